Context: an optimization exercise on an open-source flow, tuned for small area and few clock cycles per item. The choices shown serve that exercise and are no tape-out recipe.
At most, simulation tests tie the RTL to the original design; equivalence was not proved.
Order is by start time. A run may have started before the one above it ended, and the first run may already hold edits.
The series may have gaps, and a smaller design here may also do less where the tests do not look.
For runs 2 and 3, only the layout was checked, not whether the RTL still works.
Power is estimated from default activity; no workload was simulated.

$ cat config.mk
export PLATFORM = sky130hd
export DESIGN_NAME = swt16_top
export DESIGN_NICKNAME = swt16_top
export VERILOG_FILES = /design/flow/design.v
export SDC_FILE = /design/flow/constraint.sdc
export NUM_CORES = 4
export LEC_CHECK = 0
export CAP_MARGIN = 20
export CORE_MARGIN = 2
export CORE_UTILIZATION = 40
export SLEW_MARGIN = 20
$ cat constraint.sdc
create_clock -name core_clock -period 6.0 [get_ports {clock}]
set_input_delay 1.2000 -clock core_clock [delete_from_list [all_inputs] [get_ports {clock}]]
set_output_delay 1.2000 -clock core_clock [all_outputs]
set_load 0.01 [all_outputs]
$ cat design.v
`timescale 1ns/1ps
`default_nettype none
module swt16_top (
   input  wire        clock,
   input  wire        rst,
   input  wire        instr_valid,
   input  wire [15:0] instr,
   output wire        instr_ready,
   output wire        wb_valid,
   input  wire        wb_ready,
   output wire [3:0]  wb_reg_idx,
   output wire [15:0] wb_data
);
   logic [15:0] regs [16];
   logic        out_valid;
   logic [3:0]  out_idx;
   logic [15:0] out_data;
   wire [3:0] opcode = instr[15:12];
   wire [3:0] rd     = instr[11:8];
   wire [15:0] a     = regs[instr[7:4]];
   wire [15:0] b     = regs[instr[3:0]];
   wire [3:0] sh     = b[3:0];
   wire has_res = (opcode >= 4'd1) && (opcode <= 4'd9);
   assign instr_ready = !out_valid || wb_ready;
   wire take = instr_valid && instr_ready && has_res;
   wire        is_sub = (opcode == 4'd3);
   wire [15:0] bx     = b ^ {16{is_sub}};
   wire [16:0] sum17  = {a, 1'b1} + {bx, is_sub};
   wire [15:0] sum    = sum17[16:1];
   wire        is_sll = (opcode == 4'd7);
   wire        fill   = (opcode == 4'd9) & a[15];
   logic [15:0] a_rev, shr, shr_rev;
   always_comb begin
      for (int i = 0; i < 16; i++) a_rev[i] = a[15-i];
   end
   wire [15:0] sh_in = is_sll ? a_rev : a;
   assign shr = 16'($signed({fill, sh_in}) >>> sh);
   always_comb begin
      for (int i = 0; i < 16; i++) shr_rev[i] = shr[15-i];
   end
   wire [15:0] shres = is_sll ? shr_rev : shr;
   wire s_ldi = !rst && opcode == 4'd1;
   wire s_add = !rst && (opcode == 4'd2 || opcode == 4'd3);
   wire s_and = !rst && opcode == 4'd4;
   wire s_or  = !rst && opcode == 4'd5;
   wire s_xor = !rst && opcode == 4'd6;
   wire s_sh  = !rst && (opcode == 4'd7 || opcode == 4'd8 || opcode == 4'd9);
   wire [15:0] res = ({16{s_ldi}} & {8'h00, instr[7:0]})
                   | ({16{s_add}} & sum)
                   | ({16{s_and}} & (a & b))
                   | ({16{s_or}}  & (a | b))
                   | ({16{s_xor}} & (a ^ b))
                   | ({16{s_sh}}  & shres);
   always_ff @(posedge clock) begin
      if (rst) out_valid <= 1'b0;
      else if (instr_ready) out_valid <= instr_valid && has_res;
   end
   always_ff @(posedge clock) begin
      for (int i = 0; i < 16; i++)
         if (rst || (take && rd == 4'(i))) regs[i] <= res;
   end
   always_ff @(posedge clock) begin
      if (take) begin
         out_idx  <= rd;
         out_data <= res;
      end
   end
   assign wb_valid   = out_valid;
   assign wb_reg_idx = out_idx;
   assign wb_data    = out_data;
endmodule
`default_nettype wire
$ cat run.sh
#!/bin/bash
# synth_recipe.tcl (not shown) runs the flow's synth.tcl, then flattens the netlist and writes it again
# the make line also repeats each setting of config.mk as NAME=value (left out here)
make -C /OpenROAD-flow-scripts/flow DESIGN_CONFIG=/design/flow/config.mk WORK_HOME=/design/flow/orfs CLKGATE_MAP_FILE= SYNTH_SCRIPT=/design/flow/synth_recipe.tcl finish
==> impl_metrics.toml, run 1 <==
[sta]
post-route-period-util_pct = 92.7
rsz0062_at_grt = "false"
worst_pin_slew_ps = 1120
fmax_ghz = 0.180
finClkSkew_ps = 22.2
hold_viol = 0
finalSetupTns_ps = 0
drv_slew = 0
final-setup-viol-count = 0
maxSlewHeadroom_pct = 24.9
layout_min_cycle_time_ps = 5560

[grt]
busiest_layer = "met2"
grt_use_met3_pct = 4.76
first_global_vias = 12900
grt_pass1_wl_mm = 88.9
use_met1_pct = 40.4
grt_use_total_pct = 29.2
overflow = 0
grtUsageMet2_pct = 45.7
antenna_found_initial = 0
grt_max_degree = 34

[setup_path]
cp.required_ps = 6290
critPathArrivalTime_ps = 5850
crit_path_max_fanout = 17
endpoint_kind = "flip-flop"
slowest_delay_ps = 470
cpMaxStageDelayCell = "clkdlybuf4s50_1"
cpMostUsedCell = "buf_4"
r2r_cells = 18
cp_num_buf_inv = 6
crit_type = "input pin to flip-flop"
cp_cell_sequence = "clkdlybuf4s50_1, buf_4, and2_1, and2_1, buf_4, a222oi_1, o21ai_1, o32ai_2, xnor2_1, ha_1, inv_1, nand2_1, a21oi_1, a31o_2, buf_4, o21ai_0, mux2_2, o21ai_0, nand3_1, buf_4"
path_delay_family = "compound AO/OA/AOI/OAI gates"
startpoint_type = "input pin"
crit_cells = 20

[detailed_routing]
firstDrtPassIters = 6
detail_route.wl_per_cell_um = 30.6
routed_wl_mm = 61.5
ant_nets = 0
drtIter0Drc = 1930
drc = 0
vias = 13500
vias_per_cell = 6.71

[logic_synthesis]
synth-edff-count = 276
ys_ff_latch = 277
syn_area_um2 = 16100
syn-num-nets = 1417
yosysSeqAreaShare_pct = 51.6
async_flop_share_pct = 0
yosysTopAreaCellShare_pct = 51.5
syn_area_per_cell_um2 = 11.9
ys_top_cells_by_area = "edfxtp_1 (52%), mux2i_1 (5.9%), ha_1 (3.7%)"
syn_inst = 1350
synth_top_area_cell = "edfxtp_1"
ys_warn_count = 2
synth_cell_types = 93
synth_flop_cell = "edfxtp_1"

[clock_network]
htree_levels = 1
cts_buffers = 28
cts_buffer_depth = 3
cts_tree = "done"
cts_hold_buf = 0
cts_root_buf = "clkbuf_16"
clock-sinks = 277
cts.repair.resized = 0
cts_setup_buffers = 0
clk_pin_slew_worst_paths_ps = 70
clock_latency_ps = 570

[place]
place_inst = 1961
io_buffers = 41
place_congestion = 0.964
hpwl_mm = 42.4

[floorplanning]
coreArea_um2 = 39700
die_w_um = 205
start_util_pct = 40.5
row_count = 73
io_pins = 42
fp.dieH_um = 205
die-area_um2 = 41800

[layout]
final-seq-area_um2 = 8310
area_growth_pct = 17.6
layout-drive-gt1-share_pct = 17.0
fill_cells = 3547
multiInputGateArea_um2 = 7180
nets = 1533
antennaDiodeCount = 0
fin_cells = 2010

[pwr]
ir_drop_mv = 0.240
leakage_nw = 7.16
p_per_area_nw_per_um2 = 311

[hold_path]
worst_hold_path_type = "flip-flop to flip-flop"
whs_path_depth = 2

[flow_run]
drv_cap = 0

[run_status]
status = "timing/DRC/antenna clean"
-- worst reg2reg max path, cell delays in order (launching register included) --
cell	delay (ps)
edfxtp_1	410
mux2i_1	160
o21ai_0	110
a221o_1	300
a2111oi_0	670
buf_4	230
nor2_1	60
clkinv_1	70
xnor2_1	60
ha_1	350
nand3_1	90
a2bb2oi_1	160
a31o_2	280
buf_4	160
o21ai_0	200
mux2_2	350
o21ai_0	160
nand3_1	100
buf_4	210
-- layer usage --
layer	routed length [um]	vias up	share of wire [%]
met5	0	-	0
met4	2840	0	4.6
met3	6370	208	10
met2	27500	933	45
met1	24800	6691	40
li1	-	5650	-
-- layout make-up --
type | count | share of cell area, %
repair buffers | 185 | 8.78
multi-input cells | 931 | 37.9
clock inverters | 17 | 1.30
flip-flops and latches | 277 | 43.9
inverters | 43 | 0.853
well taps | 525 | 3.47
clock buffers | 32 | 3.78
-- Yosys cell counts, types with 12 or more instances --
library cell,n
a21oi_1,40
a22o_1,38
o22ai_1,34
a221oi_1,41
buf_2,34
nand3b_1,22
nor2_1,56
mux2i_1,95
xor2_1,18
a22oi_1,70
nor2b_1,16
nand2_1,70
nand3_1,36
edfxtp_1,276
xnor2_1,12
nand4_1,26
o21ai_0,22
a21o_1,28
ha_1,47
mux2_2,20
clkbuf_1,42
o22a_1,17
nand2b_1,18
inv_1,39
-- sequential cells by signal, indices dropped and copies added, names as in the netlist --
signal,flops
regs,256
out_data,16
out_idx,4
out_valid,1
-- where the power goes --
| group | switching (mW) | leakage (nW) | internal (mW) |
|---|---|---|---|
| combinational | 0.888 | 3.86 | 0.581 |
| sequential | 0.131 | 2.84 | 2.41 |
| clock | 0.753 | 0.466 | 1.11 |
-- placed cells by master, fill, tap and decap left out, drive strengths merged, types with 22 or more instances in the layout --
master,instances
a221oi,41
mux2,23
nand3b,22
mux2i,95
nand2,70
o21ai,29
clkdlybuf4s50,37
clkbuf,32
edfxtp,276
o22ai,34
a22oi,70
buf,148
nand3,36
ha,47
a22o,38
a21o,28
inv,43
nand4,26
a21oi,42
nor2,58
-- through the flow --
step | util (%) | total power, mW | hold WS (ps) | area (um^2) | worst slack [ps]
after global routing | 47.6 | 6.08 | 599 | 18900 | 141
final | 47.6 | 5.88 | 528 | 18900 | 440
after CTS | 47.6 | 5.86 | 531 | 18900 | 513
after detailed placement | 45.2 | 4.01 | 514 | 18000 | -48.6
after floorplan | - | 3.41 | 596 | 16100 | 480
after global placement | 45.2 | 4.01 | 524 | 18000 | -20.1
-- logic make-up (layout without fill, tap and decap cells) --
group | Yosys count | in the layout | synth area share (%)
compound gates | 412 | 412 | 19.6
xor+xnor | 30 | 30 | 1.63
fa+ha+maj | 47 | 47 | 3.65
buf+inv | 142 | 277 | 4.23
flops | 277 | 277 | 51.6
mux | 124 | 124 | 8.38
simple gates | 318 | 318 | 10.9
-- worst paths after layout --
| kind | from | to | slack, ps |
|---|---|---|---|
| max | instr[0] | regs[10][9] | 440 |
| min | out_valid | out_valid | 530 |
| max reg2reg | regs[11][2] | regs[10][9] | 1620 |
| min reg2reg | out_valid | out_valid | 530 |
Testbench counts, summed over its fixed seeds: cycles 40,008, items 40,000.
==> run 2, diff against run 1 <==
--- a/design.v
+++ b/design.v
@@ -19,4 +19,11 @@
    wire [3:0] rd     = instr[11:8];
-   wire [15:0] a     = regs[instr[7:4]];
-   wire [15:0] b     = regs[instr[3:0]];
+   logic [15:0] a, b;
+   always_comb begin
+      a = '0;
+      b = '0;
+      for (int i = 0; i < 16; i++) begin
+         a = a | ({16{instr[7:4] == 4'(i)}} & regs[i]);
+         b = b | ({16{instr[3:0] == 4'(i)}} & regs[i]);
+      end
+   end
    wire [3:0] sh     = b[3:0];
@@ -27,4 +34,11 @@
    wire [15:0] bx     = b ^ {16{is_sub}};
-   wire [16:0] sum17  = {a, 1'b1} + {bx, is_sub};
-   wire [15:0] sum    = sum17[16:1];
+   logic [16:0] cy;
+   logic [15:0] sum;
+   always_comb begin
+      cy[0] = is_sub;
+      for (int i = 0; i < 16; i++) begin
+         sum[i]   = a[i] ^ bx[i] ^ cy[i];
+         cy[i+1]  = (a[i] & bx[i]) | (cy[i] & (a[i] ^ bx[i]));
+      end
+   end
    wire        is_sll = (opcode == 4'd7);
@@ -49,5 +63,5 @@
                    | ({16{s_add}} & sum)
-                   | ({16{s_and}} & (a & b))
-                   | ({16{s_or}}  & (a | b))
-                   | ({16{s_xor}} & (a ^ b))
+                   | ({16{s_and}} & (a & bx))
+                   | ({16{s_or}}  & (a | bx))
+                   | ({16{s_xor}} & (a ^ bx))
                    | ({16{s_sh}}  & shres);
==> flow/run.sh (new file) <==
#!/bin/bash
# Own layout flow: the standard flow, with an area-oriented ABC mapping
# script in synthesis and smaller buffers in the layout. Each step's output
# goes to a log file of its own in the work folder.
set -euo pipefail
W=$PWD
F=$W/flow

# Synthesis: ORFS's synth.tcl with only the ABC script replaced
sed -e "s#log_cmd abc {\*}\$abc_args#set abc_args [lreplace \$abc_args 1 1 $F/area.abc]; log_cmd abc {*}\$abc_args#" \
   "$FLOW_HOME/scripts/synth.tcl" > "$W/own_synth.tcl"
grep -q "$F/area.abc" "$W/own_synth.tcl"
sed -e "s#source \$::env(SCRIPTS_DIR)/synth.tcl#source $W/own_synth.tcl#" synth_recipe.tcl > "$W/own_synth_recipe.tcl"
grep -q "own_synth.tcl" "$W/own_synth_recipe.tcl"
sed -e "s#SYNTH_SCRIPT=[^ ]*#SYNTH_SCRIPT=$W/own_synth_recipe.tcl#" standard.sh > "$W/own_standard.sh"
grep -q "own_synth_recipe.tcl" "$W/own_standard.sh"

source "$F/knobs.sh"

bash "$W/own_standard.sh" synth > "$W/synth.log" 2>&1
bash "$W/own_standard.sh" "${KNOBS[@]}" finish > "$W/layout.log" 2>&1
==> flow/area.abc (new file) <==
strash
balance
dch
&get -n
&nf -a -R 1000
&put
==> flow/knobs.sh (new file) <==
KNOBS=()
==> standard.sh (new file) <==
#!/bin/bash
# synth_recipe.tcl (not shown) runs the flow's synth.tcl, then flattens the netlist and writes it again
# the make line also repeats each setting of config.mk as NAME=value (left out here)
make -C /OpenROAD-flow-scripts/flow DESIGN_CONFIG=/design/flow/config.mk WORK_HOME=/design/flow/orfs CLKGATE_MAP_FILE= SYNTH_SCRIPT=/design/flow/synth_recipe.tcl "${@:-finish}"
removed: run.sh
==> impl_metrics.toml, run 2 <==
[logic_synthesis]
ys_top_cells_by_count = "edfxtp_1 (276), a22oi_1 (221), nor2_1 (90)"
synth-simple-area-share_pct = 9.01
synthAdderAreaFrac_pct = 5.05
syn-num-nets = 1108
syn_area_per_cell_um2 = 12.9
ys_top_cells_by_area = "edfxtp_1 (61%), a22oi_1 (12%), ha_1 (3.0%)"
synth_top_area_cell = "edfxtp_1"
syn_area_um2 = 13500
synth_mux_area_share_pct = 1.86
synth_comb_area_leader = "compound AO/OA/AOI/OAI gates"
yosysTopAreaCellShare_pct = 61.5
ys_ff_latch = 277
yosysSeqAreaShare_pct = 61.6
synth-edff-count = 276
synth_flop_cell = "edfxtp_1"
yosysMostFrequentCell = "edfxtp_1"
synth_cell_types = 33
async_flop_share_pct = 0
ys_warn_count = 2
synth_xor_xnor_area_share_pct = 1.04
syn_inst = 1042
synth-compound-area-share_pct = 20.3

[hold_path]
worst_hold_path_type = "flip-flop to flip-flop"
whs_path_depth = 2

[place]
io_buffers = 41
hpwl_mm = 34.7
place_congestion = 0.985
pre_cts_ws_ps = -3120
place_inst = 1720
post_dp_cell_area_um2 = 16300

[pwr]
p_int_mw = 3.86
clkPwrFrac_pct = 32.8
power_switching_mw = 1.60
p_per_area_nw_per_um2 = 312
seqPwrFrac_pct = 46.6
total_power_mw = 5.46
ir_drop_mv = 0.217
combinationalPowerShare_pct = 20.6
leakage_nw = 6.33
switching_share_pct = 29.3

[flow_run]
drv_cap = 0

[sta]
rsz0062_at_grt = "true"
fmax_ghz = 0.125
layout_min_cycle_time_ps = 8000
maxSlewHeadroom_pct = 37.1
whs_ps = 543
post-route-worst-setup-slack_ps = -2000
hold_viol = 0
finalSetupTns_ps = -162630
worst_pin_slew_ps = 943
finClkSkew_ps = 16.6
drv_slew = 0
post-route-period-util_pct = 133
final-setup-viol-count = 136

[layout]
final_common_cell = "edfxtp_1"
layout-drive-gt1-share_pct = 25.0
reg_top3 = "regs x256, out_data x16, out_idx x4"
area_growth_pct = 29.7
fin_cells = 1783
largest_reg_flops = 256
post-route-util_pct = 52.4
design_area_um2 = 17500
mostFrequentLayoutCells = "edfxtp_1 (276), a22oi_1 (220), buf_4 (183), nor2_1 (77), nand4_1 (47)"
nets = 1378
top_register = "regs"
antennaDiodeCount = 0

[detailed_routing]
drtIter0Drc = 2066
vias = 11800
ant_nets = 0
routed_wl_mm = 53.7
firstDrtPassIters = 7
drc = 0
detail_route.wl_per_cell_um = 30.1
vias_per_cell = 6.61

[clock_network]
clock_latency_ps = 570
cts_tree = "done"
htree_levels = 1
cts_buffer_depth = 3
cts_hold_buf = 0
clock-sinks = 277
cts_root_buf = "clkbuf_16"
cts_buffers = 29
clk_pin_slew_worst_paths_ps = 60

[floorplanning]
coreArea_um2 = 33400
die_w_um = 188
die-area_um2 = 35200
fp.dieH_um = 188
io_pins = 42
start_util_pct = 40.4
row_count = 67

[grt]
antenna_found_initial = 0
grt_max_degree = 50
grt_use_total_pct = 29.9
grt_pass1_wl_mm = 76.9
overflow = 0
first_global_vias = 11600

[setup_path]
r2r_cells = 26
critPathArrivalTime_ps = 8270
startpoint_type = "input pin"
cp.required_ps = 6270
crit_path_max_fanout = 5
endpoint_kind = "flip-flop"
crit_type = "input pin to flip-flop"

[run_status]
status = "failed layout checks"
failed_checks = "negative setup slack"
[run 2: cell count changes after synthesis, moves of 21 or more]
| cell | change |
|---|---|
| a21o_1 | -26 |
| inv_1 | -39 |
| o22ai_1 | -26 |
| nand4_1 | +21 |
| clkbuf_1 | -42 |
| o21ai_0 | +23 |
| nor2_1 | +34 |
| mux2i_1 | -70 |
| clkinv_1 | +37 |
| a22oi_1 | +151 |
| buf_2 | -34 |
[run 2: power groups by stage]
stage	Clock, mW	Sequential (mW)	Combinational, mW
floorplan	0	2.53	0.565
global placement	0	2.57	1.05
detailed placement	0	2.57	1.06
CTS	1.81	2.53	1.10
global route	1.88	2.56	1.22
finish	1.79	2.54	1.12
[run 2: path summary, 6_finish.rpt]
kind	slack, ps	from	endpoint
worst min-delay path	540	out_valid	out_valid
worst max-delay path	-2000	instr[4]	regs[14][14]
worst max register to register	-1470	regs[5][1]	regs[14][14]
worst min register to register	540	out_valid	out_valid
[run 2: critical path: stages]
cell           delay (ps)
dlygate4sd2_1         310
nand2b_1              260
nor2_1                200
a22oi_1               110
nand4_1               170
nor2_4                 80
nor2_2                120
a21oi_2                50
fa_2                  360
fa_2                  380
fa_2                  380
fa_2                  370
fa_2                  370
fa_2                  370
fa_2                  370
fa_2                  380
fa_2                  380
fa_2                  370
fa_2                  370
fa_2                  370
clkinv_2               60
fa_2                  210
fa_1                  390
clkinv_1               70
o22ai_2                70
a221oi_2              200
buf_4                 190
nand2_2                90
[run 2: cells by family (layout without fill, tap and decap cells)]
| kind of cell | count (synthesis) | in the layout |
|---|---|---|
| buffers and inverters | 38 | 327 |
| adders and majority gates | 46 | 46 |
| xor gates and xnor gates | 16 | 16 |
| and+or+nand+nor | 257 | 259 |
| AOI/OAI and AO/OA | 383 | 385 |
| DFF | 277 | 277 |
| muxes | 25 | 25 |
[run 2: per-layer routing]
metal | up-vias | wire, um | track usage, % | share of wire (%)
li1 | 4893 | - | - | -
met1 | 5733 | 20600 | 41.1 | 38
met2 | 960 | 23100 | 44.8 | 43
met3 | 203 | 7140 | 7.67 | 13
met4 | 0 | 2800 | 13.1 | 5.2
met5 | - | 0 | 0 | 0
[run 2: layout make-up]
type | instances | area, um^2
clock buffers | 32 | 737
clock inverters | 22 | 210
fillers | 2871 | 15900
inverters | 38 | 145
multi-input cells | 731 | 5570
flip-flops and latches | 277 | 8310
well taps | 448 | 561
repair buffers | 235 | 1950
[run 2: repair_timing]
| action | CTS | global route |
|---|---|---|
| gates cloned | 4 | 0 |
| resized for setup | 57 | 2 |
| pin swaps | 6 | 2 |
| setup endpoints to repair | 153 | 153 |
| setup buffers | 4 | 0 |
==> run 3, diff against run 2 <==
==> flow/knobs.sh (replaced) <==
KNOBS=(
  "BUFFER_PORTS_ARGS=-buffer_cell sky130_fd_sc_hd__buf_1"
  "CTS_ARGS=-sink_clustering_enable -repair_clock_nets -dont_use_dummy_load -buf_list {sky130_fd_sc_hd__clkbuf_4 sky130_fd_sc_hd__clkbuf_8}"
  "GPL_TIMING_DRIVEN=0"
)
==> impl_metrics.toml, run 3 <==
[sta]
finClkSkew_ps = 74.9
worst_pin_slew_ps = 1430
hold_viol = 0
fmax_ghz = 0.119
drv_slew = 0
final-setup-viol-count = 153
post-route-period-util_pct = 140
finalSetupTns_ps = -211200
layout_min_cycle_time_ps = 8400
post-route-worst-setup-slack_ps = -2400
rsz0062_at_grt = "true"
maxSlewHeadroom_pct = 3.86

[layout]
largest_reg_flops = 256
nets = 1362
layout-drive-gt1-share_pct = 25.9
area_growth_pct = 30.1
multiInputGateArea_um2 = 6130
antennaDiodeCount = 0
fill_cells = 2816
final_common_cell = "edfxtp_1"
top_register = "regs"
final-seq-area_um2 = 8310
mostFrequentLayoutCells = "edfxtp_1 (276), a22oi_1 (218), buf_4 (109), nor2_1 (68), nand4_1 (47)"
design_area_um2 = 17500
reg_top3 = "regs x256, out_data x16, out_idx x4"

[grt]
grt_max_degree = 23
first_global_vias = 11800
overflow = 0
grt_use_total_pct = 31.4
antenna_found_initial = 0
grt_pass1_wl_mm = 78.9

[logic_synthesis]
yosysMostFrequentCell = "edfxtp_1"
ys_ff_latch = 277
ys_top_cells_by_count = "edfxtp_1 (276), a22oi_1 (221), nor2_1 (90)"
synth_flop_cell = "edfxtp_1"
async_flop_share_pct = 0
synth-edff-count = 276
yosysSeqAreaShare_pct = 61.6
yosysTopAreaCellShare_pct = 61.5
ys_top_cells_by_area = "edfxtp_1 (61%), a22oi_1 (12%), ha_1 (3.0%)"
syn-num-nets = 1108
syn_inst = 1042
syn_area_per_cell_um2 = 12.9
syn_area_um2 = 13500
synth_cell_types = 33
ys_warn_count = 2
synth_top_area_cell = "edfxtp_1"

[place]
io_buffers = 41
place_congestion = 0.939
hpwl_mm = 32.6
post_dp_cell_area_um2 = 15300
pre_cts_ws_ps = -4240

[run_status]
status = "failed layout checks"
failed_checks = "negative setup slack"

[setup_path]
path_delay_family = "adder cells"
critPathArrivalTime_ps = 8710
cp.required_ps = 6310
cp_num_buf_inv = 5
startpoint_type = "input pin"
endpoint_kind = "flip-flop"
crit_path_max_fanout = 17
slowest_delay_ps = 410
cpMostUsedCell = "fa_2"
crit_type = "input pin to flip-flop"
cpMaxStageDelayCell = "fa_2"

[detailed_routing]
vias_per_cell = 6.98
routed_wl_mm = 57.8
detail_route.wl_per_cell_um = 33.2
vias = 12200
drc = 0
drtIter0Drc = 2208
ant_nets = 0
firstDrtPassIters = 8

[floorplanning]
die_w_um = 188
fp.dieH_um = 188
row_count = 67
start_util_pct = 40.4
io_pins = 42
die-area_um2 = 35200
coreArea_um2 = 33400

[clock_network]
clock-sinks = 277
cts_tree = "done"
cts_buffers = 45
cts_hold_buf = 0
clk_pin_slew_worst_paths_ps = 60
clock_latency_ps = 570
cts_root_buf = "clkbuf_8"
htree_levels = 2
cts_buffer_depth = 3

[pwr]
p_per_area_nw_per_um2 = 288
ir_drop_mv = 0.148
leakage_nw = 6.18

[hold_path]
worst_hold_path_type = "flip-flop to flip-flop"

[flow_run]
drv_cap = 0
==> run 3: cell counts after synthesis <==
No cell type changed its count.
==> run 3: stage by stage <==
stage / cells / power, mW / hold WS (ps) / utilization (%)
6_report: 1742 / 5.04 / 516 / 52.5
5_1_grt: 1742 / 5.22 / 551 / 52.5
4_1_cts: 1718 / 4.92 / 517 / 51.3
3_5_place_dp: 1567 / 3.49 / 510 / 46.0
3_3_place_gp: 1531 / 3.41 / 499 / 43.5
2_1_floorplan: 1042 / 3.09 / 589 / -
==> run 3: logic make-up after synthesis <==
logic type / after synthesis / synth area share (%)
AOI/OAI and AO/OA: 383 / 20.3
adders and majority gates: 46 / 5.05
buffers and inverters: 38 / 1.06
and+or+nand+nor: 257 / 9.01
xor gates and xnor gates: 16 / 1.04
muxes: 25 / 1.86
DFF: 277 / 61.6
==> run 3: tightest hold or removal path, cell delays in order, from the launching register on <==
cell	delay [ps]
dfxtp_1	310
nand2b_1	90
a21oi_1	70
==> run 3: per-layer routing <==
metal / routed length [um] / up-vias / track usage [%]
met4: 3910 / 0 / 19.1
met5: 0 / - / 0
met2: 24500 / 1110 / 45.7
li1: - / 4869 / -
met3: 8460 / 285 / 10.1
met1: 21000 / 5891 / 40.8
==> run 3: worst paths after layout <==
path / from / end / slack, ps / depth (start not counted)
max: instr[6] / regs[0][14] / -2400 / 29
min: out_valid / out_valid / 520 / 2
max reg2reg: regs[5][1] / regs[0][14] / -1730 / 26
min reg2reg: out_valid / out_valid / 520 / 2
==> run 3: timing repair <==
action	4_1_cts	5_1_grt
setup buffers	97	17
endpoints found under the setup margin	194	164
pin swaps	34	2
resized for setup	65	33
gates cloned	9	7
==> run 3: layout make-up <==
cell class                 count  share of cell area (%)
multi-input combinational    743                    35.0
sequential                   277                    47.4
clock buffer                  45                    3.53
timing repair buffer         191                    10.1
tap                          448                    3.20
inverter                      38                   0.835
==> run 3: power breakdown <==
part / internal (mW) / leakage, nW / switching, mW
registers: 2.41 / 2.83 / 0.119
logic: 0.387 / 3.02 / 0.794
clock network: 0.660 / 0.324 / 0.669
==> run 4, diff against run 3 <==
--- a/design.v
+++ b/design.v
@@ -28,3 +28,2 @@
    end
-   wire [3:0] sh     = b[3:0];
    wire has_res = (opcode >= 4'd1) && (opcode <= 4'd9);
@@ -34,14 +33,25 @@
    wire [15:0] bx     = b ^ {16{is_sub}};
-   logic [16:0] cy;
-   logic [15:0] sum;
+   wire [15:0] p      = a ^ bx;
+   wire [15:0] g      = a & bx;
+   logic [15:0] gg, pp;
    always_comb begin
-      cy[0] = is_sub;
-      for (int i = 0; i < 16; i++) begin
-         sum[i]   = a[i] ^ bx[i] ^ cy[i];
-         cy[i+1]  = (a[i] & bx[i]) | (cy[i] & (a[i] ^ bx[i]));
-      end
+      gg = g;
+      pp = p;
+      gg[0] = g[0] | (p[0] & is_sub);
+      for (int d = 1; d < 16; d = d * 2)
+         for (int i = 2 * d - 1; i < 16; i = i + 2 * d) begin
+            gg[i] = gg[i] | (pp[i] & gg[i-d]);
+            pp[i] = pp[i] & pp[i-d];
+         end
+      for (int d = 4; d >= 1; d = d / 2)
+         for (int i = 3 * d - 1; i < 16; i = i + 2 * d) begin
+            gg[i] = gg[i] | (pp[i] & gg[i-d]);
+            pp[i] = pp[i] & pp[i-d];
+         end
    end
+   wire [15:0] sum = p ^ {gg[14:0], is_sub};
+   wire [3:0]  sh     = b[3:0];
    wire        is_sll = (opcode == 4'd7);
    wire        fill   = (opcode == 4'd9) & a[15];
-   logic [15:0] a_rev, shr, shr_rev;
+   logic [15:0] a_rev, shr_rev;
    always_comb begin
@@ -50,3 +60,3 @@
    wire [15:0] sh_in = is_sll ? a_rev : a;
-   assign shr = 16'($signed({fill, sh_in}) >>> sh);
+   wire [15:0] shr   = 16'($signed({fill, sh_in}) >>> sh);
    always_comb begin
@@ -54,3 +64,2 @@
    end
-   wire [15:0] shres = is_sll ? shr_rev : shr;
    wire s_ldi = !rst && opcode == 4'd1;
@@ -60,9 +69,11 @@
    wire s_xor = !rst && opcode == 4'd6;
-   wire s_sh  = !rst && (opcode == 4'd7 || opcode == 4'd8 || opcode == 4'd9);
+   wire s_sl  = !rst && opcode == 4'd7;
+   wire s_sr  = !rst && (opcode == 4'd8 || opcode == 4'd9);
    wire [15:0] res = ({16{s_ldi}} & {8'h00, instr[7:0]})
                    | ({16{s_add}} & sum)
-                   | ({16{s_and}} & (a & bx))
-                   | ({16{s_or}}  & (a | bx))
-                   | ({16{s_xor}} & (a ^ bx))
-                   | ({16{s_sh}}  & shres);
+                   | ({16{s_and}} & g)
+                   | ({16{s_or}}  & (p | g))
+                   | ({16{s_xor}} & p)
+                   | ({16{s_sl}}  & shr_rev)
+                   | ({16{s_sr}}  & shr);
    always_ff @(posedge clock) begin
==> flow/knobs.sh (replaced) <==
KNOBS=()
==> impl_metrics.toml, run 4 <==
[grt]
first_global_vias = 11700
grt_pass1_wl_mm = 77.4
grt_max_degree = 21
overflow = 0
antenna_found_initial = 0
grt_use_total_pct = 30.0

[logic_synthesis]
syn-num-nets = 1103
async_flop_share_pct = 0
ys_top_cells_by_area = "edfxtp_1 (62%), a22oi_1 (12%), ha_1 (3.0%)"
ys_ff_latch = 277
synth_flop_cell = "edfxtp_1"
syn_area_um2 = 13500
synth-edff-count = 276
syn_inst = 1043
ys_top_cells_by_count = "edfxtp_1 (276), a22oi_1 (219), nor2_1 (75)"
yosysMostFrequentCell = "edfxtp_1"
synth_cell_types = 40
syn_area_per_cell_um2 = 12.9
ys_warn_count = 2
yosysSeqAreaShare_pct = 61.7
synth_top_area_cell = "edfxtp_1"
yosysTopAreaCellShare_pct = 61.5

[sta]
whs_ps = 532
finClkSkew_ps = 12.5
post-route-period-util_pct = 96.4
final-setup-viol-count = 0
maxSlewHeadroom_pct = 25.6
hold_viol = 0
fmax_ghz = 0.173
worst_pin_slew_ps = 1110
post-route-worst-setup-slack_ps = 213
layout_min_cycle_time_ps = 5790
drv_slew = 0

[pwr]
clkPwrFrac_pct = 34.0
leakage_nw = 6.80
p_int_mw = 4.06
total_power_mw = 5.72
switching_share_pct = 29.0
combinationalPowerShare_pct = 21.4
power_switching_mw = 1.66
p_per_area_nw_per_um2 = 314
ir_drop_mv = 0.346
seqPwrFrac_pct = 44.7

[detailed_routing]
drtIter0Drc = 1985
firstDrtPassIters = 7
routed_wl_mm = 53.7
drc = 0
vias_per_cell = 6.47
detail_route.wl_per_cell_um = 29.1
vias = 12000
ant_nets = 0

[setup_path]
critPathArrivalTime_ps = 6090
crit_type = "input pin to flip-flop"
slowest_delay_ps = 350
cpMaxStageDelayCell = "fa_2"
endpoint_kind = "flip-flop"
critPathLaunch = "instr[0]"
cp.required_ps = 6310
worst_r2r_startpoint = "regs[14][0]"
r2r_setup_slack_ps = 1150
timing.rr.end = "regs[11][15]"
startpoint_type = "input pin"
crit_path_max_fanout = 4
r2r_cells = 26

[flow_run]
drv_cap = 0

[run_status]
status = "timing/DRC/antenna clean"

[place]
hpwl_mm = 37.6
io_buffers = 41
place_inst = 1781
place_congestion = 1.03
pre_cts_ws_ps = -817
post_dp_cell_area_um2 = 16800

[clock_network]
cts_hold_buf = 0
clock-sinks = 277
cts_tree = "done"
htree_levels = 1
clk_pin_slew_worst_paths_ps = 70
cts_buffer_depth = 3
cts_buffers = 29
clock_latency_ps = 550
cts_root_buf = "clkbuf_16"

[hold_path]
whs_path_depth = 2
min_to = "out_valid"
worst_hold_path_type = "flip-flop to flip-flop"
hold_start = "out_valid"

[layout]
top_register = "regs"
largest_reg_flops = 256
nets = 1439
reg_top3 = "regs x256, out_data x16, out_idx x4"
design_area_um2 = 18200
fill_cells = 2840
fin_cells = 1849
final-seq-area_um2 = 8310
final_common_cell = "edfxtp_1"
area_growth_pct = 35.2
multiInputGateArea_um2 = 5480
layout-drive-gt1-share_pct = 28.0
mostFrequentLayoutCells = "edfxtp_1 (276), buf_4 (238), a22oi_1 (215), nor2_1 (56), nand2_1 (52)"

[floorplanning]
die-area_um2 = 35200
io_pins = 42
coreArea_um2 = 33400
fp.dieH_um = 188
row_count = 67
die_w_um = 188
start_util_pct = 40.4
[run 4: cell families after synthesis]
family	after synthesis	share of synthesized area [%]
buffers and inverters	44	1.23
and+or+nand+nor	253	9.00
DFF	277	61.7
AOI/OAI and AO/OA	388	21.1
muxes	25	1.87
adders and majority gates	40	4.16
xor gates and xnor gates	16	1.04
[run 4: power groups by stage]
stage                     clock network, mW  logic [mW]  registers [mW]
after detailed placement                  0        1.15            2.58
after floorplan                           0       0.559            2.53
after CTS                              1.97        1.17            2.54
after global placement                    0        1.15            2.59
final                                  1.94        1.22            2.56
after global routing                   2.06        1.32            2.57
[run 4: per-stage QoR]
step           util [%]  TNS, ps
2_1_floorplan         -        0
3_3_place_gp       50.3   -60730
3_5_place_dp       50.3   -57040
4_1_cts            53.7        0
5_1_grt            54.6    -1250
6_report           54.6        0
[run 4: metal layers]
layer  track usage, %  up-vias  share of wire, %
met1             40.9     5801                39
met3             7.15      171                12
met5                0        -                 0
met4             13.0        0               4.4
met2             45.9      957                45
li1                 -     5039                 -
[run 4: repair_timing]
item                                    4_1_cts  5_1_grt
pin swaps                                     1       32
resized for setup                            24       48
setup buffers                                 1       12
endpoints found under the setup margin       34       85
gates cloned                                  0        2
[run 4: critical path: cells and delay by family]
family,cells,cell delay [ps]
AO/OA/AOI/OAI,12,2070
adder cells (fa/ha/maj),2,610
buffers and inverters,5,860
multiplexers,1,260
AND/OR/NAND/NOR,10,1050
[run 4: final cells by class]
class	count	share of cell area [%]
flip-flops and latches	277	45.6
multi-input cells	722	30.1
inverters	44	0.907
diodes	1	0.0137
repair buffers	305	14.6
well taps	448	3.08
clock buffers	31	4.03
clock inverters	21	1.66
[run 4: how the worst max path moves through the flow]
stage	slack, ps	end	cells past startpoint
5_1_grt	-80	regs[10][15]	30
4_1_cts	3	regs[14][14]	29
3_5_place_dp	-820	regs[6][14]	26
3_3_place_gp	-840	regs[7][14]	26
6_report	210	regs[11][15]	30
2_1_floorplan	0.7	out_data[15]	26
Testbench counts for the RTL of run 4, summed over its fixed seeds: cycles 40,008, items 40,000.
==> run 5, diff against run 4 <==
==> flow/knobs.sh (replaced) <==
KNOBS=(
  "BUFFER_PORTS_ARGS=-buffer_cell sky130_fd_sc_hd__buf_1"
  "CTS_ARGS=-sink_clustering_enable -repair_clock_nets -dont_use_dummy_load -buf_list {sky130_fd_sc_hd__clkbuf_4 sky130_fd_sc_hd__clkbuf_8}"
  "GPL_TIMING_DRIVEN=0"
)
==> impl_metrics.toml, run 5 <==
[layout]
fin_cells = 1712
nets = 1325
mostFrequentLayoutCells = "edfxtp_1 (276), a22oi_1 (219), buf_4 (83), nor2_1 (51), nand2_1 (48)"
top_register = "regs"
layout-drive-gt1-share_pct = 22.0
post-route-util_pct = 50.8
fill_cells = 2892
reg_top3 = "regs x256, out_data x16, out_idx x4"
final_common_cell = "edfxtp_1"
largest_reg_flops = 256
area_growth_pct = 25.7

[sta]
final-setup-viol-count = 0
worst_pin_slew_ps = 1350
finClkSkew_ps = 78.7
fmax_ghz = 0.172
layout_min_cycle_time_ps = 5830
finalSetupTns_ps = 0
hold_viol = 0
maxSlewHeadroom_pct = 9.34
drv_slew = 0
whs_ps = 526
post-route-period-util_pct = 97.1

[setup_path]
crit_type = "input pin to flip-flop"
r2r_cells = 22
startpoint_type = "input pin"
endpoint_kind = "flip-flop"
critPathArrivalTime_ps = 5960
crit_path_max_fanout = 17
cp.required_ps = 6140

[hold_path]
worst_hold_path_type = "flip-flop to flip-flop"
whs_path_depth = 2

[logic_synthesis]
yosysMostFrequentCell = "edfxtp_1"
synth_comb_area_leader = "compound AO/OA/AOI/OAI gates"
synth-edff-count = 276
syn_area_per_cell_um2 = 12.9
ys_top_cells_by_count = "edfxtp_1 (276), a22oi_1 (219), nor2_1 (75)"
ys_ff_latch = 277
synth-compound-area-share_pct = 21.1
yosysSeqAreaShare_pct = 61.7
synth_xor_xnor_area_share_pct = 1.04
synth_mux_area_share_pct = 1.87
synth-simple-area-share_pct = 9.00
syn_area_um2 = 13500
synthAdderAreaFrac_pct = 4.16
synth_cell_types = 40
async_flop_share_pct = 0
ys_top_cells_by_area = "edfxtp_1 (62%), a22oi_1 (12%), ha_1 (3.0%)"
syn_inst = 1043
ys_warn_count = 2
synth_flop_cell = "edfxtp_1"
yosysTopAreaCellShare_pct = 61.5
syn-num-nets = 1103
synth_top_area_cell = "edfxtp_1"

[clock_network]
cts_hold_buf = 0
cts_buffer_depth = 3
cts_tree = "done"
cts_root_buf = "clkbuf_8"
clock_latency_ps = 590
cts_buffers = 46
clock-sinks = 277
clk_pin_slew_worst_paths_ps = 40
htree_levels = 2

[place]
io_buffers = 41
place_congestion = 0.891
hpwl_mm = 34.3
place_inst = 1588

[detailed_routing]
routed_wl_mm = 53.2
drtIter0Drc = 2003
vias_per_cell = 6.87
ant_nets = 0
drc = 0
detail_route.wl_per_cell_um = 31.1
vias = 11800
firstDrtPassIters = 10

[pwr]
ir_drop_mv = 0.161
leakage_nw = 5.94
p_per_area_nw_per_um2 = 292

[grt]
grt_max_degree = 20
antenna_found_initial = 0
first_global_vias = 11100
grt_use_total_pct = 29.6
overflow = 0
grt_pass1_wl_mm = 75.2

[floorplanning]
row_count = 67
die-area_um2 = 35200
start_util_pct = 40.4
die_w_um = 188
io_pins = 42
fp.dieH_um = 188
coreArea_um2 = 33400

[flow_run]
drv_cap = 0

[run_status]
status = "timing/DRC/antenna clean"
run 5: through the flow:
stage	area (um^2)	total power, mW	setup slack, ps
2_1_floorplan	13600	3.09	0.719
3_3_place_gp	14300	3.42	-3390
3_5_place_dp	15300	3.49	-2010
4_1_cts	16600	4.89	13.2
5_1_grt	16900	5.12	-5.24
6_report	16900	4.95	174
run 5: worst paths after layout:
kind                from      endpoint  slack [ps]
min            out_valid     out_valid         530
max             instr[5]  out_data[12]         170
min reg2reg    out_valid     out_valid         530
max reg2reg  regs[15][0]  out_data[12]        1020
run 5: cells by family after synthesis:
| logic type | after synthesis |
|---|---|
| flip-flops | 277 |
| AO/OA/AOI/OAI | 388 |
| adder cells (fa/ha/maj) | 40 |
| multiplexers | 25 |
| AND/OR/NAND/NOR | 253 |
| buffers and inverters | 44 |
| XOR/XNOR | 16 |
run 5: worst max-delay path, stage by stage:
cell      delay, ps
buf_8           130
nand2b_4        180
buf_4           150
buf_4           130
nor2_4          620
a221oi_2        110
nand4_1         280
mux2i_2         140
fa_2            400
clkinv_1         60
a21o_1          150
a21oi_4          70
nor2b_1         110
o21ai_1          60
nand2_1         110
a21oi_2          70
nor2_1          110
nor2_2           60
o21a_1          200
nor2_1          120
a211oi_2         60
buf_4           150
fa_1            530
o221ai_1        130
a221o_1         600
run 5: repair_timing:
action | in CTS | in global routing
gates resized for setup | 58 | 22
hold endpoints to repair | 0 | 0
setup endpoints to repair | 187 | 85
pin swaps | 29 | 21
setup buffers | 53 | 22
cloned | 3 | 1
run 5: area by class of cell:
class	instances	area, um^2	share of cell area, %
Sequential cell	277	8310	49.1
Multi-Input combinational cell	726	5720	33.8
Timing Repair Buffer	170	1550	9.12
Clock buffer	46	633	3.74
Tap cell	448	561	3.31
Inverter	44	165	0.975
Antenna cell	1	2.50	0.0148
run 5: power by group:
group          switching (mW)  total (mW)  internal (mW)
logic                   0.728        1.08          0.352
clock network           0.660        1.33          0.672
registers               0.119        2.54           2.42
total                    1.51        4.95           3.44
run 5: per-layer routing:
layer | track usage, % | up-vias | routed length, um
li1 | - | 4784 | -
met3 | 11.4 | 212 | 8150
met1 | 39.4 | 5711 | 20100
met5 | 2.06 | - | 91
met4 | 13.0 | 2 | 2630
met2 | 42.8 | 1057 | 22300
==> run 6, diff against run 5 <==
--- a/flow/run.sh
+++ b/flow/run.sh
@@ -17,5 +17,7 @@
 
+SYNTH_KNOBS=()
+KNOBS=()
 source "$F/knobs.sh"
 
-bash "$W/own_standard.sh" synth > "$W/synth.log" 2>&1
+bash "$W/own_standard.sh" "${SYNTH_KNOBS[@]}" synth > "$W/synth.log" 2>&1
 bash "$W/own_standard.sh" "${KNOBS[@]}" finish > "$W/layout.log" 2>&1
==> flow/area.abc (replaced) <==
strash
balance
dch
&get -n
&nf
&put
==> flow/knobs.sh (replaced) <==
SYNTH_KNOBS=("ADDER_MAP_FILE=")
KNOBS=(
  "BUFFER_PORTS_ARGS=-buffer_cell sky130_fd_sc_hd__buf_1"
  "CTS_ARGS=-sink_clustering_enable -repair_clock_nets -dont_use_dummy_load -sink_clustering_size 30 -sink_clustering_max_diameter 100 -buf_list {sky130_fd_sc_hd__clkbuf_8 sky130_fd_sc_hd__clkbuf_16}"
  "GPL_TIMING_DRIVEN=0"
)
==> impl_metrics.toml, run 6 <==
[run_status]
status = "timing/DRC/antenna clean"

[flow_run]
drv_cap = 0

[grt]
grt_use_total_pct = 28.3
grt_pass1_wl_mm = 73.1
overflow = 0
grt_max_degree = 31
first_global_vias = 10600
antenna_found_initial = 2

[setup_path]
endpoint_kind = "flip-flop"
r2r_setup_slack_ps = 1400
r2r_cells = 13
cp.required_ps = 6310
crit_type = "input pin to flip-flop"
critPathArrivalTime_ps = 6220
timing.rr.end = "regs[5][15]"
crit_path_max_fanout = 17
worst_r2r_startpoint = "regs[11][0]"
startpoint_type = "input pin"

[pwr]
total_power_mw = 4.50
ir_drop_mv = 0.215
leakage_nw = 5.52
p_per_area_nw_per_um2 = 281

[detailed_routing]
detail_route.wl_per_cell_um = 31.5
drtIter0Drc = 2008
vias = 11400
firstDrtPassIters = 5
ant_nets = 0
routed_wl_mm = 51.0
vias_per_cell = 7.05
drc = 0

[clock_network]
cts_root_buf = "clkbuf_16"
cts_buffers = 14
clk_pin_slew_worst_paths_ps = 60
cts_tree = "done"
cts_buffer_depth = 3
htree_levels = 1
clock_latency_ps = 520
clock-sinks = 277

[sta]
post-route-period-util_pct = 98.5
hold_viol = 0
drv_slew = 0
layout_min_cycle_time_ps = 5910
final-setup-viol-count = 0
maxSlewHeadroom_pct = 25.7
worst_pin_slew_ps = 1110
finalSetupTns_ps = 0
whs_ps = 525
fmax_ghz = 0.169
finClkSkew_ps = 66.2
rsz0062_at_grt = "false"

[hold_path]
whs_path_depth = 2
hold_start = "out_valid"
min_to = "out_valid"
worst_hold_path_type = "flip-flop to flip-flop"

[layout]
design_area_um2 = 16000
top_register = "regs"
final_common_cell = "edfxtp_1"
multiInputGateArea_um2 = 5620
nets = 1195
post-route-util_pct = 48.1
final-seq-area_um2 = 8310
reg_top3 = "regs x256, out_data x16, out_idx x4"
fill_cells = 2892
area_growth_pct = 19.1
mostFrequentLayoutCells = "edfxtp_1 (276), a22oi_1 (176), nand2_1 (54), a221oi_1 (52), buf_4 (47)"
largest_reg_flops = 256
layout-drive-gt1-share_pct = 15.3

[logic_synthesis]
synth-edff-count = 276
yosysSeqAreaShare_pct = 61.8
synth_flop_cell = "edfxtp_1"
yosysTopAreaCellShare_pct = 61.7
ys_warn_count = 2
ys_top_cells_by_area = "edfxtp_1 (62%), a22oi_1 (9.8%), a221oi_1 (3.4%)"
ys_ff_latch = 277
syn-num-nets = 1041
syn_area_um2 = 13400
synth_cell_types = 50
yosysMostFrequentCell = "edfxtp_1"
async_flop_share_pct = 0
syn_area_per_cell_um2 = 13.2
synth_top_area_cell = "edfxtp_1"
ys_top_cells_by_count = "edfxtp_1 (276), a22oi_1 (176), nand2_1 (60)"
syn_inst = 1021

[floorplanning]
row_count = 67
die_w_um = 187
fp.dieH_um = 187
die-area_um2 = 35100
start_util_pct = 40.4
io_pins = 42
coreArea_um2 = 33300

[place]
post_dp_cell_area_um2 = 15400
place_congestion = 0.919
hpwl_mm = 35.3
io_buffers = 41
[run 6: cell types whose count changed after synthesis, moves of 8 or more]
cell | before | now
a221o_1 | 15 | 2
a221oi_1 | 25 | 52
a22o_1 | 21 | 43
a22oi_1 | 219 | 176
and4b_1 | 0 | 8
clkinv_1 | 44 | 9
fa_1 | 8 | 0
ha_1 | 32 | 0
mux2i_1 | 24 | 35
nor2_1 | 75 | 43
nor4b_1 | 0 | 8
nor4bb_1 | 0 | 12
o21ai_0 | 30 | 43
[run 6: worst max path at each step]
stage	start	endpoint	slack [ps]
2_1_floorplan	instr[0]	out_data[11]	4
3_3_place_gp	instr[1]	out_data[11]	-4970
3_5_place_dp	instr[0]	regs[3][15]	-910
4_1_cts	instr[3]	regs[5][15]	30
5_1_grt	instr[4]	regs[5][15]	4
6_report	instr[4]	regs[5][15]	90
[run 6: metal layers]
layer	routed length [um]	share of wire, %	vias to the layer above	track usage, %
met4	2030	4.0	2	10.6
met1	20000	39	5637	39.6
met2	22200	44	921	42.4
met5	16	0.031	-	0
met3	6750	13	171	7.24
li1	-	-	4704	-
[run 6: where the power goes]
part	total (mW)	leakage (nW)	internal [mW]	switching (mW)
sequential	2.51	2.83	2.40	0.113
combinational	0.970	2.52	0.311	0.659
clock	1.01	0.173	0.422	0.591
[run 6: area by class of cell]
type / instances / area share (%)
Antenna cell: 1 / 0.0156
Clock buffer: 14 / 2.19
Inverter: 9 / 0.211
Multi-Input combinational cell: 735 / 35.1
Sequential cell: 277 / 51.9
Tap cell: 448 / 3.50
Timing Repair Buffer: 138 / 7.07
[run 6: what timing repair did]
item                                    CTS  global route
hold buffers                              0             0
resized for setup                        27            16
pin swaps                                 2             3
endpoints found under the setup margin  198           152
setup buffers                             6             6
[run 6: cells by family (layout without fill, tap and decap cells)]
group	Yosys count	in the layout	synth area share (%)
xor gates and xnor gates	27	27	2.17
other	0	1	0
muxes	36	36	2.69
DFF	277	277	61.8
adders and majority gates	3	3	0.223
AOI/OAI and AO/OA	403	403	21.9
buffers and inverters	9	161	0.251
and+or+nand+nor	266	266	10.9
[run 6: critical path, stage by stage]
cell and delay (ps):
clkdlybuf4s15_2 450, nor4b_4 500, buf_4 240, buf_4 160, buf_2 160, a22oi_1 100, nand4_1 210, nor2_1 150
mux2_1 360, maj3_1 420, o2bb2ai_1 430, a221o_1 310, a21oi_1 150, o31ai_1 320, nand3_1 170, a31o_1 230
o21ai_1 360, buf_4 280
[run 6: metrics by stage]
step | setup slack (ps) | cells
2_1_floorplan | 4.17 | 1021
4_1_cts | 32.2 | 1614
6_report | 92.2 | 1622
3_5_place_dp | -906 | 1594
5_1_grt | 4.33 | 1621
3_3_place_gp | -4970 | 1510
==> run 7, diff against run 6 <==
--- a/design.v
+++ b/design.v
@@ -71,7 +71,8 @@
    wire s_sr  = !rst && (opcode == 4'd8 || opcode == 4'd9);
+   wire [3:0] lut = {s_and | s_or, s_or | s_xor, s_or | s_xor, 1'b0};
+   logic [15:0] lg;
+   always_comb for (int i = 0; i < 16; i++) lg[i] = lut[{a[i], b[i]}];
    wire [15:0] res = ({16{s_ldi}} & {8'h00, instr[7:0]})
                    | ({16{s_add}} & sum)
-                   | ({16{s_and}} & g)
-                   | ({16{s_or}}  & (p | g))
-                   | ({16{s_xor}} & p)
+                   | lg
                    | ({16{s_sl}}  & shr_rev)
==> flow/area.abc (replaced) <==
strash
&get -n
&st
&dch
&nf
&put
--- a/config.mk
+++ b/config.mk
@@ -7,5 +7,6 @@
 export LEC_CHECK = 0
-export CAP_MARGIN = 20
+export CAP_MARGIN = 10
 export CORE_MARGIN = 2
-export CORE_UTILIZATION = 40
-export SLEW_MARGIN = 20
+export CORE_UTILIZATION = 55
+export PLACE_DENSITY = 0.75
+export SLEW_MARGIN = 10
==> impl_metrics.toml, run 7 <==
[detailed_routing]
drtIter0Drc = 2481
routed_wl_mm = 43.5
detail_route.wl_per_cell_um = 30.2
ant_nets = 0
vias = 10800
drc = 0
vias_per_cell = 7.46
firstDrtPassIters = 10

[place]
io_buffers = 41
hpwl_mm = 29.6
place_inst = 1420
place_congestion = 0.942

[setup_path]
crit_path_max_fanout = 17
r2r_setup_slack_ps = 1450
cpMaxStageDelayCell = "nor4bb_4"
cpMostUsedCell = "xnor2_1"
startpoint_type = "input pin"
cp.required_ps = 6180
critPathArrivalTime_ps = 5950
crit_type = "input pin to flip-flop"
path_delay_family = "simple AND/OR/NAND/NOR gates"
endpoint_kind = "flip-flop"
cp_cell_sequence = "clkdlybuf4s15_2, nor4bb_4, buf_6, a222oi_1, nand4_1, or2_0, xnor2_1, or3_1, o211ai_1, a41oi_2, o21ai_2, a31oi_1, maj3_1, xnor2_1, a21o_2"
cp_num_buf_inv = 2
slowest_delay_ps = 640

[layout]
final_common_cell = "edfxtp_1"
fill_cells = 1738
largest_reg_flops = 256
fin_cells = 1443
layout-drive-gt1-share_pct = 10.3
nets = 1146
area_growth_pct = 13.3
top_register = "regs"
mostFrequentLayoutCells = "edfxtp_1 (276), nand2_1 (127), a222oi_1 (84), a22oi_1 (77), nor2_1 (57)"
reg_top3 = "regs x256, out_data x16, out_idx x4"
final-seq-area_um2 = 8310
post-route-util_pct = 63.7
multiInputGateArea_um2 = 5320
antennaDiodeCount = 0

[logic_synthesis]
yosysSeqAreaShare_pct = 62.6
syn-num-nets = 1043
ys_top_cells_by_area = "edfxtp_1 (62%), a222oi_1 (6.3%), a22oi_1 (4.4%)"
synth_top_area_cell = "edfxtp_1"
yosysTopAreaCellShare_pct = 62.4
synth-edff-count = 276
yosysMostFrequentCell = "edfxtp_1"
syn_inst = 1023
ys_warn_count = 2
ys_ff_latch = 277
syn_area_um2 = 13300
synth_flop_cell = "edfxtp_1"
ys_top_cells_by_count = "edfxtp_1 (276), nand2_1 (128), a222oi_1 (84)"
syn_area_per_cell_um2 = 13.0
synth_cell_types = 50
async_flop_share_pct = 0

[grt]
overflow = 0
grt_use_total_pct = 33.7
first_global_vias = 10100
antenna_found_initial = 0
grt_pass1_wl_mm = 64.6
grt_max_degree = 31

[floorplanning]
start_util_pct = 56.2
die-area_um2 = 25400
io_pins = 42
row_count = 56
die_w_um = 159
coreArea_um2 = 23600
fp.dieH_um = 159

[clock_network]
clock-sinks = 277
cts_buffers = 13
cts_buffer_depth = 3
clk_pin_slew_worst_paths_ps = 100
cts_root_buf = "clkbuf_16"
cts_hold_buf = 0
clock_latency_ps = 500
htree_levels = 1
cts_tree = "done"

[pwr]
leakage_nw = 5.19
ir_drop_mv = 0.235
p_per_area_nw_per_um2 = 295

[sta]
whs_ps = 576
rsz0062_at_grt = "false"
layout_min_cycle_time_ps = 5770
drv_slew = 0
worst_pin_slew_ps = 1290
finClkSkew_ps = 54.9
hold_viol = 0
final-setup-viol-count = 0
fmax_ghz = 0.173
post-route-period-util_pct = 96.1
maxSlewHeadroom_pct = 14.2

[run_status]
status = "timing/DRC/antenna clean"

[hold_path]
worst_hold_path_type = "flip-flop to flip-flop"

[flow_run]
drv_cap = 0
[run 7: changes by cell type after synthesis, sizes merged, moves of 13 or more]
cell / before / now
a21o: 2 / 15
a221oi: 52 / 20
a222oi: 0 / 84
a22o: 43 / 4
a22oi: 176 / 77
nand2: 60 / 128
nor2: 43 / 60
[run 7: power by group]
group          switching [mW]  internal [mW]  leakage, nW  total, mW
registers               0.111           2.42         2.83       2.53
clock network           0.545          0.393        0.160      0.938
logic                   0.667          0.305         2.20      0.972
total                    1.32           3.11         5.19       4.44
[run 7: final timing paths]
| kind | endpoint | start | cells past startpoint |
|---|---|---|---|
| worst min-delay path | out_valid | out_valid | 2 |
| worst min register to register | out_valid | out_valid | 2 |
| worst max register to register | regs[4][15] | regs[8][2] | 14 |
| worst max-delay path | regs[4][15] | instr[7] | 15 |
[run 7: cell families after synthesis]
logic type | count (synthesis) | synth area share (%)
buf+inv | 11 | 0.311
mux | 29 | 2.24
fa+ha+maj | 2 | 0.151
flops | 277 | 62.6
xor+xnor | 41 | 2.70
simple gates | 338 | 13.0
compound gates | 325 | 19.0
[run 7: per-layer routing]
metal  track usage, %  share of wire [%]  wire, um  vias up
li1                 -                  -         -     4569
met1             48.3                 37     16300     5157
met2             51.8                 44     19300      946
met3             7.01                 15      6320       93
met4             11.3                3.9      1680        0
met5                0                  0         0        -
[run 7: area by class of cell]
| cell class | instances | area share (%) |
|---|---|---|
| Clock buffer | 13 | 2.16 |
| Multi-Input combinational cell | 735 | 35.3 |
| Inverter | 11 | 0.274 |
| Timing Repair Buffer | 88 | 4.35 |
| Sequential cell | 277 | 55.2 |
| Tap cell | 319 | 2.65 |
[run 7: worst register-to-register path: cells and delay by family, from the launching register on]
family | cells | cell delay (ps)
AOI/OAI and AO/OA | 7 | 2060
xor gates and xnor gates | 3 | 600
adders and majority gates | 1 | 390
buffers and inverters | 1 | 130
DFF | 1 | 430
and+or+nand+nor | 2 | 610
[run 7: per-stage QoR]
stage                     TNS, ps  power [mW]  cell area, um^2  setup slack (ps)
after CTS                       0        4.38            15000              64.0
final                           0        4.44            15000               231
after floorplan                 0        3.11            13300              31.3
after global placement    -758640        3.41            13800             -3870
after global routing            0        4.58            15000              48.5
after detailed placement  -251490        3.47            14500             -1530
[run 7: timing repair]
item	4_1_cts	5_1_grt
resized for setup	37	11
pin swaps	3	2
setup buffers	7	2
endpoints found under the setup margin	212	144
hold endpoints to repair	0	0
Testbench counts for the RTL of run 7, summed over its fixed seeds: cycles 40,008, items 40,000.
==> run 8, diff against run 7 <==
==> flow/area.abc (replaced) <==
strash
&get -n
&st
&dch
&nf
&put
&get -n
&st
&dch
&nf
&put
&get -n
&st
&dch
&nf
&put
&get -n
&st
&dch
&nf
&put
==> flow/knobs.sh (replaced) <==
SYNTH_KNOBS=("ADDER_MAP_FILE=")
KNOBS=(
  "BUFFER_PORTS_ARGS=-buffer_cell sky130_fd_sc_hd__buf_1"
  "CTS_ARGS=-sink_clustering_enable -repair_clock_nets -dont_use_dummy_load -sink_clustering_size 16 -sink_clustering_max_diameter 60 -buf_list {sky130_fd_sc_hd__clkbuf_8}"
  "GPL_TIMING_DRIVEN=0"
)
==> impl_metrics.toml, run 8 <==
[run_status]
status = "timing/DRC/antenna clean"

[sta]
worst_pin_slew_ps = 1310
maxSlewHeadroom_pct = 12.6
final-setup-viol-count = 0
post-route-worst-setup-slack_ps = 158
post-route-period-util_pct = 97.4
drv_slew = 0
finClkSkew_ps = 52.4
hold_viol = 0
rsz0062_at_grt = "false"
fmax_ghz = 0.171
layout_min_cycle_time_ps = 5840

[grt]
grt_max_degree = 31
overflow = 0
antenna_found_initial = 0
grt_use_total_pct = 36.7
first_global_vias = 10400
grt_pass1_wl_mm = 67.9

[pwr]
seqPwrFrac_pct = 57.5
p_int_mw = 3.07
combinationalPowerShare_pct = 22.3
clkPwrFrac_pct = 20.2
ir_drop_mv = 0.179
power_switching_mw = 1.36
switching_share_pct = 30.7
p_per_area_nw_per_um2 = 296
leakage_nw = 5.08
total_power_mw = 4.42

[clock_network]
cts_buffers = 22
cts_tree = "done"
clock-sinks = 277
htree_levels = 1
cts_buffer_depth = 3
clock_latency_ps = 570
cts_hold_buf = 0
clk_pin_slew_worst_paths_ps = 100
cts_root_buf = "clkbuf_8"

[setup_path]
cp.required_ps = 6360
timing.rr.end = "regs[9][14]"
r2r_setup_slack_ps = 1540
startpoint_type = "input pin"
crit_type = "input pin to flip-flop"
r2r_cells = 12
endpoint_kind = "flip-flop"
critPathArrivalTime_ps = 6200
worst_r2r_startpoint = "regs[8][3]"
crit_path_max_fanout = 17

[logic_synthesis]
ys_ff_latch = 277
syn_area_per_cell_um2 = 13.4
synth_top_area_cell = "edfxtp_1"
yosysTopAreaCellShare_pct = 62.9
yosysMostFrequentCell = "edfxtp_1"
syn-num-nets = 1006
yosysSeqAreaShare_pct = 63.1
ys_warn_count = 2
ys_top_cells_by_area = "edfxtp_1 (63%), a222oi_1 (8.6%), a22oi_1 (3.7%)"
syn_inst = 986
synth-edff-count = 276
synth_cell_types = 47
async_flop_share_pct = 0
syn_area_um2 = 13200
ys_top_cells_by_count = "edfxtp_1 (276), a222oi_1 (113), a22oi_1 (65)"
synth_flop_cell = "edfxtp_1"

[hold_path]
min_to = "out_valid"
hold_start = "out_valid"
worst_hold_path_type = "flip-flop to flip-flop"
whs_path_depth = 2

[layout]
top_register = "regs"
final-seq-area_um2 = 8310
nets = 1128
antennaDiodeCount = 0
mostFrequentLayoutCells = "edfxtp_1 (276), a222oi_1 (113), a22oi_1 (65), nand2_1 (63), nor2_1 (56)"
largest_reg_flops = 256
fill_cells = 1758
reg_top3 = "regs x256, out_data x16, out_idx x4"
multiInputGateArea_um2 = 5170
layout-drive-gt1-share_pct = 11.3
final_common_cell = "edfxtp_1"
area_growth_pct = 13.4
post-route-util_pct = 63.6

[detailed_routing]
drtIter0Drc = 2914
drc = 0
wl_met3_mm = 8.56
wl_met1_mm = 16.7
detail_route.wl_per_cell_um = 33.4
vias_per_cell = 7.78
ant_nets = 0
routed_wl_mm = 47.7
wl_met2_mm = 19.9
firstDrtPassIters = 12
vias = 11100
routed.top_layer = "met4"

[floorplanning]
start_util_pct = 56.1
row_count = 56
fp.dieH_um = 159
io_pins = 42
die-area_um2 = 25200
coreArea_um2 = 23500
die_w_um = 159

[flow_run]
drv_cap = 0

[place]
hpwl_mm = 30.9
io_buffers = 41
place_congestion = 1.02
pre_cts_ws_ps = -1120
[run 8: how the worst max path moves through the flow]
stage / from / endpoint / depth (start not counted)
6_report: instr[2] / regs[9][14] / 14
5_1_grt: instr[5] / regs[9][15] / 15
4_1_cts: instr[1] / regs[9][14] / 14
3_5_place_dp: instr[1] / regs[1][11] / 14
3_3_place_gp: instr[5] / regs[15][15] / 14
2_1_floorplan: instr[2] / out_data[15] / 13
[run 8: cell type report]
type	count	area share, %
Inverter	8	0.201
Clock buffer	22	2.03
Sequential cell	277	55.6
Timing Repair Buffer	98	4.85
Multi-Input combinational cell	701	34.6
Tap cell	319	2.67
[run 8: what timing repair did]
item,4_1_cts,5_1_grt
endpoints found under the hold margin,0,0
resized for setup,17,19
pin swaps,1,0
setup endpoints to repair,110,201
setup buffers,4,0
[run 8: critical path: stages]
cell,delay (ps)
clkdlybuf4s15_2,570
nor4bb_4,990
buf_6,290
a222oi_1,110
nand4_1,540
xnor2_2,230
a211oi_1,150
a311o_1,390
a21oi_1,320
o211ai_1,230
a21oi_1,310
xnor2_1,120
o21ai_1,460
buf_4,290
[run 8: through the flow]
| step | cells | setup TNS [ps] | cell area [um^2] | hold slack, ps |
|---|---|---|---|---|
| 3_3_place_gp | 1346 | -967730 | 13800 | 514 |
| 4_1_cts | 1424 | 0 | 14900 | 556 |
| 5_1_grt | 1425 | 0 | 14900 | 623 |
| 2_1_floorplan | 986 | 0 | 13200 | 596 |
| 6_report | 1425 | 0 | 14900 | 595 |
| 3_5_place_dp | 1398 | -151620 | 14500 | 538 |
[run 8: cell families (layout without fill, tap and decap cells)]
group	count (synthesis)	after routing	share of synthesized area, %
buf+inv	8	128	0.228
simple gates	283	283	11.3
xor+xnor	52	52	3.46
compound gates	335	335	19.5
flops	277	277	63.1
fa+ha+maj	5	5	0.380
mux	26	26	2.02
[run 8: per-layer routing]
metal | vias to the layer above | track usage [%]
li1 | 4520 | -
met1 | 5213 | 49.7
met2 | 1161 | 52.1
met3 | 192 | 13.4
met4 | 0 | 18.8
met5 | - | 0
[run 8: power by group through the flow]
stage	registers, mW	clock network, mW	logic (mW)
after floorplan	2.54	0	0.590
after global placement	2.57	0	0.865
after detailed placement	2.58	0	0.931
after CTS	2.53	0.889	0.942
after global routing	2.56	0.951	1.04
final	2.54	0.895	0.987
==> run 9, diff against run 8 <==
==> flow/knobs.sh (replaced) <==
SYNTH_KNOBS=("ADDER_MAP_FILE=")
KNOBS=(
  "DONT_BUFFER_PORTS=1"
  "PRE_GLOBAL_PLACE_TCL=$F/ports.tcl"
  "CTS_ARGS=-sink_clustering_enable -repair_clock_nets -dont_use_dummy_load -sink_clustering_size 16 -sink_clustering_max_diameter 60 -buf_list {sky130_fd_sc_hd__clkbuf_8}"
  "GPL_TIMING_DRIVEN=0"
)
==> flow/ports.tcl (new file) <==
# Port buffers in place of ORFS's buffer_ports call (DONT_BUFFER_PORTS=1):
# every input and output port gets a buffer, a stronger one on the inputs,
# which fan out to the register-file read decoders.
buffer_ports -inputs -buffer_cell sky130_fd_sc_hd__buf_4
buffer_ports -outputs -buffer_cell sky130_fd_sc_hd__buf_1
--- a/config.mk
+++ b/config.mk
@@ -10,3 +10,4 @@
 export CORE_UTILIZATION = 55
-export PLACE_DENSITY = 0.75
+export PLACE_DENSITY = 0.85
+export SETUP_SLACK_MARGIN = 0.12
 export SLEW_MARGIN = 10
==> impl_metrics.toml, run 9 <==
[detailed_routing]
ant_nets = 0
drtIter0Drc = 3844
vias_per_cell = 8.10
routed_wl_mm = 46.4
firstDrtPassIters = 15
detail_route.wl_per_cell_um = 32.7
drc = 0
vias = 11500

[place]
pre_cts_ws_ps = -501
post_dp_cell_area_um2 = 14500
hpwl_mm = 30.0
io_buffers = 41
place_congestion = 0.936
place_inst = 1391

[logic_synthesis]
syn_inst = 986
ys_top_cells_by_count = "edfxtp_1 (276), a222oi_1 (113), a22oi_1 (65)"
synth-edff-count = 276
ys_ff_latch = 277
yosysSeqAreaShare_pct = 63.1
ys_warn_count = 2
syn_area_per_cell_um2 = 13.4
syn_area_um2 = 13200
async_flop_share_pct = 0
syn-num-nets = 1006
ys_top_cells_by_area = "edfxtp_1 (63%), a222oi_1 (8.6%), a22oi_1 (3.7%)"
synth_top_area_cell = "edfxtp_1"
yosysMostFrequentCell = "edfxtp_1"
synth_cell_types = 47
synth_flop_cell = "edfxtp_1"
yosysTopAreaCellShare_pct = 62.9

[floorplanning]
start_util_pct = 56.1
die-area_um2 = 25200
io_pins = 42
coreArea_um2 = 23500
die_w_um = 159
row_count = 56
fp.dieH_um = 159

[sta]
whs_ps = 571
worst_pin_slew_ps = 1400
fmax_ghz = 0.173
drv_slew = 0
layout_min_cycle_time_ps = 5780
post-route-period-util_pct = 96.3
post-route-worst-setup-slack_ps = 222
hold_viol = 0
finClkSkew_ps = 30.4
final-setup-viol-count = 0
finalSetupTns_ps = 0
maxSlewHeadroom_pct = 6.58
rsz0062_at_grt = "false"

[pwr]
p_per_area_nw_per_um2 = 298
ir_drop_mv = 0.192
total_power_mw = 4.43
leakage_nw = 5.10

[clock_network]
clk_pin_slew_worst_paths_ps = 100
cts_buffer_depth = 3
cts_tree = "done"
cts_root_buf = "clkbuf_8"
clock-sinks = 277
clock_latency_ps = 560
cts_buffers = 21
htree_levels = 1

[layout]
final_common_cell = "edfxtp_1"
fill_cells = 1675
fin_cells = 1419
nets = 1122
antennaDiodeCount = 0
post-route-util_pct = 63.4
mostFrequentLayoutCells = "edfxtp_1 (276), a222oi_1 (113), a22oi_1 (65), nand2_1 (63), nor2_1 (56)"
area_growth_pct = 13.0
design_area_um2 = 14900
largest_reg_flops = 256
reg_top3 = "regs x256, out_data x16, out_idx x4"
top_register = "regs"
layout-drive-gt1-share_pct = 11.3

[setup_path]
crit_path_max_fanout = 17
r2r_setup_slack_ps = 1300
critPathArrivalTime_ps = 6160
slowest_delay_ps = 630
cp.required_ps = 6380
startpoint_type = "input pin"
path_delay_family = "compound AO/OA/AOI/OAI gates"
cp_num_buf_inv = 2
endpoint_kind = "flip-flop"
crit_type = "input pin to flip-flop"
critPathLaunch = "instr[7]"
cpMaxStageDelayCell = "and4b_1"
cp_cell_sequence = "buf_4, and4b_1, a222oi_1, nand3_1, nor3_1, mux2i_1, maj3_1, a311o_1, a21oi_1, o211ai_1, a21oi_1, maj3_1, xnor2_1, o21ai_1, buf_4"
worst_r2r_startpoint = "regs[8][0]"

[grt]
grt_pass1_wl_mm = 66.1
grt_use_total_pct = 34.9
overflow = 0
first_global_vias = 10800
grt_max_degree = 31
antenna_found_initial = 0

[hold_path]
worst_hold_path_type = "flip-flop to flip-flop"
hold_start = "out_valid"

[flow_run]
drv_cap = 0

[run_status]
status = "timing/DRC/antenna clean"
run 9: cell type report:
cell class / count / area (um^2) / share of cell area, %
Multi-Input combinational cell: 702 / 5150 / 34.6
Inverter: 8 / 30.0 / 0.202
Clock buffer: 21 / 289 / 1.94
Tap cell: 319 / 399 / 2.68
Sequential cell: 277 / 8310 / 55.8
Timing Repair Buffer: 92 / 699 / 4.70
run 9: logic make-up after synthesis:
| family | count (synthesis) | share of synthesized area, % |
|---|---|---|
| buffers and inverters | 8 | 0.228 |
| DFF | 277 | 63.1 |
| adders and majority gates | 5 | 0.380 |
| AOI/OAI and AO/OA | 335 | 19.5 |
| xor gates and xnor gates | 52 | 3.46 |
| muxes | 26 | 2.02 |
| and+or+nand+nor | 283 | 11.3 |
run 9: final timing paths:
kind | to | cells after the start
setup / recovery | regs[10][15] | 15
hold / removal | out_valid | 2
setup reg to reg | regs[10][15] | 13
hold reg to reg | out_valid | 2
run 9: what timing repair did:
action / in CTS / in global routing
hold buffers: 0 / 0
gates cloned: 0 / 1
setup endpoints to repair: 16 / 67
setup buffers: 0 / 6
pin swaps: 0 / 3
resized for setup: 1 / 7
run 9: power by group:
part	total [mW]	internal, mW	leakage, nW	switching, mW
Sequential	2.55	2.42	2.83	0.127
Combinational	0.997	0.317	2.11	0.680
Clock	0.882	0.315	0.151	0.567
Total	4.43	3.05	5.10	1.37
run 9: per-layer routing:
layer  up-vias  part of all wire (%)  track usage [%]
li1       4515                     -                -
met1      5310                    32             44.4
met2      1300                    42             51.3
met3       362                    19             12.4
met4         0                   7.8             21.5
met5         -                     0                0
run 9: worst register-to-register path, cell delays in order, from the launching register on:
cell	delay [ps]
edfxtp_1	400
a222oi_1	440
nand4_1	350
nor2_4	420
mux2i_1	170
maj3_1	480
a311o_1	370
a21oi_1	270
o211ai_1	220
a21oi_1	360
maj3_1	240
xnor2_1	70
o21ai_1	410
buf_4	290
==> run 10, diff against run 9 <==
--- a/config.mk
+++ b/config.mk
@@ -9,4 +9,4 @@
 export CORE_MARGIN = 2
-export CORE_UTILIZATION = 55
-export PLACE_DENSITY = 0.85
+export CORE_UTILIZATION = 60
+export PLACE_DENSITY = 0.8
 export SETUP_SLACK_MARGIN = 0.12
==> impl_metrics.toml, run 10 <==
[run_status]
status = "timing/DRC/antenna clean"

[setup_path]
crit_path_max_fanout = 17
critPathArrivalTime_ps = 6130
cpMaxStageDelayCell = "and4b_1"
crit_type = "input pin to flip-flop"
slowest_delay_ps = 590
cpMostUsedCell = "buf_4"
startpoint_type = "input pin"
cp_num_buf_inv = 2
endpoint_kind = "flip-flop"
crit_cells = 14
cp_cell_sequence = "buf_4, and4b_1, a222oi_1, nand3_1, nor2_4, mux2i_1, maj3_1, a311o_1, a21oi_1, nor2_1, o21ai_0, xnor2_1, o21ai_1, buf_4"
cp.required_ps = 6380
worst_r2r_startpoint = "regs[9][0]"
critPathLaunch = "instr[3]"
path_delay_family = "compound AO/OA/AOI/OAI gates"
r2r_cells = 12

[floorplanning]
row_count = 54
coreArea_um2 = 21700
die_w_um = 152
start_util_pct = 60.7
io_pins = 42
fp.dieH_um = 152
die-area_um2 = 23100

[layout]
multiInputGateArea_um2 = 5150
post-route-util_pct = 68.2
top_register = "regs"
fill_cells = 1514
design_area_um2 = 14800
fin_cells = 1376
layout-drive-gt1-share_pct = 10.6
nets = 1118
mostFrequentLayoutCells = "edfxtp_1 (276), a222oi_1 (113), a22oi_1 (65), nand2_1 (63), nor2_1 (56)"
largest_reg_flops = 256
reg_top3 = "regs x256, out_data x16, out_idx x4"
final_common_cell = "edfxtp_1"
final-seq-area_um2 = 8310
antennaDiodeCount = 0
area_growth_pct = 12.3

[logic_synthesis]
synth_flop_cell = "edfxtp_1"
synth-edff-count = 276
yosysMostFrequentCell = "edfxtp_1"
syn_area_um2 = 13200
synth_top_area_cell = "edfxtp_1"
syn_inst = 986
synth_cell_types = 47
yosysSeqAreaShare_pct = 63.1
ys_top_cells_by_count = "edfxtp_1 (276), a222oi_1 (113), a22oi_1 (65)"
syn_area_per_cell_um2 = 13.4
ys_top_cells_by_area = "edfxtp_1 (63%), a222oi_1 (8.6%), a22oi_1 (3.7%)"
ys_warn_count = 2
async_flop_share_pct = 0
syn-num-nets = 1006
ys_ff_latch = 277
yosysTopAreaCellShare_pct = 62.9

[grt]
antenna_found_initial = 0
first_global_vias = 10500
grt_pass1_wl_mm = 65.1
grt_max_degree = 31
overflow = 0
grt_use_total_pct = 37.7

[detailed_routing]
vias = 11200
detail_route.wl_per_cell_um = 33.2
ant_nets = 0
routed_wl_mm = 45.7
firstDrtPassIters = 15
drc = 0
vias_per_cell = 8.13
drtIter0Drc = 3005

[sta]
finClkSkew_ps = 50.9
hold_viol = 0
whs_ps = 564
finalSetupTns_ps = 0
final-setup-viol-count = 0
drv_slew = 0
layout_min_cycle_time_ps = 5760
post-route-period-util_pct = 95.9
post-route-worst-setup-slack_ps = 244
maxSlewHeadroom_pct = 14.3
worst_pin_slew_ps = 1290
fmax_ghz = 0.174
rsz0062_at_grt = "false"

[clock_network]
cts_hold_buf = 0
clock-sinks = 277
cts_tree = "done"
cts_buffers = 21
clock_latency_ps = 560
htree_levels = 1
cts_root_buf = "clkbuf_8"
clk_pin_slew_worst_paths_ps = 100
cts_buffer_depth = 3

[place]
pre_cts_ws_ps = -497
hpwl_mm = 30.1
io_buffers = 41
post_dp_cell_area_um2 = 14500
place_congestion = 0.999
place_inst = 1353

[pwr]
p_per_area_nw_per_um2 = 297
ir_drop_mv = 0.258
leakage_nw = 5.08
total_power_mw = 4.39

[flow_run]
drv_cap = 0

[hold_path]
worst_hold_path_type = "flip-flop to flip-flop"
hold_start = "out_valid"
whs_path_depth = 2
-- run 10: cell types whose count changed in the layout (fill, tap and decap cells not counted) --
cell	previous run	this run
and4b_1	4	8
and4b_2	4	0
buf_6	21	17
buf_4	46	44
a31o_1	5	4
a31o_2	0	1
and4_1	3	4
and4_2	1	0
buf_2	1	2
buf_8	2	3
-- run 10: logic make-up (layout without fill, tap and decap cells) --
logic type / after synthesis / after routing / share of synthesized area [%]
AO/OA/AOI/OAI: 335 / 335 / 19.5
AND/OR/NAND/NOR: 283 / 284 / 11.3
flip-flops: 277 / 277 / 63.1
XOR/XNOR: 52 / 52 / 3.46
multiplexers: 26 / 26 / 2.02
buffers and inverters: 8 / 117 / 0.228
adder cells (fa/ha/maj): 5 / 5 / 0.380
-- run 10: path summary, 6_finish.rpt --
check                                   end  slack, ps
worst max register to register  regs[4][10]       1410
worst min register to register    out_valid        560
worst min-delay path              out_valid        560
worst max-delay path            regs[4][10]        240
-- run 10: cell type report --
type,count,share of cell area [%]
clock buffers,21,1.96
inverters,8,0.203
multi-input cells,702,34.8
flip-flops and latches,277,56.2
well taps,280,2.37
repair buffers,88,4.46
-- run 10: metal layers --
metal | up-vias | share of wire [%] | track usage (%)
li1 | 4514 | - | -
met1 | 5240 | 33 | 51.4
met2 | 1173 | 43 | 55.2
met3 | 266 | 18 | 12.6
met4 | 0 | 6.2 | 18.1
met5 | - | 0 | 0
-- run 10: power by group --
part	switching, mW	internal (mW)	leakage, nW	total, mW
clock network	0.545	0.315	0.151	0.860
registers	0.125	2.42	2.83	2.55
logic	0.672	0.314	2.09	0.986
total	1.34	3.05	5.08	4.39
-- run 10: worst reg2reg max path, delay by kind of cell, from the launching register on --
family,cells,cell delay (ps)
AOI/OAI and AO/OA,5,2000
DFF,1,430
xor gates and xnor gates,1,120
buffers and inverters,1,300
muxes,1,180
adders and majority gates,1,490
and+or+nand+nor,3,940
-- run 10: repair_timing --
item,in CTS,in global routing
pin swaps,0,1
setup buffers,0,1
gates cloned,0,1
setup endpoints to repair,59,106
gates resized for setup,1,2

port drivers added, routing unchanged:
Ports are ideal in the flow. The routed layouts listed here were re-timed in OpenROAD. Step 1: set_driving_cell puts a clkbuf_16 on clock and a buf_2 on each other input, an assumption about the parent block. Step 2 also shifts input and output timing later by t, the mid clock arrival at the registers, as if the neighbouring blocks saw the same clock. Three values: ideal ports, drivers, drivers and shift; two values: the first two.
run | t, ns | setup slack, ns | pins driven straight from the clock port
run 1 | 0.611 | 0.440 / 0.473 / -0.138 | 1
run 2 | 0.610 | -1.998 / -1.973 / -2.583 | 1
run 3 | 0.583 | -2.401 / -2.426 / -3.008 | 1
run 4 | 0.603 | 0.213 / 0.232 / -0.371 | 1
run 5 | 0.596 | 0.174 / 0.179 / -0.417 | 1
run 6 | 0.532 | 0.092 / 0.079 / -0.453 | 1
run 7 | 0.526 | 0.231 / 0.248 / -0.278 | 1
run 8 | 0.587 | 0.158 / 0.178 / -0.409 | 1
run 9 | 0.585 | 0.222 / 0.230 / -0.355 | 1
run 10 | 0.573 | 0.244 / 0.250 / -0.322 | 1
Met with ideal ports but missed after step 2: setup timing in 8 of these runs. The setup slack of run 3, which loses most, moves by -0.025 ns with the drivers and by -0.607 ns with both steps.
